Context: an optimization exercise on an open-source flow, tuned for small area, a short achievable clock period and few clock cycles. The choices shown serve that exercise and are no tape-out recipe. Where RTL was checked, it was by simulation tests only, not by an equivalence proof against the original. Runs are listed by start time; runs that overlapped did not see each other's results, and the first one shown may already differ from the original design. Some runs may be left out. An edit can pass the tests and still lose a function that they never use. Only the layout flow was run in run 5; the RTL was not checked for function there. Power figures rest on the tool's default switching activity, not on a simulated workload.

`design.v`:
```
package alu_pkg;
        localparam int xlen = 32;
        localparam int mul_latency = 2;
        localparam int div_latency = 33;
        typedef enum logic [4:0] {
                op_add    = 5'd0,
                op_sll    = 5'd1,
                op_slt    = 5'd2,
                op_sltu   = 5'd3,
                op_xor    = 5'd4,
                op_srl    = 5'd5,
                op_or     = 5'd6,
                op_and    = 5'd7,
                op_mul    = 5'd8,
                op_mulh   = 5'd9,
                op_mulhsu = 5'd10,
                op_mulhu  = 5'd11,
                op_div    = 5'd12,
                op_divu   = 5'd13,
                op_rem    = 5'd14,
                op_remu   = 5'd15,
                op_sub    = 5'd16,
                op_sra    = 5'd21,
                op_fwd    = 5'd24
        } alu_op_e;
        typedef struct packed {
                alu_op_e         op;
                logic [xlen-1:0] data1;
                logic [xlen-1:0] data2;
        } exec_req_t;
        typedef struct packed {
                logic zero;
                logic sign;
                logic sltu;
        } exec_flags_t;
        typedef struct packed {
                logic [xlen-1:0] result;
                exec_flags_t     flags;
        } exec_rsp_t;
endpackage
`timescale 1ns/1ps
module alu (
        input  alu_pkg::exec_req_t       req,
        output logic [alu_pkg::xlen-1:0] result,
        output alu_pkg::exec_flags_t     flags
);
        logic [4:0]    shamt;
        logic [alu_pkg::xlen:0] diff_s;
        logic [alu_pkg::xlen:0] diff_u;
        logic          slt_bit;
        logic          sltu_bit;
        assign shamt = req.data2[4:0];
        assign diff_s = {req.data1[alu_pkg::xlen-1], req.data1} - {req.data2[alu_pkg::xlen-1], req.data2};
        assign diff_u = {1'b0, req.data1} - {1'b0, req.data2};
        assign slt_bit = diff_s[alu_pkg::xlen];
        assign sltu_bit = diff_u[alu_pkg::xlen];
        always_comb begin
                case (req.op)
                alu_pkg::op_add: begin
                        result = req.data1 + req.data2;
                end
                alu_pkg::op_sub: begin
                        result = diff_u[alu_pkg::xlen-1:0];
                end
                alu_pkg::op_sll: begin
                        result = req.data1 << shamt;
                end
                alu_pkg::op_srl: begin
                        result = req.data1 >> shamt;
                end
                alu_pkg::op_sra: begin
                        result = $signed(req.data1) >>> shamt;
                end
                alu_pkg::op_slt: begin
                        result = {{(alu_pkg::xlen-1){1'b0}}, slt_bit};
                end
                alu_pkg::op_sltu: begin
                        result = {{(alu_pkg::xlen-1){1'b0}}, sltu_bit};
                end
                alu_pkg::op_xor: begin
                        result = req.data1 ^ req.data2;
                end
                alu_pkg::op_or: begin
                        result = req.data1 | req.data2;
                end
                alu_pkg::op_and: begin
                        result = req.data1 & req.data2;
                end
                alu_pkg::op_fwd: begin
                        result = req.data2;
                end
                default: begin
                        result = '0;
                end
                endcase
        end
        always_comb begin
                flags.zero = (req.data1 == req.data2);
                flags.sign = ($signed(req.data1) < $signed(req.data2));
                flags.sltu = (req.data1 < req.data2);
        end
endmodule
`timescale 1ns/1ps
module multiplier (
        input  logic            clk,
        input  logic            reset,
        input  logic            start,
        input  alu_pkg::alu_op_e         op,
        input  logic [alu_pkg::xlen-1:0] data1,
        input  logic [alu_pkg::xlen-1:0] data2,
        output logic            done,
        output logic [alu_pkg::xlen-1:0] result
);
        logic                   sign1;
        logic                   sign2;
        logic                   valid_q;
        alu_pkg::alu_op_e                op_q;
        logic signed [alu_pkg::xlen:0]   a_q;
        logic signed [alu_pkg::xlen:0]   b_q;
        logic signed [2*alu_pkg::xlen+1:0] prod;
        assign sign1 = (op == alu_pkg::op_mulh) || (op == alu_pkg::op_mulhsu);
        assign sign2 = (op == alu_pkg::op_mulh);
        always_ff @(posedge clk) begin
                if (start) begin
                        a_q <= {sign1 & data1[alu_pkg::xlen-1], data1};
                        b_q <= {sign2 & data2[alu_pkg::xlen-1], data2};
                        op_q <= op;
                end
        end
        always_ff @(posedge clk) begin
                if (reset) begin
                        valid_q <= 1'b0;
                        done <= 1'b0;
                end else begin
                        valid_q <= start;
                        done <= valid_q;
                end
        end
        assign prod = a_q * b_q;
        always_ff @(posedge clk) begin
                if (valid_q) begin
                        if (op_q == alu_pkg::op_mul) begin
                                result <= prod[alu_pkg::xlen-1:0];
                        end else begin
                                result <= prod[2*alu_pkg::xlen-1:alu_pkg::xlen];
                        end
                end
        end
endmodule
`timescale 1ns/1ps
module divider (
        input  logic            clk,
        input  logic            reset,
        input  logic            start,
        input  alu_pkg::alu_op_e         op,
        input  logic [alu_pkg::xlen-1:0] data1,
        input  logic [alu_pkg::xlen-1:0] data2,
        output logic            done,
        output logic            busy,
        output logic [alu_pkg::xlen-1:0] result
);
        typedef enum logic [1:0] {
                idle,
                run,
                fix
        } div_state_e;
        div_state_e              state;
        logic [$clog2(alu_pkg::xlen)-1:0] count;
        logic [alu_pkg::xlen-1:0]         quo;
        logic [alu_pkg::xlen-1:0]         rem;
        logic [alu_pkg::xlen-1:0]         dvs;
        logic                    neg_q;
        logic                    neg_r;
        logic                    want_rem;
        logic                    is_signed;
        logic                    load;
        logic [alu_pkg::xlen:0]           rem_shift;
        logic [alu_pkg::xlen:0]           trial;
        assign is_signed = (op == alu_pkg::op_div) || (op == alu_pkg::op_rem);
        assign load = start && (state == idle);
        assign busy = (state != idle);
        assign rem_shift = {rem, quo[alu_pkg::xlen-1]};
        assign trial = rem_shift - {1'b0, dvs};
        always_ff @(posedge clk) begin
                if (reset) begin
                        state <= idle;
                        count <= '0;
                        done <= 1'b0;
                end else begin
                        done <= 1'b0;
                        case (state)
                        idle: begin
                                if (start) begin
                                        state <= run;
                                        count <= '0;
                                end
                        end
                        run: begin
                                count <= count + 1'b1;
                                if (&count) begin
                                        state <= fix;
                                        done <= 1'b1;
                                end
                        end
                        fix: begin
                                state <= idle;
                        end
                        default: begin
                                state <= idle;
                        end
                        endcase
                end
        end
        always_ff @(posedge clk) begin
                if (load) begin
                        quo <= (is_signed && data1[alu_pkg::xlen-1]) ? -data1 : data1;
                        dvs <= (is_signed && data2[alu_pkg::xlen-1]) ? -data2 : data2;
                        rem <= '0;
                        neg_q <= is_signed && (data1[alu_pkg::xlen-1] ^ data2[alu_pkg::xlen-1]) && (data2 != '0);
                        neg_r <= is_signed && data1[alu_pkg::xlen-1];
                        want_rem <= (op == alu_pkg::op_rem) || (op == alu_pkg::op_remu);
                end else if (state == run) begin
                        if (!trial[alu_pkg::xlen]) begin
                                rem <= trial[alu_pkg::xlen-1:0];
                                quo <= {quo[alu_pkg::xlen-2:0], 1'b1};
                        end else begin
                                rem <= rem_shift[alu_pkg::xlen-1:0];
                                quo <= {quo[alu_pkg::xlen-2:0], 1'b0};
                        end
                end
        end
        always_comb begin
                if (want_rem) begin
                        result = neg_r ? -rem : rem;
                end else begin
                        result = neg_q ? -quo : quo;
                end
        end
endmodule
`timescale 1ns/1ps
module exec_unit (
        input  logic      clk,
        input  logic      reset,
        input  logic      start,
        input  alu_pkg::exec_req_t req,
        output logic      busy,
        output logic      done,
        output alu_pkg::exec_rsp_t rsp
);
        typedef enum logic [1:0] {
                idle,
                wait_mul,
                wait_div
        } exec_state_e;
        exec_state_e     state;
        alu_pkg::exec_req_t       req_q;
        alu_pkg::exec_req_t       cur_req;
        logic            accept;
        logic            mul_start;
        logic            div_start;
        logic            mul_done;
        logic            div_done;
        logic            div_busy;
        logic [alu_pkg::xlen-1:0] alu_result;
        logic [alu_pkg::xlen-1:0] mul_result;
        logic [alu_pkg::xlen-1:0] div_result;
        alu_pkg::exec_flags_t     alu_flags;
        assign busy = (state != idle);
        assign accept = start && !busy;
        assign cur_req = accept ? req : req_q;
        assign mul_start = accept && ((req.op == alu_pkg::op_mul) || (req.op == alu_pkg::op_mulh) || (req.op == alu_pkg::op_mulhsu) || (req.op == alu_pkg::op_mulhu));
        assign div_start = accept && ((req.op == alu_pkg::op_div) || (req.op == alu_pkg::op_divu) || (req.op == alu_pkg::op_rem) || (req.op == alu_pkg::op_remu));
        always_ff @(posedge clk) begin
                if (accept) begin
                        req_q <= req;
                end
        end
        alu u_alu (
                .req    (cur_req),
                .result (alu_result),
                .flags  (alu_flags)
        );
        multiplier u_multiplier (
                .clk    (clk),
                .reset  (reset),
                .start  (mul_start),
                .op     (cur_req.op),
                .data1  (cur_req.data1),
                .data2  (cur_req.data2),
                .done   (mul_done),
                .result (mul_result)
        );
        divider u_divider (
                .clk    (clk),
                .reset  (reset),
                .start  (div_start),
                .op     (cur_req.op),
                .data1  (cur_req.data1),
                .data2  (cur_req.data2),
                .done   (div_done),
                .busy   (div_busy),
                .result (div_result)
        );
        always_ff @(posedge clk) begin
                if (reset) begin
                        state <= idle;
                        done <= 1'b0;
                        rsp <= '0;
                end else begin
                        done <= 1'b0;
                        case (state)
                        idle: begin
                                if (mul_start) begin
                                        state <= wait_mul;
                                end else if (div_start) begin
                                        state <= wait_div;
                                end else if (accept) begin
                                        rsp <= {alu_result, alu_flags};
                                        done <= 1'b1;
                                end
                        end
                        wait_mul: begin
                                if (mul_done) begin
                                        rsp <= {mul_result, alu_flags};
                                        done <= 1'b1;
                                        state <= idle;
                                end
                        end
                        wait_div: begin
                                if (div_done) begin
                                        rsp <= {div_result, alu_flags};
                                        done <= 1'b1;
                                        state <= idle;
                                end
                        end
                        default: begin
                                state <= idle;
                        end
                        endcase
                end
        end
endmodule
`timescale 1ns/1ps
module exec_unit_top (
        input  logic        clk,
        input  logic        reset,
        input  logic        start,
        input  logic [4:0]  op,
        input  logic [31:0] data1,
        input  logic [31:0] data2,
        output logic        busy,
        output logic        done,
        output logic [31:0] result,
        output logic        flag_zero,
        output logic        flag_sign,
        output logic        flag_sltu
);
        alu_pkg::exec_req_t req;
        alu_pkg::exec_rsp_t rsp;
        assign req.op = alu_pkg::alu_op_e'(op);
        assign req.data1 = data1;
        assign req.data2 = data2;
        exec_unit u_exec_unit (
                .clk   (clk),
                .reset (reset),
                .start (start),
                .req   (req),
                .busy  (busy),
                .done  (done),
                .rsp   (rsp)
        );
        assign result = rsp.result;
        assign flag_zero = rsp.flags.zero;
        assign flag_sign = rsp.flags.sign;
        assign flag_sltu = rsp.flags.sltu;
endmodule
```
`config.mk`:
```
export PLATFORM = sky130hd
export DESIGN_NAME = exec_unit_top
export DESIGN_NICKNAME = exec_unit_top
export VERILOG_FILES = /design/flow/design.v
export SDC_FILE = /design/flow/constraint.sdc
export NUM_CORES = 4
export LEC_CHECK = 0
export CAP_MARGIN = 20
export CORE_MARGIN = 2
export CORE_UTILIZATION = 40
export SLEW_MARGIN = 20
```
`run.sh`:
```
#!/bin/bash
# synth_recipe.tcl (not shown) runs the flow's synth.tcl, then flattens the netlist and writes it again
# the make line also repeats each setting of config.mk as NAME=value (left out here)
make -C /OpenROAD-flow-scripts/flow DESIGN_CONFIG=/design/flow/config.mk WORK_HOME=/design/flow/orfs CLKGATE_MAP_FILE= SYNTH_SCRIPT=/design/flow/synth_recipe.tcl finish
```
`constraint.sdc`:
```
create_clock -name core_clock -period 10.0 [get_ports {clk}]
set_input_delay 2.0000 -clock core_clock [delete_from_list [all_inputs] [get_ports {clk}]]
set_output_delay 2.0000 -clock core_clock [all_outputs]
set_load 0.01 [all_outputs]
```
==> results of run 1 <==
final timing paths:
check                                        end                       startpoint  cells past startpoint
min               u_exec_unit.u_divider.count[4]   u_exec_unit.u_divider.count[4]                      2
min reg2reg       u_exec_unit.u_divider.count[4]   u_exec_unit.u_divider.count[4]                      2
max reg2reg  u_exec_unit.u_multiplier.result[28]  u_exec_unit.u_multiplier.b_q[2]                     24
max          u_exec_unit.u_multiplier.result[28]  u_exec_unit.u_multiplier.b_q[2]                     24
tightest hold or removal path, delay by kind of cell, from the launching register on:
| kind | cells | cell delay (ns) |
|---|---|---|
| simple gates | 1 | 0.06 |
| flops | 1 | 0.31 |
| compound gates | 1 | 0.06 |
flip-flops by register name, indices dropped and copies added, names as in the netlist, 2 cells and up:
signal                           cells
u_exec_unit.u_multiplier.a_q        33
u_exec_unit.u_multiplier.op_q        5
u_exec_unit.u_divider.count          5
u_exec_unit.req_q                   69
u_exec_unit.u_divider.rem           32
u_exec_unit.u_multiplier.b_q        33
u_exec_unit.u_multiplier.result     32
u_exec_unit.rsp                     35
u_exec_unit.u_divider.state          2
u_exec_unit.u_divider.quo           32
u_exec_unit.u_divider.dvs           32
u_exec_unit.state                    2
layout make-up:
class / instances / area [um2]
inverters: 1260 / 4730
well taps: 2072 / 2590
repair buffers: 291 / 2460
fillers: 15600 / 89600
diodes: 7 / 17.5
clock inverters: 28 / 373
clock buffers: 47 / 1080
multi-input cells: 5212 / 49300
flip-flops and latches: 319 / 8090
placed cells by master, fill, tap and decap left out, types with 18 or more instances in the layout:
cell type	Yosys	routed
inv_1	1253	1252
fa_1	1128	1128
nand2_1	849	849
and2_1	541	540
ha_1	352	351
o21ai_0	271	271
a21oi_1	270	269
nor2_1	265	262
buf_4	2	180
edfxtp_1	170	170
xnor2_1	163	163
dfxtp_1	149	149
mux2i_1	139	132
nand3_1	129	128
clkdlybuf4s50_1	0	106
nor3_1	91	90
xor2_1	76	76
a211oi_1	76	74
a21o_1	64	64
nor2b_1	53	53
a31oi_1	53	53
o31ai_1	51	50
o211ai_1	45	45
mux2_2	42	42
clkbuf_16	0	42
nand4_1	35	35
nand2b_1	34	34
or3_1	35	34
o21bai_1	33	33
a221oi_1	32	32
o21a_1	31	31
and3_1	30	30
o22ai_1	28	28
nor4_1	25	20
a22o_1	18	18
per-stage QoR:
| step | utilization [%] | worst slack [ns] | std cells |
|---|---|---|---|
| floorplan | - | 1.87 | 7205 |
| global placement | 42.4 | 1.09 | 9151 |
| detailed placement | 42.4 | 0.883 | 9153 |
| CTS | 43.3 | 0.839 | 9228 |
| global route | 43.4 | 0.312 | 9229 |
| finish | 43.4 | 0.674 | 9236 |
cells by family (layout without fill, tap and decap cells):
| logic type | Yosys count | count (layout) | synth area share [%] |
|---|---|---|---|
| simple gates | 2156 | 2156 | 16.6 |
| buf+inv | 1674 | 1626 | 10.0 |
| fa+ha+maj | 1480 | 1480 | 42.4 |
| compound gates | 1153 | 1153 | 11.8 |
| flops | 319 | 319 | 12.7 |
| xor+xnor | 239 | 239 | 3.29 |
| mux | 184 | 184 | 3.02 |
| other cells | 0 | 7 | 0 |
layer usage:
layer / GRT usage, % / wire length (um) / up-vias / share of wire, %
met2: 47.1 / 110000 / 2657 / 45
met4: 16.9 / 16800 / 16 / 6.9
met5: 0 / 104 / - / 0.043
met1: 38.8 / 95000 / 27100 / 39
met3: 5.55 / 21100 / 654 / 8.7
li1: - / - / 22900 / -
==> impl_metrics.env, run 1 <==
export IMPL_ys_ff_latch=319
export IMPL_critical_path_class="flop to flop"
export IMPL_drt_pass1_iter_count=8
export IMPL_finalCritPeriodShare_pct=93.3
export IMPL_routed_via_density=5.77
export IMPL_cts_resized=0
export IMPL_drc=0
export IMPL_cp_max_fo=33
export IMPL_clk_insertion_delay_late_ns=0.61
export IMPL_drt_iter0_drc=5654
export IMPL_post_dp_cell_area_um2=67100
export IMPL_cts_buffers_inserted=41
export IMPL_grt_pass1_vias=54300
export IMPL_setup_violations=0
export IMPL_critPathSlowestCell="edfxtp_1"
export IMPL_yosys_area_top_type_share_pct=35.5
export IMPL_synth_edff_count=170
export IMPL_cp_end_kind="flop"
export IMPL_tightest_slew_ns=1.26
export IMPL_grt_pass1_wl_mm=361
export IMPL_cts_root_buf="clkbuf_16"
export IMPL_regToRegSetupSlack_ns=0.67
export IMPL_routedWlPerCell_um=26.3
export IMPL_cts_setup_buffers=0
export IMPL_worstPathArrival_ns=9.64
export IMPL_antenna_found_initial=31
export IMPL_hold_buffers=0
export IMPL_syn_mean_instance_area_um2=8.82
export IMPL_grt_util_all_layers_pct=29.9
export IMPL_place_gp_congestion=1.07
export IMPL_stdcell_area_um2=68600
export IMPL_cp_top_family="adder cells"
export IMPL_path_buf_inv=5
export IMPL_hold_violations=0
export IMPL_synthFlopType="edfxtp_1"
export IMPL_nets=8677
export IMPL_setup_tns_ns=0
export IMPL_cts_clk_slew_worst_paths_ns=0.06
export IMPL_clock_fmax_mhz=107
export IMPL_fin_hold_ws_ns=0.475
export IMPL_worst_slew_margin_rel_pct=14.3
export IMPL_cts_tree="done"
export IMPL_slew_viol_final=0
export IMPL_wl_mm=243
export IMPL_area_growth_pct=7.90
export IMPL_io_buffers=108
export IMPL_path_cells="and2_1 -> fa_1 -> fa_1 -> fa_1 -> fa_1 -> inv_1 -> buf_4 -> fa_1 -> inv_1 -> fa_1 -> fa_1 -> inv_1 -> fa_1 -> inv_1 -> ha_1 -> a21o_1 -> a21oi_1 -> nand3_1 -> nor4_1 -> o31ai_1 -> a2111oi_0 -> o21bai_1 -> xnor2_1 -> o21ai_0"
export IMPL_cts_buffer_depth=3
export IMPL_die_y_um=403
export IMPL_vias=53300
export IMPL_drive_gt1_share_pct=5.18
export IMPL_skew_ns=0.0268
export IMPL_status="complete, no violations"
export IMPL_rsz0062_at_grt="false"
export IMPL_ios=109
export IMPL_cp_start_kind="flop"
export IMPL_ys_async_sr_fraction_pct=0
export IMPL_synth_most_common_cell="inv_1"
export IMPL_yosys_top_cells_area="fa_1, edfxtp_1, inv_1"
export IMPL_die_area_um2=162000
export IMPL_critPathMaxStageDelay_ns=1.05
export IMPL_htree_levels=2
export IMPL_ys_types=97
export IMPL_dpl_hpwl_mm=196
export IMPL_initial_core_util_pct=40.2
export IMPL_cap_viol_max_count=0
export IMPL_syn_inst=7205
export IMPL_route_antenna_remaining_nets=0
export IMPL_min_period_ns=9.33
export IMPL_grt_max_degree=89
export IMPL_crit_top_cell="fa_1"
export IMPL_hold_class="flop to flop"
export IMPL_grt_overflow=0
export IMPL_synth_area_leader_cell="fa_1"
export IMPL_core_area_um2=158000
export IMPL_rows=146
export IMPL_synth_warnings=4
export IMPL_critPathRequiredTime_ns=10.31
export IMPL_die_width_um=403
export IMPL_cts_sinks=319
export IMPL_seq_area_frac_synth_pct=12.7
export IMPL_syn_num_nets=8757
export IMPL_yosys_top_cells_count="inv_1, fa_1, nand2_1"
export IMPL_syn_cell_area_um2=63600
Testbench counts, summed over its fixed seeds: cycles 24,084.
Power of run 1 is left out: the tool's default activity adds up to more than one toggle a clock period on the data nets, which glitch-free logic cannot reach.
==> run 2, diff against run 1 <==
==> design.v (replaced) <==
package alu_pkg;
        localparam int xlen = 32;
        localparam int mul_latency = 2;
        localparam int div_latency = 33;
        typedef enum logic [4:0] {
                op_add    = 5'd0,
                op_sll    = 5'd1,
                op_slt    = 5'd2,
                op_sltu   = 5'd3,
                op_xor    = 5'd4,
                op_srl    = 5'd5,
                op_or     = 5'd6,
                op_and    = 5'd7,
                op_mul    = 5'd8,
                op_mulh   = 5'd9,
                op_mulhsu = 5'd10,
                op_mulhu  = 5'd11,
                op_div    = 5'd12,
                op_divu   = 5'd13,
                op_rem    = 5'd14,
                op_remu   = 5'd15,
                op_sub    = 5'd16,
                op_sra    = 5'd21,
                op_fwd    = 5'd24
        } alu_op_e;
        typedef struct packed {
                alu_op_e         op;
                logic [xlen-1:0] data1;
                logic [xlen-1:0] data2;
        } exec_req_t;
        typedef struct packed {
                logic zero;
                logic sign;
                logic sltu;
        } exec_flags_t;
        typedef struct packed {
                logic [xlen-1:0] result;
                exec_flags_t     flags;
        } exec_rsp_t;
endpackage
`timescale 1ns/1ps
module pfx_add #(
        parameter int W = 32
) (
        input  logic [W-1:0] a,
        input  logic [W-1:0] b,
        input  logic         cin,
        output logic [W-1:0] s,
        output logic         cout
);
        localparam int N = W + 1;           
        localparam int L = $clog2(N);
        logic [N*(L+1)-1:0] g;
        logic [N*(L+1)-1:0] p;
        always_comb begin
                g[0] = cin;
                p[0] = 1'b0;
                for (int i = 0; i < W; i++) begin
                        g[i+1] = a[i] & b[i];
                        p[i+1] = a[i] ^ b[i];
                end
                for (int l = 0; l < L; l++) begin
                        for (int i = 0; i < N; i++) begin
                                if (((i >> l) & 1) == 1) begin
                                        g[(l+1)*N+i] = g[l*N+i] | (p[l*N+i] & g[l*N+((i >> l) << l)-1]);
                                        p[(l+1)*N+i] = p[l*N+i] & p[l*N+((i >> l) << l)-1];
                                end else begin
                                        g[(l+1)*N+i] = g[l*N+i];
                                        p[(l+1)*N+i] = p[l*N+i];
                                end
                        end
                end
                for (int i = 0; i < W; i++) s[i] = p[i+1] ^ g[L*N+i];
                cout = g[L*N+W];
        end
endmodule
`timescale 1ns/1ps
module exec_unit_top (
        input  logic        clk,
        input  logic        reset,
        input  logic        start,
        input  logic [4:0]  op,
        input  logic [31:0] data1,
        input  logic [31:0] data2,
        output logic        busy,
        output logic        done,
        output logic [31:0] result,
        output logic        flag_zero,
        output logic        flag_sign,
        output logic        flag_sltu
);
        localparam logic [4:0] OP_ADD = 5'd0, OP_SLL = 5'd1, OP_SLT = 5'd2, OP_SLTU = 5'd3,
                OP_XOR = 5'd4, OP_SRL = 5'd5, OP_OR = 5'd6, OP_AND = 5'd7, OP_MUL = 5'd8,
                OP_MULH = 5'd9, OP_MULHSU = 5'd10, OP_MULHU = 5'd11, OP_DIV = 5'd12,
                OP_DIVU = 5'd13, OP_REM = 5'd14, OP_REMU = 5'd15, OP_SUB = 5'd16,
                OP_SRA = 5'd21, OP_FWD = 5'd24;
        logic        res_q;       
        logic        mul_q;       
        logic        dal_q;       
        logic        dit_q;       
        logic        fix_q;       
        logic [4:0]  cnt_q;       
        logic [8:0]  tsel_q;      
        logic [5:0]  bctl_q;      
        logic        hi_q;        
        logic        mext_q;      
        logic        pext_q;      
        logic        rem_q;       
        logic        negq_q;      
        logic        negr_q;      
        logic        osel_acc_q;  
        logic        osel_hi_q;   
        logic [2:0]  flags_q;
        logic [31:0] x_q;
        logic [31:0] y_q;
        logic [63:0] acc_q;
        logic        accept;
        assign busy = mul_q | dal_q | dit_q | fix_q;
        assign accept = start & ~busy;
        assign done = res_q;
        assign result = osel_acc_q ? (osel_hi_q ? acc_q[63:32] : acc_q[31:0]) : x_q;
        assign flag_zero = flags_q[2];
        assign flag_sign = flags_q[1];
        assign flag_sltu = flags_q[0];
        logic        in_mul;
        logic        in_div;
        logic        in_sub;
        logic        in_dsigned;
        logic        in_rem;
        logic        in_neg1;
        logic        in_neg2;
        logic        in_bzero;
        assign in_mul = (op[4:2] == 3'b010);
        assign in_div = (op[4:2] == 3'b011);
        assign in_sub = op[4];
        assign in_dsigned = ~op[0];
        assign in_rem = op[1];
        assign in_neg1 = in_dsigned & data1[31];
        assign in_neg2 = in_dsigned & data2[31];
        assign in_bzero = (data2 == 32'b0);
        logic [31:0] neg_src;
        logic [31:0] neg_out;
        logic [31:0] abs2;
        assign neg_src = fix_q ? (rem_q ? x_q : acc_q[31:0]) : data1;
        assign neg_out = -neg_src;
        assign abs2 = in_neg2 ? -data2 : data2;
        logic [31:0] sh_src;
        logic [31:0] sh_r;
        logic [31:0] sh_l;
        logic [4:0]  sh_amt;
        logic        sh_fill;
        logic [31:0] d1_rev;
        logic [31:0] y_rev;
        logic [5:0]  al_s;
        logic        al_neg;
        always_comb begin
                for (int i = 0; i < 32; i++) begin
                        d1_rev[i] = data1[31-i];
                        y_rev[i] = y_q[31-i];
                end
        end
        assign sh_src = dal_q ? y_rev : ((op == OP_SLL) ? d1_rev : data1);
        assign sh_fill = ~dal_q & (op == OP_SRA) & data1[31];
        assign sh_amt = dal_q ? al_s[4:0] : data2[4:0];
        assign sh_r = 32'($signed({sh_fill, sh_src}) >>> sh_amt);
        always_comb begin
                for (int i = 0; i < 32; i++) sh_l[i] = sh_r[31-i];
        end
        logic [31:0] sum;
        logic        lt_s;
        logic        lt_u;
        pfx_add #(.W(32)) u_add (
                .a    (data1),
                .b    (in_sub ? ~data2 : data2),
                .cin  (in_sub),
                .s    (sum),
                .cout ()
        );
        assign lt_u = (data1 < data2);
        assign lt_s = (data1[31] ^ data2[31]) ? data1[31] : lt_u;
        function automatic logic [36:0] ext37(input logic [32:0] v);
                ext37 = {{3{v[32]}}, v, 1'b0};
        endfunction
        function automatic logic [8:0] pair_groups(input logic [32:0] v);
                logic [33:0] e;
                logic [8:0]  g;
                e = {1'b0, v} ^ {v, 1'b0};
                for (int t = 0; t < 9; t++) g[t] = 1'b0;
                for (int i = 0; i < 33; i++) g[i / 4] = g[i / 4] | e[i];
                pair_groups = g;
        endfunction
        function automatic logic [8:0] top_group(input logic [8:0] g);
                logic [8:0] t;
                logic       above;
                above = 1'b0;
                for (int k = 8; k >= 0; k--) begin
                        t[k] = g[k] & ~above;
                        above = above | g[k];
                end
                top_group = t;
        endfunction
        function automatic logic [4:0] pick_window(input logic [36:0] e, input logic [8:0] sel);
                logic [4:0] w;
                w = 5'b0;
                for (int t = 0; t < 9; t++) w = w | (e[4*t +: 5] & {5{sel[t]}});
                pick_window = w;
        endfunction
        function automatic logic [5:0] booth_enc(input logic [4:0] w);
                logic [2:0] h;
                logic [2:0] l;
                h = w[4:2];
                l = w[2:0];
                booth_enc = {h[1] ^ h[0], h[2] ? (~h[1] & ~h[0]) : (h[1] & h[0]), h[2],
                             l[1] ^ l[0], l[2] ? (~l[1] & ~l[0]) : (l[1] & l[0]), l[2]};
        endfunction
        logic        in_ext1;
        logic        in_ext2;
        logic [32:0] in_v1;
        logic [32:0] in_v2;
        logic [8:0]  in_g1;
        logic [8:0]  in_g2;
        logic [8:0]  in_t1;
        logic [8:0]  in_t2;
        logic [8:0]  in_g1_ge;
        logic        in_sw;
        logic        in_mzero;
        logic [5:0]  in_b1;
        logic [5:0]  in_b2;
        assign in_ext1 = (op != OP_MULHU) & data1[31];
        assign in_ext2 = ((op == OP_MUL) | (op == OP_MULH)) & data2[31];
        assign in_v1 = {in_ext1, data1};
        assign in_v2 = {in_ext2, data2};
        assign in_g1 = pair_groups(in_v1);
        assign in_g2 = pair_groups(in_v2);
        assign in_t1 = top_group(in_g1);
        assign in_t2 = top_group(in_g2);
        assign in_b1 = booth_enc(pick_window(ext37(in_v1), in_t1));
        assign in_b2 = booth_enc(pick_window(ext37(in_v2), in_t2));
        always_comb begin
                for (int k = 0; k < 9; k++) begin
                        in_g1_ge[k] = 1'b0;
                        for (int j = k; j < 9; j++) in_g1_ge[k] = in_g1_ge[k] | in_g1[j];
                end
        end
        assign in_sw = |(in_t2 & ~in_g1_ge);
        assign in_mzero = ~(|in_g1) | ~(|in_g2);
        logic [32:0] mcand;
        logic [34:0] m2;
        logic [33:0] sel_hi;
        logic [33:0] sel_lo;
        logic [33:0] row_hi;
        logic [33:0] row_lo;
        logic [63:0] acc_next;
        logic [8:0]  tsel_next;
        logic [5:0]  bctl_next;
        assign mcand = {mext_q, x_q};
        assign m2 = {mext_q, mcand, 1'b0};   
        always_comb begin
                for (int i = 0; i < 34; i++) begin
                        sel_hi[i] = (bctl_q[5] & m2[i+1]) | (bctl_q[4] & m2[i]);
                        sel_lo[i] = (bctl_q[2] & m2[i+1]) | (bctl_q[1] & m2[i]);
                end
        end
        assign row_hi = sel_hi ^ {34{bctl_q[3]}};
        assign row_lo = sel_lo ^ {34{bctl_q[0]}};
        logic [63:0] csa_a;
        logic [63:0] csa_b;
        logic [63:0] csa_c;
        logic [63:0] csa_s;
        logic [63:0] csa_k;
        assign csa_a = {acc_q[59:0], 1'b0, bctl_q[3], 1'b0, bctl_q[0]};
        assign csa_b = {{28{row_hi[33]}}, row_hi, 2'b0};
        assign csa_c = {{30{row_lo[33]}}, row_lo};
        assign csa_s = csa_a ^ csa_b ^ csa_c;
        assign csa_k = (csa_a & csa_b) | (csa_a & csa_c) | (csa_b & csa_c);
        pfx_add #(.W(64)) u_macc (
                .a    (csa_s),
                .b    ({csa_k[62:0], 1'b0}),
                .cin  (1'b0),
                .s    (acc_next),
                .cout ()
        );
        assign tsel_next = {1'b0, tsel_q[8:1]};
        assign bctl_next = booth_enc(pick_window(ext37({pext_q, y_q}), tsel_next));
        function automatic logic [5:0] clz32(input logic [31:0] v);
                logic [5:0] n;
                n = 6'd32;
                for (int i = 0; i < 32; i++) begin
                        if (v[i]) n = 6'(31 - i);
                end
                clz32 = n;
        endfunction
        logic [31:0] d_diff;
        logic        d_ge;
        logic [31:0] d_rem;
        logic        d_neg;
        assign al_s = {1'b0, clz32(y_q)} - {1'b0, clz32(x_q)};
        assign al_neg = al_s[5];
        pfx_add #(.W(32)) u_sub (
                .a    (x_q),
                .b    (~y_q),
                .cin  (1'b1),
                .s    (d_diff),
                .cout (d_ge)
        );
        assign d_rem = d_ge ? d_diff : x_q;
        assign d_neg = rem_q ? negr_q : negq_q;
        logic        s_sum;
        logic        s_shr;
        logic        s_shl;
        logic        s_xor;
        logic        s_or;
        logic        s_and;
        logic        s_d1;
        logic        s_d2;
        logic        s_neg;
        logic        s_ones;
        logic        s_slt;
        logic        s_sltu;
        logic        s_rem;
        logic        s_hold;
        logic [31:0] x_next;
        logic        in_alu;
        assign in_alu = ~in_mul & ~in_div;
        always_comb begin
                s_sum  = accept & in_alu & ((op == OP_ADD) | (op == OP_SUB));
                s_shr  = accept & in_alu & ((op == OP_SRL) | (op == OP_SRA));
                s_shl  = accept & in_alu & (op == OP_SLL);
                s_xor  = accept & in_alu & (op == OP_XOR);
                s_or   = accept & in_alu & (op == OP_OR);
                s_and  = accept & in_alu & (op == OP_AND);
                s_slt  = accept & in_alu & (op == OP_SLT);
                s_sltu = accept & in_alu & (op == OP_SLTU);
                s_d2   = accept & ((in_alu & (op == OP_FWD)) | (in_mul & in_sw));
                s_d1   = accept & ((in_mul & ~in_sw) | (in_div & ((in_bzero & in_rem) | (~in_bzero & ~in_neg1))));
                s_ones = accept & in_div & in_bzero & ~in_rem;
                s_neg  = (accept & in_div & ~in_bzero & in_neg1) | fix_q;
                s_rem  = ~accept & dit_q;
                s_hold = ~accept & ~dit_q & ~fix_q;
        end
        always_comb begin
                x_next = ({32{s_sum}} & sum)
                       | ({32{s_shr}} & sh_r)
                       | ({32{s_shl}} & sh_l)
                       | ({32{s_xor}} & (data1 ^ data2))
                       | ({32{s_or}} & (data1 | data2))
                       | ({32{s_and}} & (data1 & data2))
                       | ({32{s_d1}} & data1)
                       | ({32{s_d2}} & data2)
                       | ({32{s_neg}} & neg_out)
                       | {32{s_ones}}
                       | {31'b0, (s_slt & lt_s) | (s_sltu & lt_u)}
                       | ({32{s_rem}} & d_rem)
                       | ({32{s_hold}} & x_q);
        end
        always_ff @(posedge clk) begin
                if (reset) begin
                        res_q <= 1'b0;
                        mul_q <= 1'b0;
                        dal_q <= 1'b0;
                        dit_q <= 1'b0;
                        fix_q <= 1'b0;
                end else begin
                        res_q <= 1'b0;
                        if (accept) begin
                                if (in_mul) begin
                                        mul_q <= ~in_mzero;
                                        res_q <= in_mzero;
                                end else if (in_div) begin
                                        dal_q <= ~in_bzero;
                                        res_q <= in_bzero;
                                end else begin
                                        res_q <= 1'b1;
                                end
                        end
                        if (mul_q && tsel_q[0]) begin
                                mul_q <= 1'b0;
                                res_q <= 1'b1;
                        end
                        if (dal_q) begin
                                dal_q <= 1'b0;
                                if (al_neg) begin
                                        fix_q <= rem_q & negr_q;
                                        res_q <= ~(rem_q & negr_q);
                                end else begin
                                        dit_q <= 1'b1;
                                end
                        end
                        if (dit_q && cnt_q == 5'd0) begin
                                dit_q <= 1'b0;
                                fix_q <= d_neg;
                                res_q <= ~d_neg;
                        end
                        if (fix_q) begin
                                fix_q <= 1'b0;
                                res_q <= 1'b1;
                        end
                end
        end
        always_ff @(posedge clk) begin
                x_q <= x_next;
                if (accept) begin
                        flags_q <= {data1 == data2, lt_s, lt_u};
                        acc_q <= 64'b0;
                        hi_q <= (op[1:0] != 2'b00);
                        rem_q <= in_rem;
                        negq_q <= in_dsigned & (data1[31] ^ data2[31]);
                        negr_q <= in_neg1;
                        mext_q <= in_sw ? in_ext2 : in_ext1;
                        pext_q <= in_sw ? in_ext1 : in_ext2;
                        tsel_q <= in_sw ? in_t1 : in_t2;
                        bctl_q <= in_sw ? in_b1 : in_b2;
                        osel_acc_q <= in_mul & in_mzero;
                        osel_hi_q <= 1'b0;
                        if (in_mul) y_q <= in_sw ? data1 : data2;
                        else y_q <= abs2;
                end else if (mul_q) begin
                        acc_q <= acc_next;
                        tsel_q <= tsel_next;
                        bctl_q <= bctl_next;
                        osel_acc_q <= 1'b1;
                        osel_hi_q <= hi_q;
                end else if (dal_q) begin
                        y_q <= sh_l;
                        cnt_q <= al_s[4:0];
                        osel_acc_q <= ~rem_q;
                end else if (dit_q) begin
                        acc_q[31:0] <= {acc_q[30:0], d_ge};
                        y_q <= {1'b0, y_q[31:1]};
                        cnt_q <= cnt_q - 5'd1;
                        osel_acc_q <= ~rem_q;
                end else if (fix_q) begin
                        osel_acc_q <= 1'b0;
                end
        end
endmodule
--- a/config.mk
+++ b/config.mk
@@ -10,2 +10,3 @@
 export CORE_UTILIZATION = 40
+export SETUP_SLACK_MARGIN = 5
 export SLEW_MARGIN = 20
==> impl_metrics.env, run 2 <==
export IMPL_regMostFlops="acc_q"
export IMPL_fill_cells=6305
export IMPL_ys_types=94
export IMPL_routedWlPerCell_um=32.8
export IMPL_status="complete, no violations"
export IMPL_cts_tree="done"
export IMPL_min_period_ns=5.39
export IMPL_yosys_top_cells_count="nand2_1, ha_1, a21oi_1"
export IMPL_grt_overflow=0
export IMPL_cts_buffer_depth=2
export IMPL_setup_tns_ns=0
export IMPL_cp_max_fo=6
export IMPL_fin_ws_ns=4.61
export IMPL_ys_ff_latch=163
export IMPL_cts_buffers_inserted=17
export IMPL_critical_path_class="flop to flop"
export IMPL_regArea_um2=3900
export IMPL_final_common_cell="buf_4"
export IMPL_ir_worst_vdd_mv=0.149
export IMPL_insertedDiodeCount=0
export IMPL_powerDensity_nw_per_um2=180
export IMPL_core_area_um2=65900
export IMPL_yosys_top_cells_area="ha_1, dfxtp_1, edfxtp_1"
export IMPL_antenna_found_initial=5
export IMPL_io_buffers=108
export IMPL_htree_levels=4
export IMPL_synthFlopType="dfxtp_1"
export IMPL_yosys_area_top_type_share_pct=12.8
export IMPL_syn_num_nets=3838
export IMPL_hold_violations=0
export IMPL_setup_violations=0
export IMPL_syn_cell_area_um2=26700
export IMPL_cap_viol_max_count=0
export IMPL_die_y_um=262
export IMPL_tightest_slew_ns=1.19
export IMPL_drc=0
export IMPL_cp_end_kind="flop"
export IMPL_critPathRequiredTime_ns=10.35
export IMPL_top_regs="acc_q: 64 flops, x_q: 32 flops, y_q: 32 flops"
export IMPL_syn_inst=3420
export IMPL_synth_edff_count=61
export IMPL_place_gp_congestion=1.10
export IMPL_area_growth_pct=31.0
export IMPL_final_cell_mix="buf_4, nand2_1, ha_1"
export IMPL_die_width_um=262
export IMPL_skew_ns=0.0153
export IMPL_dpl_hpwl_mm=108
export IMPL_syn_mean_instance_area_um2=7.80
export IMPL_hold_buffers=0
export IMPL_cts_sinks=163
export IMPL_worstHoldPathCells=2
export IMPL_grt_pass1_vias=28400
export IMPL_drt_iter0_drc=4079
export IMPL_use_met1_pct=52.4
export IMPL_nets=4080
export IMPL_grt_util_all_layers_pct=41.7
export IMPL_grtUsageMet2_pct=60.9
export IMPL_drive_gt1_share_pct=25.2
export IMPL_die_area_um2=68800
export IMPL_cts_clk_slew_worst_paths_ns=0.08
export IMPL_clk_insertion_delay_late_ns=0.51
export IMPL_drt_pass1_iter_count=10
export IMPL_grt_most_used_layer="met2"
export IMPL_initial_core_util_pct=40.5
export IMPL_final_util_pct=53.0
export IMPL_worstPathArrival_ns=5.74
export IMPL_routed_via_density=6.74
export IMPL_pre_cts_ws_ns=2.56
export IMPL_grt_max_degree=74
export IMPL_worst_slew_margin_rel_pct=20.6
export IMPL_multi_input_area_um2=24000
export IMPL_synth_area_leader_cell="ha_1"
export IMPL_route_antenna_remaining_nets=0
export IMPL_finalCritPeriodShare_pct=53.9
export IMPL_seq_area_frac_synth_pct=14.5
export IMPL_largest_reg_flops=64
export IMPL_rows=94
export IMPL_r2r_cells=25
export IMPL_synth_most_common_cell="nand2_1"
export IMPL_wl_mm=149
export IMPL_p_total_mw=6.29
export IMPL_cts_root_buf="clkbuf_16"
export IMPL_slew_viol_final=0
export IMPL_p_leak_nw=14.0
export IMPL_rsz0062_at_grt="true"
export IMPL_hold_class="flop to flop"
export IMPL_clock_fmax_mhz=186
export IMPL_use_met3_pct=11.5
export IMPL_synth_warnings=3
export IMPL_ys_async_sr_fraction_pct=0
export IMPL_cp_start_kind="flop"
export IMPL_vias=30600
export IMPL_ios=109
export IMPL_grt_pass1_wl_mm=209
-- run 2: metrics by stage --
step                      cell area, um2  hold slack, ns  instances
after global routing               34900           0.478       4539
after floorplan                    27000           0.422       3420
final                              34900           0.449       4539
after detailed placement           28900           0.437       4237
after global placement             28900           0.432       4237
after CTS                          33000           0.453       4445
-- run 2: layout make-up --
type	count	area share, %
clock buffers	20	1.25
clock inverters	12	0.376
inverters	170	1.95
multi-input cells	2832	68.6
flip-flops and latches	163	11.2
well taps	864	3.09
repair buffers	478	13.6
-- run 2: final timing paths --
kind	startpoint	slack, ns	end
worst max-delay path	y_q[1]	4.61	x_q[5]
worst min-delay path	hi_q	0.45	osel_hi_q
worst min register to register	hi_q	0.45	osel_hi_q
worst max register to register	y_q[1]	4.61	x_q[5]
-- run 2: cells by family after synthesis --
kind of cell	Yosys count	synth area share (%)
AND/OR/NAND/NOR	922	16.6
AO/OA/AOI/OAI	1100	27.3
flip-flops	163	14.5
multiplexers	234	9.47
buffers and inverters	430	6.39
adder cells (fa/ha/maj)	346	18.3
XOR/XNOR	225	7.39
-- run 2: what timing repair did --
| item | in CTS | in global routing |
|---|---|---|
| resized for setup | 702 | 257 |
| gates cloned | 7 | 1 |
| endpoints found under the hold margin | 0 | 0 |
| pin swaps | 115 | 121 |
| setup buffers | 169 | 93 |
| setup endpoints to repair | 102 | 93 |
-- run 2: power by group --
| group | internal [mW] | switching (mW) |
|---|---|---|
| combinational | 1.88 | 2.64 |
| clock | 0.368 | 0.347 |
| sequential | 0.808 | 0.249 |
| total | 3.05 | 3.24 |
-- run 2: critical path, stage by stage (launching register included) --
cell       delay (ns)
edfxtp_1         0.46
buf_6            0.16
nor2_4           0.11
o311ai_4         0.10
a311oi_2         0.36
o31ai_2          0.10
a211oi_1         0.22
o31ai_1          0.11
a211oi_1         0.27
nor3_1           0.09
nor3_1           0.24
nor3_2           0.10
fa_2             0.46
xor2_4           0.25
buf_4            0.16
buf_12           0.11
mux2i_4          0.09
buf_6            0.18
nor2_1           0.13
a21oi_1          0.09
mux2_4           0.32
o21ai_2          0.17
buf_6            0.18
o2bb2ai_4        0.09
a211oi_4         0.49
o21ai_4          0.17
-- run 2: per-layer routing --
layer | share of wire, % | vias to the layer above
met1 | 38 | 14700
li1 | - | 13200
met2 | 42 | 2111
met5 | 0.028 | -
met3 | 11 | 547
met4 | 9.1 | 6
Testbench counts for the RTL of run 2, summed over its fixed seeds: cycles 12,245.
==> run 3, diff against run 2 <==
--- a/design.v
+++ b/design.v
@@ -114,3 +114,3 @@
         logic [31:0] x_q;
-        logic [31:0] y_q;
+        logic [33:0] y_q;         
         logic [63:0] acc_q;
@@ -143,8 +143,22 @@
         logic [31:0] abs2;
-        assign neg_src = fix_q ? (rem_q ? x_q : acc_q[31:0]) : data1;
-        assign neg_out = -neg_src;
-        assign abs2 = in_neg2 ? -data2 : data2;
-        logic [31:0] sh_src;
-        logic [31:0] sh_r;
-        logic [31:0] sh_l;
+        assign neg_src = fix_q ? (rem_q ? acc_q[63:32] : acc_q[31:0]) : data1;
+        logic [31:0] neg2;
+        pfx_add #(.W(32)) u_neg1 (
+                .a    (~neg_src),
+                .b    (32'b0),
+                .cin  (1'b1),
+                .s    (neg_out),
+                .cout ()
+        );
+        pfx_add #(.W(32)) u_neg2 (
+                .a    (~data2),
+                .b    (32'b0),
+                .cin  (1'b1),
+                .s    (neg2),
+                .cout ()
+        );
+        assign abs2 = in_neg2 ? neg2 : data2;
+        logic [33:0] sh_src;
+        logic [33:0] sh_r;
+        logic [33:0] sh_l;
         logic [4:0]  sh_amt;
@@ -153,4 +167,3 @@
         logic [31:0] y_rev;
-        logic [5:0]  al_s;
-        logic        al_neg;
+        logic [4:0]  dsh;         
         always_comb begin
@@ -161,8 +174,8 @@
         end
-        assign sh_src = dal_q ? y_rev : ((op == OP_SLL) ? d1_rev : data1);
+        assign sh_src = {dal_q ? y_rev : ((op == OP_SLL) ? d1_rev : data1), 2'b00};
         assign sh_fill = ~dal_q & (op == OP_SRA) & data1[31];
-        assign sh_amt = dal_q ? al_s[4:0] : data2[4:0];
-        assign sh_r = 32'($signed({sh_fill, sh_src}) >>> sh_amt);
+        assign sh_amt = dal_q ? dsh : data2[4:0];
+        assign sh_r = 34'($signed({sh_fill, sh_src}) >>> sh_amt);
         always_comb begin
-                for (int i = 0; i < 32; i++) sh_l[i] = sh_r[31-i];
+                for (int i = 0; i < 34; i++) sh_l[i] = sh_r[33-i];
         end
@@ -283,10 +296,31 @@
         assign tsel_next = {1'b0, tsel_q[8:1]};
-        assign bctl_next = booth_enc(pick_window(ext37({pext_q, y_q}), tsel_next));
+        assign bctl_next = booth_enc(pick_window(ext37({pext_q, y_q[31:0]}), tsel_next));
         function automatic logic [5:0] clz32(input logic [31:0] v);
-                logic [5:0] n;
-                n = 6'd32;
-                for (int i = 0; i < 32; i++) begin
-                        if (v[i]) n = 6'(31 - i);
+                logic [15:0] v0;
+                logic [15:0] c0;
+                logic [7:0]  v1;
+                logic [15:0] c1;
+                logic [3:0]  v2;
+                logic [11:0] c2;
+                logic [1:0]  v3;
+                logic [7:0]  c3;
+                logic [4:0]  c4;
+                for (int i = 0; i < 16; i++) begin
+                        v0[i] = v[2*i+1] | v[2*i];
+                        c0[i] = ~v[2*i+1];
+                end
+                for (int i = 0; i < 8; i++) begin
+                        v1[i] = v0[2*i+1] | v0[2*i];
+                        c1[2*i +: 2] = v0[2*i+1] ? {1'b0, c0[2*i+1]} : {1'b1, c0[2*i]};
                 end
-                clz32 = n;
+                for (int i = 0; i < 4; i++) begin
+                        v2[i] = v1[2*i+1] | v1[2*i];
+                        c2[3*i +: 3] = v1[2*i+1] ? {1'b0, c1[2*(2*i+1) +: 2]} : {1'b1, c1[2*(2*i) +: 2]};
+                end
+                for (int i = 0; i < 2; i++) begin
+                        v3[i] = v2[2*i+1] | v2[2*i];
+                        c3[4*i +: 4] = v2[2*i+1] ? {1'b0, c2[3*(2*i+1) +: 3]} : {1'b1, c2[3*(2*i) +: 3]};
+                end
+                c4 = v3[1] ? {1'b0, c3[7:4]} : {1'b1, c3[3:0]};
+                clz32 = (v3[1] | v3[0]) ? {1'b0, c4} : 6'd32;
         endfunction
@@ -296,12 +330,33 @@
         logic        d_neg;
-        assign al_s = {1'b0, clz32(y_q)} - {1'b0, clz32(x_q)};
-        assign al_neg = al_s[5];
-        pfx_add #(.W(32)) u_sub (
-                .a    (x_q),
+        logic        in_early;
+        logic [5:0]  cla_q;       
+        logic [5:0]  clb_q;       
+        logic [6:0]  al_dsh;
+        assign al_dsh = {1'b0, clb_q} - {1'b0, cla_q} + {6'b0, negr_q};
+        assign dsh = al_dsh[5] ? 5'd31 : al_dsh[4:0];
+        logic [31:0] in_ax;
+        logic [31:0] in_bx;
+        logic [32:0] in_za;       
+        logic [31:0] in_hit;
+        assign in_ax = data1 ^ {32{in_neg1}};
+        assign in_bx = data2 ^ {32{in_neg2}};
+        always_comb begin
+                in_za[32] = 1'b1;
+                for (int j = 31; j >= 0; j--) in_za[j] = in_za[j+1] & ~in_ax[j];
+                for (int k = 0; k < 32; k++) begin
+                        if (k == 0) in_hit[k] = in_bx[k] & in_za[k] & ~in_neg1;
+                        else in_hit[k] = in_bx[k] & (in_neg1 ? in_za[k-1] : in_za[k]);
+                end
+        end
+        assign in_early = |in_hit;
+        logic [33:0] d_diff34;
+        pfx_add #(.W(34)) u_sub (
+                .a    ({2'b00, acc_q[63:32]}),
                 .b    (~y_q),
                 .cin  (1'b1),
-                .s    (d_diff),
+                .s    (d_diff34),
                 .cout (d_ge)
         );
-        assign d_rem = d_ge ? d_diff : x_q;
+        assign d_diff = d_diff34[31:0];
+        assign d_rem = d_ge ? d_diff : acc_q[63:32];
         assign d_neg = rem_q ? negr_q : negq_q;
@@ -315,7 +370,4 @@
         logic        s_d2;
-        logic        s_neg;
-        logic        s_ones;
         logic        s_slt;
         logic        s_sltu;
-        logic        s_rem;
         logic        s_hold;
@@ -334,7 +386,4 @@
                 s_d2   = accept & ((in_alu & (op == OP_FWD)) | (in_mul & in_sw));
-                s_d1   = accept & ((in_mul & ~in_sw) | (in_div & ((in_bzero & in_rem) | (~in_bzero & ~in_neg1))));
-                s_ones = accept & in_div & in_bzero & ~in_rem;
-                s_neg  = (accept & in_div & ~in_bzero & in_neg1) | fix_q;
-                s_rem  = ~accept & dit_q;
-                s_hold = ~accept & ~dit_q & ~fix_q;
+                s_d1   = accept & ((in_mul & ~in_sw) | in_div);
+                s_hold = ~accept;
         end
@@ -342,4 +391,4 @@
                 x_next = ({32{s_sum}} & sum)
-                       | ({32{s_shr}} & sh_r)
-                       | ({32{s_shl}} & sh_l)
+                       | ({32{s_shr}} & sh_r[33:2])
+                       | ({32{s_shl}} & sh_l[31:0])
                        | ({32{s_xor}} & (data1 ^ data2))
@@ -349,6 +398,3 @@
                        | ({32{s_d2}} & data2)
-                       | ({32{s_neg}} & neg_out)
-                       | {32{s_ones}}
                        | {31'b0, (s_slt & lt_s) | (s_sltu & lt_u)}
-                       | ({32{s_rem}} & d_rem)
                        | ({32{s_hold}} & x_q);
@@ -369,4 +415,4 @@
                                 end else if (in_div) begin
-                                        dal_q <= ~in_bzero;
-                                        res_q <= in_bzero;
+                                        dal_q <= ~in_bzero & ~in_early;
+                                        res_q <= in_bzero | in_early;
                                 end else begin
@@ -381,8 +427,3 @@
                                 dal_q <= 1'b0;
-                                if (al_neg) begin
-                                        fix_q <= rem_q & negr_q;
-                                        res_q <= ~(rem_q & negr_q);
-                                end else begin
-                                        dit_q <= 1'b1;
-                                end
+                                dit_q <= 1'b1;
                         end
@@ -403,3 +444,2 @@
                         flags_q <= {data1 == data2, lt_s, lt_u};
-                        acc_q <= 64'b0;
                         hi_q <= (op[1:0] != 2'b00);
@@ -412,6 +452,14 @@
                         bctl_q <= in_sw ? in_b1 : in_b2;
-                        osel_acc_q <= in_mul & in_mzero;
-                        osel_hi_q <= 1'b0;
-                        if (in_mul) y_q <= in_sw ? data1 : data2;
-                        else y_q <= abs2;
+                        if (in_div) begin
+                                acc_q[63:32] <= (in_neg1 & ~in_bzero) ? neg_out : data1;
+                                acc_q[31:0] <= in_bzero ? 32'hffff_ffff : 32'b0;
+                        end else begin
+                                acc_q <= 64'b0;
+                        end
+                        osel_acc_q <= in_mul | (in_div & ~(in_early & in_rem));
+                        osel_hi_q <= in_rem;
+                        if (in_mul) y_q <= {2'b00, in_sw ? data1 : data2};
+                        else y_q <= {2'b00, abs2};
+                        cla_q <= clz32(data1 ^ {32{in_neg1}});
+                        clb_q <= clz32(data2 ^ {32{in_neg2}});
                 end else if (mul_q) begin
@@ -420,3 +468,2 @@
                         bctl_q <= bctl_next;
-                        osel_acc_q <= 1'b1;
                         osel_hi_q <= hi_q;
@@ -424,11 +471,11 @@
                         y_q <= sh_l;
-                        cnt_q <= al_s[4:0];
-                        osel_acc_q <= ~rem_q;
+                        cnt_q <= dsh;
                 end else if (dit_q) begin
+                        acc_q[63:32] <= d_rem;
                         acc_q[31:0] <= {acc_q[30:0], d_ge};
-                        y_q <= {1'b0, y_q[31:1]};
+                        y_q <= {1'b0, y_q[33:1]};
                         cnt_q <= cnt_q - 5'd1;
-                        osel_acc_q <= ~rem_q;
                 end else if (fix_q) begin
-                        osel_acc_q <= 1'b0;
+                        if (rem_q) acc_q[63:32] <= neg_out;
+                        else acc_q[31:0] <= neg_out;
                 end
==> impl_metrics.env, run 3 <==
export IMPL_die_width_um=276
export IMPL_skew_ns=0.0199
export IMPL_setup_tns_ns=0
export IMPL_regMostFlops="acc_q"
export IMPL_critPathMaxStageDelay_ns=0.65
export IMPL_area_growth_pct=23.9
export IMPL_ys_async_sr_fraction_pct=0
export IMPL_ys_ff_latch=177
export IMPL_dpl_cell_count=4646
export IMPL_hold_buffers=0
export IMPL_yosys_top_cells_count="a21oi_1, nand2_1, ha_1"
export IMPL_grt_overflow=0
export IMPL_finalCritPeriodShare_pct=51.5
export IMPL_slew_viol_final=0
export IMPL_synth_compound_area_share_pct=29.4
export IMPL_synth_most_common_cell="a21oi_1"
export IMPL_setup_violations=0
export IMPL_ys_types=102
export IMPL_wl_mm=166
export IMPL_clk_insertion_delay_late_ns=0.54
export IMPL_cp_max_fo=5
export IMPL_syn_inst=3749
export IMPL_status="complete, no violations"
export IMPL_synth_edff_count=140
export IMPL_powerDensity_nw_per_um2=160
export IMPL_htree_levels=4
export IMPL_routed_via_density=7.08
export IMPL_cp_end_kind="flop"
export IMPL_synthFlopType="edfxtp_1"
export IMPL_drc=0
export IMPL_yosys_area_top_type_share_pct=14.2
export IMPL_critPathRequiredTime_ns=10.28
export IMPL_grt_max_degree=74
export IMPL_rsz0062_at_grt="true"
export IMPL_cts_sinks=177
export IMPL_tightest_slew_ns=1.16
export IMPL_drt_pass1_iter_count=12
export IMPL_hold_class="flop to flop"
export IMPL_routedWlPerCell_um=33.9
export IMPL_cts_tree="done"
export IMPL_synth_comb_area_leader="compound AO/OA/AOI/OAI gates"
export IMPL_critical_path_class="input port to flop"
export IMPL_vias=34600
export IMPL_initial_core_util_pct=40.5
export IMPL_drt_iter0_drc=5752
export IMPL_critPathSlowestCell="a222oi_1"
export IMPL_synth_warnings=4
export IMPL_dpl_hpwl_mm=119
export IMPL_cts_buffer_depth=2
export IMPL_yosys_top_cells_area="edfxtp_1, ha_1, a21oi_1"
export IMPL_final_cell_mix="a21oi_1, nand2_1, ha_1"
export IMPL_nets=4346
export IMPL_cts_clk_slew_worst_paths_ns=0.10
export IMPL_core_area_um2=73100
export IMPL_path_cells="buf_8 -> buf_12 -> clkinv_8 -> ha_4 -> or4_4 -> a22o_1 -> a222oi_1 -> nand2_1 -> a221oi_2 -> a21boi_2 -> inv_1 -> ha_2 -> mux2_4 -> o211ai_1 -> o21ai_1"
export IMPL_regToRegSetupSlack_ns=5.03
export IMPL_syn_mean_instance_area_um2=7.89
export IMPL_syn_cell_area_um2=29600
export IMPL_route_antenna_remaining_nets=0
export IMPL_min_period_ns=5.15
export IMPL_finalNonFillerCells=4890
export IMPL_ios=109
export IMPL_ir_worst_vdd_mv=0.150
export IMPL_rows=99
export IMPL_worstPathArrival_ns=5.43
export IMPL_worst_slew_margin_rel_pct=22.3
export IMPL_top_regs="acc_q: 64 flops, y_q: 34 flops, x_q: 32 flops"
export IMPL_synth_simple_gate_area_share_pct=16.0
export IMPL_cts_root_buf="clkbuf_16"
export IMPL_place_gp_congestion=1.11
export IMPL_cp_start_kind="input port"
export IMPL_hold_violations=0
export IMPL_syn_num_nets=4178
export IMPL_grt_pass1_wl_mm=231
export IMPL_drive_gt1_share_pct=19.8
export IMPL_cts_buffers_inserted=17
export IMPL_die_area_um2=76100
export IMPL_cap_viol_max_count=0
export IMPL_worstHoldPathCells=2
export IMPL_synth_area_leader_cell="edfxtp_1"
export IMPL_clock_fmax_mhz=194
export IMPL_grt_pass1_vias=31500
export IMPL_pre_cts_ws_ns=2.82
export IMPL_grt_util_all_layers_pct=42.4
export IMPL_p_leak_nw=14.4
export IMPL_final_common_cell="a21oi_1"
export IMPL_synth_xor_area_share_pct=7.13
export IMPL_seq_area_frac_synth_pct=16.7
export IMPL_io_buffers=108
export IMPL_r2r_cells=16
export IMPL_synthAdderAreaFrac_pct=16.9
export IMPL_die_y_um=276
export IMPL_antenna_found_initial=7
export IMPL_largest_reg_flops=64
export IMPL_fin_ws_ns=4.85
export IMPL_synth_mux_area_share_pct=7.66
run 3: critical path, delay by kind of cell:
kind | cells | cell delay [ns]
AND/OR/NAND/NOR | 2 | 0.70
buffers and inverters | 4 | 0.34
adder cells (fa/ha/maj) | 2 | 0.35
AO/OA/AOI/OAI | 6 | 1.77
multiplexers | 1 | 0.25
run 3: worst paths after layout:
kind	start	endpoint
min reg2reg	hi_q	osel_hi_q
max	data2[31]	bctl_q[4]
max reg2reg	bctl_q[5]	acc_q[57]
min	hi_q	osel_hi_q
run 3: kinds of logic (layout without fill, tap and decap cells):
family	Yosys count	in the layout
flip-flops	177	177
buffers and inverters	464	642
multiplexers	218	218
adder cells (fa/ha/maj)	357	357
AND/OR/NAND/NOR	998	1001
AO/OA/AOI/OAI	1296	1296
XOR/XNOR	239	239
other	0	1
run 3: cell type report:
cell class | count | area (um2)
Clock inverter | 15 | 163
Inverter | 181 | 813
Multi-Input combinational cell | 3111 | 24800
Timing Repair Buffer | 429 | 4260
Antenna cell | 1 | 2.50
Clock buffer | 17 | 425
Fill cell | 7108 | 36500
Sequential cell | 177 | 4950
Tap cell | 959 | 1200
run 3: timing repair:
| item | 4_1_cts | 5_1_grt |
|---|---|---|
| pin swaps | 47 | 53 |
| endpoints found under the setup margin | 136 | 95 |
| setup buffers | 111 | 85 |
| cloned | 12 | 2 |
| gates resized for setup | 417 | 260 |
run 3: through the flow:
step / hold slack [ns] / util (%) / cell area, um2 / power (mW)
finish: 0.596 / 50.1 / 36600 / 5.85
global route: 0.594 / 50.1 / 36600 / 6.14
CTS: 0.583 / 47.6 / 34800 / 5.53
detailed placement: 0.555 / 43.5 / 31800 / 4.56
global placement: 0.546 / 43.5 / 31800 / 4.55
floorplan: 0.492 / - / 29800 / 3.44
run 3: routing by layer:
layer  global-route usage (%)  part of all wire [%]  up-vias
met3                     13.5                    13      830
met4                     32.0                   9.7        8
met2                     61.2                    41     2865
li1                         -                     -    14500
met5                    0.501                 0.057        -
met1                     52.3                    37    16400
run 3: power breakdown:
| group | leakage [nW] | total [mW] | internal (mW) | switching (mW) |
|---|---|---|---|---|
| clock network | 0.290 | 0.744 | 0.334 | 0.410 |
| logic | 12.4 | 3.99 | 1.61 | 2.39 |
| registers | 1.70 | 1.12 | 0.907 | 0.209 |
Testbench counts for the RTL of run 3, summed over its fixed seeds: cycles 12,117.
==> run 4, diff against run 3 <==
==> flow/run.sh (new file) <==
#!/bin/bash
# Layout flow: the standard layout (standard.sh, all ORFS steps unchanged)
# with one difference: the port buffers that global placement inserts on every
# input and output are sky130_fd_sc_hd__buf_2 instead of the delay cell that
# buffer_ports picks by default.  The make output goes to standard.log; each
# ORFS step keeps its own log under orfs/logs/.
set -euo pipefail
bash standard.sh "BUFFER_PORTS_ARGS=-buffer_cell sky130_fd_sc_hd__buf_2" finish > standard.log 2>&1
==> standard.sh (new file) <==
#!/bin/bash
# synth_recipe.tcl (not shown) runs the flow's synth.tcl, then flattens the netlist and writes it again
# the make line also repeats each setting of config.mk as NAME=value (left out here)
make -C /OpenROAD-flow-scripts/flow DESIGN_CONFIG=/design/flow/config.mk WORK_HOME=/design/flow/orfs CLKGATE_MAP_FILE= SYNTH_SCRIPT=/design/flow/synth_recipe.tcl "${@:-finish}"
removed: run.sh
==> impl_metrics.env, run 4 <==
export IMPL_htree_levels=4
export IMPL_rows=99
export IMPL_syn_inst=3749
export IMPL_place_gp_congestion=1.09
export IMPL_grt_overflow=0
export IMPL_use_met3_pct=10.3
export IMPL_ys_types=102
export IMPL_ys_async_sr_fraction_pct=0
export IMPL_setup_violations=0
export IMPL_area_growth_pct=14.0
export IMPL_grt_pass1_wl_mm=224
export IMPL_rr_endpoint="acc_q[32]"
export IMPL_cts_clk_slew_worst_paths_ns=0.07
export IMPL_cts_tree="done"
export IMPL_syn_cell_area_um2=29600
export IMPL_worstPathArrival_ns=5.59
export IMPL_regToRegSetupSlack_ns=5.04
export IMPL_yosys_top_cells_area="edfxtp_1, ha_1, a21oi_1"
export IMPL_p_total_mw=5.76
export IMPL_drt_iter0_drc=4532
export IMPL_status="complete, no violations"
export IMPL_route_antenna_remaining_nets=0
export IMPL_hold_buffers=0
export IMPL_yosys_top_cells_count="a21oi_1, nand2_1, ha_1"
export IMPL_critPathMaxStageDelay_ns=0.57
export IMPL_slew_viol_final=0
export IMPL_grt_util_all_layers_pct=41.3
export IMPL_initial_core_util_pct=40.5
export IMPL_fill_cells=7376
export IMPL_p_leak_nw=13.4
export IMPL_synth_edff_count=140
export IMPL_min_from="hi_q"
export IMPL_cts_buffer_depth=2
export IMPL_nets=4204
export IMPL_cts_buffers_inserted=17
export IMPL_worstHoldPathCells=2
export IMPL_worst_slew_margin_rel_pct=18.8
export IMPL_top_regs="acc_q: 64 flops, y_q: 34 flops, x_q: 32 flops"
export IMPL_path_cells="buf_2 -> clkinvlp_4 -> o32ai_1 -> a32oi_1 -> o221ai_1 -> a221oi_1 -> o211ai_1 -> a311oi_2 -> o221ai_1 -> buf_4 -> o41ai_1 -> a31oi_1"
export IMPL_ys_ff_latch=177
export IMPL_drt_pass1_iter_count=8
export IMPL_dpl_hpwl_mm=123
export IMPL_critPathSlowestCell="o221ai_1"
export IMPL_cts_sinks=177
export IMPL_synth_most_common_cell="a21oi_1"
export IMPL_grt_most_used_layer="met2"
export IMPL_die_width_um=276
export IMPL_largest_reg_flops=64
export IMPL_critPathRequiredTime_ns=10.43
export IMPL_synthFlopType="edfxtp_1"
export IMPL_antenna_found_initial=9
export IMPL_cp_max_fo=9
export IMPL_ios=109
export IMPL_setup_tns_ns=0
export IMPL_rsz0062_at_grt="true"
export IMPL_synth_warnings=4
export IMPL_critical_path_class="input port to flop"
export IMPL_wl_mm=163
export IMPL_regToRegStartpoint="bctl_q[4]"
export IMPL_die_area_um2=76100
export IMPL_die_y_um=276
export IMPL_crit_top_cell="o221ai_1"
export IMPL_skew_ns=0.0151
export IMPL_tightest_slew_ns=1.21
export IMPL_cp_end_kind="flop"
export IMPL_final_cell_mix="a21oi_1, nand2_1, ha_1"
export IMPL_final_common_cell="a21oi_1"
export IMPL_routedWlPerCell_um=34.3
export IMPL_io_buffers=108
export IMPL_hold_class="flop to flop"
export IMPL_use_met1_pct=51.6
export IMPL_drc=0
export IMPL_cap_viol_max_count=0
export IMPL_grtUsageMet2_pct=61.2
export IMPL_core_area_um2=73100
export IMPL_min_to="osel_hi_q"
export IMPL_cp_start_kind="input port"
export IMPL_drive_gt1_share_pct=16.1
export IMPL_clock_fmax_mhz=194
export IMPL_grt_max_degree=76
export IMPL_seq_area_frac_synth_pct=16.7
export IMPL_cts_root_buf="clkbuf_16"
export IMPL_yosys_area_top_type_share_pct=14.2
export IMPL_grt_pass1_vias=30300
export IMPL_finalCritPeriodShare_pct=51.5
export IMPL_syn_mean_instance_area_um2=7.89
export IMPL_powerDensity_nw_per_um2=171
export IMPL_hold_violations=0
export IMPL_min_period_ns=5.15
export IMPL_clk_insertion_delay_late_ns=0.52
export IMPL_vias=33200
export IMPL_r2r_cells=17
export IMPL_regMostFlops="acc_q"
export IMPL_ir_worst_vdd_mv=0.151
export IMPL_synth_area_leader_cell="edfxtp_1"
export IMPL_routed_via_density=7.00
export IMPL_syn_num_nets=4178
==> run 4: cell counts after synthesis <==
No cell type changed its count.
==> run 4: what timing repair did <==
item,in CTS,in global routing
resized for setup,137,151
pin swaps,9,26
setup buffers,38,39
setup endpoints to repair,126,85
cloned,1,4
==> run 4: worst max-delay path by stage <==
stage              start         to  slack, ns  cells past startpoint
4_1_cts        data2[31]  bctl_q[4]       4.98                     14
5_1_grt        data2[22]     y_q[6]       4.94                     17
2_1_floorplan  bctl_q[2]  acc_q[63]       4.90                     15
3_3_place_gp       op[4]    y_q[30]       3.46                     12
3_5_place_dp       op[4]    y_q[16]       3.42                     13
6_report        data1[0]      res_q       4.85                     12
==> run 4: layout make-up <==
type / count / area [um2] / area share, %
timing repair buffer: 288 / 2260 / 6.71
clock inverter: 13 / 129 / 0.382
tap: 959 / 1200 / 3.56
inverter: 181 / 776 / 2.30
clock buffer: 19 / 443 / 1.31
antenna: 3 / 7.51 / 0.0223
sequential: 177 / 4950 / 14.7
multi-input combinational: 3110 / 23900 / 71.0
==> run 4: per-stage QoR <==
step	utilization [%]	cells	worst slack (ns)	hold WS [ns]	instance area, um2
after floorplan	-	3749	4.90	0.492	29800
after global placement	42.7	4631	3.46	0.559	31200
after detailed placement	42.7	4633	3.42	0.560	31200
after CTS	44.7	4704	4.98	0.578	32700
after global routing	46.1	4747	4.94	0.599	33700
final	46.1	4750	4.85	0.581	33700
==> run 4: per-layer routing <==
metal	vias up	part of all wire, %	routed length [um]
li1	14200	-	-
met1	16000	38	61200
met2	2414	42	67900
met3	652	11	18500
met4	10	9.4	15300
met5	-	0.064	105
==> run 4: logic make-up (layout without fill, tap and decap cells) <==
logic type	count (synthesis)	in the layout	synth area share (%)
multiplexers	218	218	7.66
other	0	3	0
buffers and inverters	464	501	6.16
flip-flops	177	177	16.7
AND/OR/NAND/NOR	998	1000	16.0
adder cells (fa/ha/maj)	357	357	16.9
AO/OA/AOI/OAI	1296	1296	29.4
XOR/XNOR	239	239	7.13
==> run 4: where the power goes <==
part           leakage [nW]  internal [mW]  switching, mW
Sequential             1.70          0.907          0.207
Combinational          11.4           1.52           2.39
Clock                 0.281          0.355          0.377
Total                  13.4           2.78           2.97
==> run 4: worst max-delay path: cells and delay by family <==
family | cells | cell delay, ns
AOI/OAI and AO/OA | 9 | 2.46
buffers and inverters | 3 | 1.11
==> run 5, diff against run 4 <==
--- a/design.v
+++ b/design.v
@@ -352,2 +352,5 @@
         logic [33:0] d_diff34;
+        logic [33:0] d_diffh34;
+        logic        d_geh;       
+        logic        d_two;       
         pfx_add #(.W(34)) u_sub (
@@ -359,4 +362,12 @@
         );
+        pfx_add #(.W(34)) u_subh (
+                .a    ({2'b00, acc_q[63:32]}),
+                .b    (~{1'b0, y_q[33:1]}),
+                .cin  (1'b1),
+                .s    (d_diffh34),
+                .cout (d_geh)
+        );
+        assign d_two = ~d_ge & (cnt_q != 5'd0);
         assign d_diff = d_diff34[31:0];
-        assign d_rem = d_ge ? d_diff : acc_q[63:32];
+        assign d_rem = d_ge ? d_diff : ((d_two & d_geh) ? d_diffh34[31:0] : acc_q[63:32]);
         assign d_neg = rem_q ? negr_q : negq_q;
@@ -429,3 +440,3 @@
                         end
-                        if (dit_q && cnt_q == 5'd0) begin
+                        if (dit_q && (cnt_q == 5'd0 || (d_two && cnt_q == 5'd1))) begin
                                 dit_q <= 1'b0;
@@ -474,5 +485,11 @@
                         acc_q[63:32] <= d_rem;
-                        acc_q[31:0] <= {acc_q[30:0], d_ge};
-                        y_q <= {1'b0, y_q[33:1]};
-                        cnt_q <= cnt_q - 5'd1;
+                        if (d_two) begin
+                                acc_q[31:0] <= {acc_q[29:0], 1'b0, d_geh};
+                                y_q <= {2'b0, y_q[33:2]};
+                                cnt_q <= cnt_q - 5'd2;
+                        end else begin
+                                acc_q[31:0] <= {acc_q[30:0], d_ge};
+                                y_q <= {1'b0, y_q[33:1]};
+                                cnt_q <= cnt_q - 5'd1;
+                        end
                 end else if (fix_q) begin
==> impl_metrics.env, run 5 <==
export IMPL_yosys_top_cells_count="nand2_1, a21oi_1, ha_1"
export IMPL_vias=35100
export IMPL_cts_root_buf="clkbuf_16"
export IMPL_worstPathArrival_ns=5.64
export IMPL_finalNonFillerCells=5137
export IMPL_min_period_ns=5.18
export IMPL_syn_num_nets=4499
export IMPL_die_area_um2=80400
export IMPL_skew_ns=0.0203
export IMPL_initial_core_util_pct=40.4
export IMPL_final_cell_mix="nand2_1, a21oi_1, ha_1"
export IMPL_nets=4549
export IMPL_setup_tns_ns=0
export IMPL_die_width_um=284
export IMPL_ys_types=103
export IMPL_critPathMaxStageDelay_ns=0.63
export IMPL_hold_violations=0
export IMPL_grt_pass1_wl_mm=237
export IMPL_top_regs="acc_q: 64 flops, y_q: 34 flops, x_q: 32 flops"
export IMPL_clock_fmax_mhz=193
export IMPL_cts_buffers_inserted=17
export IMPL_ios=109
export IMPL_dpl_hpwl_mm=125
export IMPL_syn_cell_area_um2=31300
export IMPL_final_util_pct=47.2
export IMPL_synth_area_leader_cell="edfxtp_1"
export IMPL_crit_top_cell="nand2_1"
export IMPL_fill_cells=7834
export IMPL_syn_mean_instance_area_um2=7.76
export IMPL_fin_ws_ns=4.82
export IMPL_routedWlPerCell_um=32.7
export IMPL_cts_sinks=177
export IMPL_cts_tree="done"
export IMPL_drt_pass1_iter_count=9
export IMPL_finalCritPeriodShare_pct=51.8
export IMPL_final_common_cell="nand2_1"
export IMPL_grt_overflow=0
export IMPL_synth_warnings=4
export IMPL_antenna_found_initial=6
export IMPL_synth_most_common_cell="nand2_1"
export IMPL_routed_via_density=6.84
export IMPL_pre_cts_ws_ns=3.15
export IMPL_ys_async_sr_fraction_pct=0
export IMPL_cts_clk_slew_worst_paths_ns=0.08
export IMPL_route_antenna_remaining_nets=0
export IMPL_core_area_um2=77500
export IMPL_rows=102
export IMPL_clk_insertion_delay_late_ns=0.52
export IMPL_dpl_cell_count=4974
export IMPL_grt_util_all_layers_pct=40.1
export IMPL_p_total_mw=6.09
export IMPL_setup_violations=0
export IMPL_powerDensity_nw_per_um2=167
export IMPL_ys_ff_latch=177
export IMPL_cp_start_kind="input port"
export IMPL_seq_area_frac_synth_pct=15.8
export IMPL_grt_pass1_vias=32200
export IMPL_wl_mm=168
export IMPL_hold_class="flop to flop"
export IMPL_drive_gt1_share_pct=16.9
export IMPL_synthFlopType="edfxtp_1"
export IMPL_tightest_slew_ns=1.11
export IMPL_cp_max_fo=34
export IMPL_cap_viol_max_count=0
export IMPL_regMostFlops="acc_q"
export IMPL_path_cells="buf_2 -> nand2b_1 -> nand3b_1 -> inv_2 -> buf_4 -> and2_1 -> nand2_1 -> o311ai_0 -> a211oi_1 -> nand2_1"
export IMPL_slew_viol_final=0
export IMPL_htree_levels=4
export IMPL_die_y_um=284
export IMPL_cp_end_kind="flop"
export IMPL_cts_buffer_depth=2
export IMPL_yosys_top_cells_area="edfxtp_1, ha_1, a21oi_1"
export IMPL_rsz0062_at_grt="true"
export IMPL_syn_inst=4032
export IMPL_io_buffers=108
export IMPL_yosys_area_top_type_share_pct=13.4
export IMPL_area_growth_pct=16.9
export IMPL_critPathRequiredTime_ns=10.46
export IMPL_largest_reg_flops=64
export IMPL_place_gp_congestion=1.08
export IMPL_drt_iter0_drc=4777
export IMPL_grt_max_degree=65
export IMPL_synth_edff_count=140
export IMPL_ir_worst_vdd_mv=0.160
export IMPL_p_leak_nw=14.4
export IMPL_hold_buffers=0
export IMPL_worst_slew_margin_rel_pct=25.9
export IMPL_drc=0
export IMPL_critical_path_class="input port to flop"
export IMPL_critPathSlowestCell="and2_1"
export IMPL_status="complete, no violations"
==> run 5: cell types whose count changed in the layout (fill, tap and decap cells not counted), sizes merged, moves of 23 or more <==
| cell | before | now |
|---|---|---|
| o21ai | 219 | 316 |
| nand2 | 318 | 410 |
| a31oi | 41 | 80 |
| nor2 | 266 | 304 |
| buf | 278 | 314 |
| ha | 285 | 319 |
| a221o | 37 | 60 |
==> run 5: cells by family after synthesis <==
logic type / after synthesis / share of synthesized area [%]
mux: 229 / 7.59
buf+inv: 487 / 6.07
xor+xnor: 256 / 7.31
simple gates: 1105 / 16.2
fa+ha+maj: 395 / 17.6
flops: 177 / 15.8
compound gates: 1383 / 29.4
==> run 5: power by group <==
group	leakage [nW]	switching, mW	internal, mW
Clock	0.280	0.381	0.333
Sequential	1.70	0.226	0.910
Combinational	12.4	2.54	1.70
==> run 5: what timing repair did <==
item / 4_1_cts / 5_1_grt
setup endpoints to repair: 169 / 141
pin swaps: 29 / 50
cloned: 5 / 3
resized for setup: 262 / 156
setup buffers: 74 / 47
==> run 5: layer usage <==
layer | wire length (um) | vias up | global-route usage, %
li1 | - | 15200 | -
met1 | 63700 | 16900 | 51.2
met2 | 70600 | 2496 | 59.9
met3 | 19000 | 604 | 8.53
met4 | 14900 | 6 | 28.8
met5 | 38 | - | 0
==> run 5: final timing paths <==
kind	start	to	slack, ns	cells after the start
worst min register to register	hi_q	osel_hi_q	0.54	2
worst min-delay path	hi_q	osel_hi_q	0.54	2
worst max-delay path	start	x_q[28]	4.82	10
worst max register to register	cla_q[0]	x_q[8]	5.03	17
==> run 5: critical path: cells and delay by family <==
family / cells / cell delay [ns]
buffers and inverters: 3 / 1.31
and+or+nand+nor: 5 / 1.50
AOI/OAI and AO/OA: 2 / 0.80
==> run 5: cell type report <==
| class | count | area [um2] | share of cell area (%) |
|---|---|---|---|
| clock buffers | 18 | 439 | 1.20 |
| well taps | 1040 | 1300 | 3.56 |
| clock inverters | 14 | 123 | 0.336 |
| multi-input cells | 3372 | 26000 | 71.3 |
| inverters | 193 | 832 | 2.28 |
| diodes | 2 | 5.00 | 0.0137 |
| repair buffers | 321 | 2850 | 7.80 |
| flip-flops and latches | 177 | 4950 | 13.6 |
==> run 5: stage by stage <==
stage | hold slack [ns] | instance area [um2]
after floorplan | 0.491 | 31700
after global placement | 0.510 | 33000
after detailed placement | 0.509 | 33000
after CTS | 0.529 | 35400
after global routing | 0.558 | 36500
final | 0.540 | 36500
==> run 6, diff against run 5 <==
--- a/design.v
+++ b/design.v
@@ -107,2 +107,3 @@
         logic        pext_q;      
+        logic        sw_q;        
         logic        rem_q;       
@@ -268,3 +269,3 @@
         logic [5:0]  bctl_next;
-        assign mcand = {mext_q, x_q};
+        assign mcand = {mext_q, sw_q ? y_q[31:0] : x_q};
         assign m2 = {mext_q, mcand, 1'b0};   
@@ -296,3 +297,3 @@
         assign tsel_next = {1'b0, tsel_q[8:1]};
-        assign bctl_next = booth_enc(pick_window(ext37({pext_q, y_q[31:0]}), tsel_next));
+        assign bctl_next = booth_enc(pick_window(ext37({pext_q, sw_q ? x_q : y_q[31:0]}), tsel_next));
         function automatic logic [5:0] clz32(input logic [31:0] v);
@@ -352,5 +353,2 @@
         logic [33:0] d_diff34;
-        logic [33:0] d_diffh34;
-        logic        d_geh;       
-        logic        d_two;       
         pfx_add #(.W(34)) u_sub (
@@ -362,12 +360,4 @@
         );
-        pfx_add #(.W(34)) u_subh (
-                .a    ({2'b00, acc_q[63:32]}),
-                .b    (~{1'b0, y_q[33:1]}),
-                .cin  (1'b1),
-                .s    (d_diffh34),
-                .cout (d_geh)
-        );
-        assign d_two = ~d_ge & (cnt_q != 5'd0);
         assign d_diff = d_diff34[31:0];
-        assign d_rem = d_ge ? d_diff : ((d_two & d_geh) ? d_diffh34[31:0] : acc_q[63:32]);
+        assign d_rem = d_ge ? d_diff : acc_q[63:32];
         assign d_neg = rem_q ? negr_q : negq_q;
@@ -396,4 +386,4 @@
                 s_sltu = accept & in_alu & (op == OP_SLTU);
-                s_d2   = accept & ((in_alu & (op == OP_FWD)) | (in_mul & in_sw));
-                s_d1   = accept & ((in_mul & ~in_sw) | in_div);
+                s_d2   = accept & in_alu & (op == OP_FWD);
+                s_d1   = accept & (in_mul | in_div);
                 s_hold = ~accept;
@@ -440,3 +430,3 @@
                         end
-                        if (dit_q && (cnt_q == 5'd0 || (d_two && cnt_q == 5'd1))) begin
+                        if (dit_q && cnt_q == 5'd0) begin
                                 dit_q <= 1'b0;
@@ -461,2 +451,3 @@
                         pext_q <= in_sw ? in_ext1 : in_ext2;
+                        sw_q <= in_sw;
                         tsel_q <= in_sw ? in_t1 : in_t2;
@@ -471,3 +462,3 @@
                         osel_hi_q <= in_rem;
-                        if (in_mul) y_q <= {2'b00, in_sw ? data1 : data2};
+                        if (in_mul) y_q <= {2'b00, data2};
                         else y_q <= {2'b00, abs2};
@@ -485,11 +476,5 @@
                         acc_q[63:32] <= d_rem;
-                        if (d_two) begin
-                                acc_q[31:0] <= {acc_q[29:0], 1'b0, d_geh};
-                                y_q <= {2'b0, y_q[33:2]};
-                                cnt_q <= cnt_q - 5'd2;
-                        end else begin
-                                acc_q[31:0] <= {acc_q[30:0], d_ge};
-                                y_q <= {1'b0, y_q[33:1]};
-                                cnt_q <= cnt_q - 5'd1;
-                        end
+                        acc_q[31:0] <= {acc_q[30:0], d_ge};
+                        y_q <= {1'b0, y_q[33:1]};
+                        cnt_q <= cnt_q - 5'd1;
                 end else if (fix_q) begin
--- a/config.mk
+++ b/config.mk
@@ -7,2 +7,3 @@
 export LEC_CHECK = 0
+export ABC_AREA = 1
 export CAP_MARGIN = 20
==> impl_metrics.env, run 6 <==
export IMPL_status="complete, no violations"
export IMPL_grt_pass1_wl_mm=246
export IMPL_cts_buffers_inserted=17
export IMPL_route_antenna_remaining_nets=0
export IMPL_worst_slew_margin_rel_pct=24.7
export IMPL_final_util_pct=44.9
export IMPL_setup_violations=0
export IMPL_regToRegStartpoint="sw_q"
export IMPL_grt_util_all_layers_pct=44.9
export IMPL_critPathMaxStageDelay_ns=0.46
export IMPL_stdcell_area_um2=32900
export IMPL_cts_tree="done"
export IMPL_ir_worst_vdd_mv=0.131
export IMPL_vias=35900
export IMPL_initial_core_util_pct=40.6
export IMPL_startpoint="data1[16]"
export IMPL_syn_num_nets=5005
export IMPL_skew_ns=0.0186
export IMPL_yosys_area_top_type_share_pct=14.3
export IMPL_area_growth_pct=10.7
export IMPL_power_switching_mw=3.21
export IMPL_synth_edff_count=141
export IMPL_seqPwrFrac_pct=18.8
export IMPL_critPathRequiredTime_ns=10.22
export IMPL_hold_class="flop to flop"
export IMPL_cts_root_buf="clkbuf_16"
export IMPL_syn_mean_instance_area_um2=6.49
export IMPL_place_gp_congestion=1.10
export IMPL_cts_buffer_depth=2
export IMPL_seq_area_frac_synth_pct=16.8
export IMPL_dpl_hpwl_mm=137
export IMPL_die_y_um=276
export IMPL_ys_types=67
export IMPL_synth_warnings=4
export IMPL_cts_clk_slew_worst_paths_ns=0.08
export IMPL_core_area_um2=73200
export IMPL_ys_ff_latch=178
export IMPL_p_int_mw=2.61
export IMPL_post_dp_cell_area_um2=31200
export IMPL_ys_async_sr_fraction_pct=0
export IMPL_finalCritPeriodShare_pct=50.4
export IMPL_largest_reg_flops=64
export IMPL_p_leak_nw=15.0
export IMPL_clk_insertion_delay_late_ns=0.51
export IMPL_min_from="tsel_q[0]"
export IMPL_cp_start_kind="input port"
export IMPL_grtUsageMet2_pct=68.3
export IMPL_antenna_found_initial=12
export IMPL_hold_violations=0
export IMPL_grt_overflow=0
export IMPL_path_buf_inv=2
export IMPL_worstPathArrival_ns=5.25
export IMPL_powerDensity_nw_per_um2=177
export IMPL_top_regs="acc_q: 64 flops, y_q: 34 flops, x_q: 32 flops"
export IMPL_use_met1_pct=56.0
export IMPL_clock_fmax_mhz=199
export IMPL_cp_top_family="simple AND/OR/NAND/NOR gates"
export IMPL_yosys_top_cells_count="nand2_1, inv_1, nand3_1"
export IMPL_htree_levels=4
export IMPL_synth_area_leader_cell="edfxtp_1"
export IMPL_final_cell_mix="nand2_1, inv_1, nand3_1"
export IMPL_fin_ws_ns=4.96
export IMPL_io_buffers=108
export IMPL_r2r_cells=19
export IMPL_drt_iter0_drc=5090
export IMPL_tightest_slew_ns=1.12
export IMPL_cp_max_fo=9
export IMPL_final_common_cell="nand2_1"
export IMPL_nets=5050
export IMPL_crit_top_cell="nand2_1"
export IMPL_path_depth=18
export IMPL_cap_viol_max_count=0
export IMPL_setup_tns_ns=0
export IMPL_slew_viol_final=0
export IMPL_routed_via_density=6.41
export IMPL_die_area_um2=76400
export IMPL_cp_end_kind="flop"
export IMPL_synthFlopType="edfxtp_1"
export IMPL_grt_max_degree=65
export IMPL_p_clk_share_pct=12.9
export IMPL_critPathSlowestCell="buf_2"
export IMPL_regToRegSetupSlack_ns=5.17
export IMPL_wl_mm=177
export IMPL_syn_inst=4576
export IMPL_syn_cell_area_um2=29700
export IMPL_grt_most_used_layer="met2"
export IMPL_path_cells="buf_2 -> clkinvlp_4 -> nand3_1 -> o32ai_1 -> nand2_1 -> nor2_1 -> nand2_1 -> nor2_2 -> nand2_2 -> nor2_4 -> nand2_1 -> nor2_1 -> nor3_2 -> nand2_2 -> nor2_4 -> nand2_1 -> nand3_1 -> o21ai_1"
export IMPL_critical_path_class="input port to flop"
export IMPL_min_period_ns=5.04
export IMPL_pre_cts_ws_ns=3.59
export IMPL_routedWlPerCell_um=31.6
export IMPL_drive_gt1_share_pct=10.3
export IMPL_swShare_pct=55.2
export IMPL_drt_pass1_iter_count=6
export IMPL_cts_sinks=178
export IMPL_grt_pass1_vias=32900
export IMPL_drc=0
export IMPL_die_width_um=276
export IMPL_p_total_mw=5.82
export IMPL_rr_endpoint="acc_q[32]"
export IMPL_rsz0062_at_grt="true"
export IMPL_regMostFlops="acc_q"
export IMPL_ios=109
export IMPL_synth_most_common_cell="nand2_1"
export IMPL_p_comb_share_pct=68.3
export IMPL_yosys_top_cells_area="edfxtp_1, nand2_1, ha_1"
export IMPL_rows=99
export IMPL_endpoint="bctl_q[0]"
export IMPL_use_met3_pct=9.63
-- run 6: cell types whose count changed after synthesis, moves of 92 or more --
cell	previous run	this run
o22ai_1	27	135
xnor2_1	162	22
a22oi_1	110	2
o21ai_0	305	413
nand3_1	79	438
nand2_1	408	1012
clkbuf_1	230	138
mux2i_1	172	0
inv_1	191	482
-- run 6: cell type report --
class                      count  area [um2]
timing repair inverter         1        7.51
sequential                   178        4980
antenna                        8        20.0
clock inverter                12         129
timing repair buffer         243        1750
fill                        7883       40300
multi-input combinational   3670       22300
tap                          959        1200
clock buffer                  20         447
inverter                     510        2010
-- run 6: cell families (layout without fill, tap and decap cells) --
group | count (synthesis) | count (layout) | synth area share (%)
simple gates | 1997 | 1998 | 29.1
flops | 178 | 178 | 16.8
compound gates | 1143 | 1143 | 22.3
xor+xnor | 172 | 172 | 5.10
fa+ha+maj | 357 | 357 | 16.9
other cells | 0 | 8 | 0
buf+inv | 729 | 786 | 9.90
-- run 6: worst min-delay path by stage --
stage                           end  slack [ns]  cells past startpoint
final                         mul_q        0.57                      2
after global routing          mul_q        0.61                      2
after CTS                     mul_q        0.56                      2
after detailed placement      mul_q        0.55                      2
after global placement        mul_q        0.55                      2
after floorplan           osel_hi_q        0.50                      2
-- run 6: power by group through the flow --
stage	logic, mW	clock network [mW]	registers, mW
finish	3.98	0.749	1.10
global route	4.38	0.766	1.09
CTS	3.79	0.744	1.08
detailed placement	3.70	0	1.09
global placement	3.69	0	1.10
floorplan	2.59	0	0.991
-- run 6: per-stage QoR --
stage / hold slack [ns] / std cells
after floorplan: 0.500 / 4576
after global placement: 0.550 / 5504
after detailed placement: 0.548 / 5507
after CTS: 0.563 / 5549
after global routing: 0.612 / 5595
final: 0.566 / 5601
-- run 6: repair_timing --
item | 4_1_cts | 5_1_grt
hold buffers | 0 | 0
gates resized for setup | 77 | 126
gates cloned | 2 | 3
pin swaps | 2 | 6
endpoints found under the setup margin | 155 | 128
setup buffers | 8 | 41
-- run 6: routing by layer --
metal	share of wire (%)	vias up
met5	0.041	-
met4	8.9	10
met3	11	598
met2	43	2616
met1	37	16900
li1	-	15800
-- run 6: tightest hold or removal path: stages (launching register included) --
cell      delay (ns)
edfxtp_1        0.35
a21oi_1         0.06
a21boi_0        0.11
Testbench counts for the RTL of run 6, summed over its fixed seeds: cycles 12,117.
==> run 7, diff against run 6 <==
--- a/design.v
+++ b/design.v
@@ -360,4 +360,15 @@
         );
+        logic [33:0] d_diffh34;
+        logic        d_geh;       
+        logic        d_two;       
+        pfx_add #(.W(34)) u_subh (
+                .a    ({2'b00, acc_q[63:32]}),
+                .b    (~{1'b0, y_q[33:1]}),
+                .cin  (1'b1),
+                .s    (d_diffh34),
+                .cout (d_geh)
+        );
+        assign d_two = ~d_ge & (cnt_q != 5'd0);
         assign d_diff = d_diff34[31:0];
-        assign d_rem = d_ge ? d_diff : acc_q[63:32];
+        assign d_rem = d_ge ? d_diff : ((d_two & d_geh) ? d_diffh34[31:0] : acc_q[63:32]);
         assign d_neg = rem_q ? negr_q : negq_q;
@@ -430,3 +441,3 @@
                         end
-                        if (dit_q && cnt_q == 5'd0) begin
+                        if (dit_q && (cnt_q == 5'd0 || (d_two && cnt_q == 5'd1))) begin
                                 dit_q <= 1'b0;
@@ -476,5 +487,11 @@
                         acc_q[63:32] <= d_rem;
-                        acc_q[31:0] <= {acc_q[30:0], d_ge};
-                        y_q <= {1'b0, y_q[33:1]};
-                        cnt_q <= cnt_q - 5'd1;
+                        if (d_two) begin
+                                acc_q[31:0] <= {acc_q[29:0], 1'b0, d_geh};
+                                y_q <= {2'b0, y_q[33:2]};
+                                cnt_q <= cnt_q - 5'd2;
+                        end else begin
+                                acc_q[31:0] <= {acc_q[30:0], d_ge};
+                                y_q <= {1'b0, y_q[33:1]};
+                                cnt_q <= cnt_q - 5'd1;
+                        end
                 end else if (fix_q) begin
==> impl_metrics.env, run 7 <==
export IMPL_critical_path_class="input port to flop"
export IMPL_min_period_ns=4.95
export IMPL_finalCritPeriodShare_pct=49.5
export IMPL_area_growth_pct=9.94
export IMPL_vias=38100
export IMPL_cts_clk_slew_worst_paths_ns=0.09
export IMPL_regToRegSetupSlack_ns=5.16
export IMPL_synth_most_common_cell="nand2_1"
export IMPL_p_leak_nw=16.3
export IMPL_rr_endpoint="acc_q[17]"
export IMPL_grt_max_degree=97
export IMPL_rows=103
export IMPL_grt_most_used_layer="met2"
export IMPL_nets=5492
export IMPL_place_gp_congestion=1.08
export IMPL_worstHoldPathCells=3
export IMPL_min_to="mul_q"
export IMPL_yosys_top_cells_count="nand2_1, inv_1, nand3_1"
export IMPL_path_cells="buf_2 -> buf_12 -> nor2_1 -> nand2_2 -> clkbuf_8 -> a21oi_1 -> o21ai_0 -> and2_1 -> inv_1 -> o21ai_0 -> o21ai_0 -> nand2_1 -> nand3_1 -> nand2_1 -> nand2_1 -> nand3_1 -> nand3_1"
export IMPL_top_regs="acc_q: 64 flops, y_q: 34 flops, x_q: 32 flops"
export IMPL_syn_mean_instance_area_um2=6.36
export IMPL_use_met1_pct=54.4
export IMPL_grtUsageMet2_pct=59.4
export IMPL_tightest_slew_ns=1.12
export IMPL_syn_cell_area_um2=31900
export IMPL_route_antenna_remaining_nets=0
export IMPL_cts_tree="done"
export IMPL_ios=109
export IMPL_final_cell_mix="nand2_1, inv_1, nand3_1"
export IMPL_hold_violations=0
export IMPL_ir_worst_vdd_mv=0.151
export IMPL_cts_buffer_depth=2
export IMPL_dpl_hpwl_mm=133
export IMPL_grt_overflow=0
export IMPL_grt_pass1_vias=34100
export IMPL_routedWlPerCell_um=28.8
export IMPL_cap_viol_max_count=0
export IMPL_skew_ns=0.0213
export IMPL_die_area_um2=82000
export IMPL_path_buf_inv=4
export IMPL_htree_levels=4
export IMPL_setup_tns_ns=0
export IMPL_synth_warnings=4
export IMPL_cts_buffers_inserted=17
export IMPL_routed_via_density=6.26
export IMPL_grt_pass1_wl_mm=245
export IMPL_critPathMaxStageDelay_ns=0.38
export IMPL_core_area_um2=79000
export IMPL_status="complete, no violations"
export IMPL_use_met3_pct=11.7
export IMPL_post_dp_cell_area_um2=33300
export IMPL_drive_gt1_share_pct=8.97
export IMPL_yosys_area_top_type_share_pct=14.6
export IMPL_cts_sinks=178
export IMPL_grt_util_all_layers_pct=41.5
export IMPL_cp_start_kind="input port"
export IMPL_synth_edff_count=141
export IMPL_largest_reg_flops=64
export IMPL_fill_cells=8521
export IMPL_insertedDiodeCount=0
export IMPL_r2r_cells=18
export IMPL_hold_class="flop to flop"
export IMPL_drt_iter0_drc=5977
export IMPL_cp_max_fo=65
export IMPL_antenna_found_initial=6
export IMPL_initial_core_util_pct=40.3
export IMPL_cp_end_kind="flop"
export IMPL_powerDensity_nw_per_um2=178
export IMPL_clock_fmax_mhz=202
export IMPL_min_from="tsel_q[0]"
export IMPL_wl_mm=175
export IMPL_ys_types=67
export IMPL_syn_num_nets=5476
export IMPL_seq_area_frac_synth_pct=15.6
export IMPL_synthFlopType="edfxtp_1"
export IMPL_yosys_top_cells_area="nand2_1, edfxtp_1, ha_1"
export IMPL_die_width_um=286
export IMPL_critPathRequiredTime_ns=10.32
export IMPL_ys_ff_latch=178
export IMPL_drc=0
export IMPL_final_common_cell="nand2_1"
export IMPL_io_buffers=108
export IMPL_ys_async_sr_fraction_pct=0
export IMPL_hold_buffers=0
export IMPL_clk_insertion_delay_late_ns=0.53
export IMPL_syn_inst=5009
export IMPL_stdcell_area_um2=35000
export IMPL_regToRegStartpoint="y_q[17]"
export IMPL_cp_top_family="simple AND/OR/NAND/NOR gates"
export IMPL_setup_violations=0
export IMPL_worstPathArrival_ns=5.27
export IMPL_critPathSlowestCell="clkbuf_8"
export IMPL_slew_viol_final=0
export IMPL_rsz0062_at_grt="true"
export IMPL_synth_area_leader_cell="nand2_1"
export IMPL_worst_slew_margin_rel_pct=24.5
export IMPL_cts_root_buf="clkbuf_16"
export IMPL_drt_pass1_iter_count=6
export IMPL_die_y_um=286
export IMPL_regMostFlops="acc_q"
-- run 7: worst max path at each step --
stage	start	endpoint	cells after the start
5_1_grt	data1[16]	tsel_q[7]	20
4_1_cts	data1[22]	tsel_q[4]	19
3_5_place_dp	sw_q	acc_q[62]	22
2_1_floorplan	op[4]	x_q[16]	15
6_report	op[4]	x_q[2]	17
3_3_place_gp	op[4]	x_q[31]	18
-- run 7: metrics by stage --
step	std cells	setup slack (ns)	hold slack, ns	utilization [%]	total power, mW
finish	6088	5.05	0.504	44.4	6.23
detailed placement	5991	4.00	0.503	42.1	5.13
floorplan	5009	5.05	0.482	-	3.91
global route	6088	4.91	0.529	44.4	6.69
global placement	5991	4.13	0.497	42.1	5.11
CTS	6042	5.01	0.511	43.3	5.95
-- run 7: routing by layer --
metal  share of wire, %  wire, um
met3                 14     23800
met4                7.8     13700
met1                 39     67600
met2                 40     70200
met5             0.0068        12
-- run 7: cell families after synthesis --
family	count (synthesis)	share of synthesized area, %
and+or+nand+nor	2235	30.2
AOI/OAI and AO/OA	1193	21.4
buffers and inverters	807	9.95
adders and majority gates	395	17.3
xor gates and xnor gates	201	5.55
DFF	178	15.6
-- run 7: report_power, final --
group	leakage [nW]	switching [mW]	internal, mW
clock network	0.267	0.413	0.328
logic	14.3	2.89	1.50
registers	1.70	0.174	0.926
total	16.3	3.48	2.75
-- run 7: repair_timing --
item | 4_1_cts | 5_1_grt
endpoints found under the hold margin | 0 | 0
setup buffers | 18 | 42
endpoints found under the setup margin | 174 | 166
gates resized for setup | 65 | 153
pin swaps | 1 | 2
gates cloned | 1 | 3
-- run 7: worst reg2reg max path, cell delays in order, from the launching register on --
cell      delay, ns
edfxtp_1       0.47
inv_1          0.24
ha_1           0.42
nand2_1        0.08
o21ai_0        0.62
nand3_1        0.15
nand2_1        0.30
a21oi_1        0.12
nand2_1        0.24
nand2_2        0.23
nand2_2        0.12
buf_6          0.37
inv_4          0.29
nand2_4        0.42
nand2_1        0.14
nand3_1        0.09
nand3_1        0.13
nand3_1        0.11
nand2_1        0.05
-- run 7: layout make-up --
class	count	area, um2	share of cell area, %
clock inverter	14	121	0.346
timing repair inverter	3	17.5	0.0500
clock buffer	18	429	1.22
timing repair buffer	233	1680	4.81
inverter	568	2270	6.48
multi-input combinational	4024	24200	69.1
sequential	178	4980	14.2
tap	1050	1310	3.75
Testbench counts for the RTL of run 7, summed over its fixed seeds: cycles 11,044.

==> port drivers added, routing unchanged <==
Ports are ideal in the flow. The routed layouts listed here were re-timed in OpenROAD.
Step 1 sets driving cells, clkbuf_16 on the clock port and buf_2 on the other inputs (assumed; they add their load-dependent delay and slew).
Step 2 moves the port delays by t, midway between the first and last clock arrival at a register: inputs arrive t later, outputs are due t later. That takes back most of the time a late clock gives input paths.
Slacks: ideal / step 1 / step 2; pairs: ideal / step 1.
| run | t (ns) | setup slack, ns | clock arrival spread, ns | worst register clock-pin slew, ns | pins driven straight from the clock port |
|---|---|---|---|---|---|
| run 1 | 0.663 | 0.674 / 0.674 / 0.674 | 0.028 / 0.027 | 0.07 / 0.07 | 1 |
| run 2 | 0.571 | 4.611 / 4.611 / 4.189 | 0.016 / 0.015 | 0.08 / 0.08 | 1 |
| run 3 | 0.604 | 4.849 / 4.876 / 4.272 | 0.021 / 0.020 | 0.10 / 0.10 | 1 |
| run 4 | 0.589 | 4.847 / 4.899 / 4.311 | 0.016 / 0.015 | 0.08 / 0.08 | 1 |
| run 5 | 0.586 | 4.824 / 4.871 / 4.285 | 0.020 / 0.020 | 0.09 / 0.09 | 1 |
| run 6 | 0.574 | 4.964 / 4.997 / 4.423 | 0.019 / 0.020 | 0.09 / 0.09 | 1 |
| run 7 | 0.583 | 5.051 / 5.086 / 4.503 | 0.021 / 0.022 | 0.09 / 0.09 | 1 |
After both steps every run listed still meets setup and hold. For run 3, which loses most, drivers alone change the setup slack by +0.027 ns; drivers and shift together by -0.577 ns.
